Context: an optimization exercise on an open-source flow, tuned for small area. The choices shown serve that exercise and are no tape-out recipe. Where RTL was checked, it was by simulation tests only, not by an equivalence proof against the original. The runs stand in the order in which they began. Some may have run side by side, so a run need not build on the results above it, and the first need not be the original design. Not every run is shown, and edits may drop behaviour that the tests do not exercise. Only the layout flow was run in run 1; the RTL was not checked for function there. Power is estimated from default activity; no workload was simulated.

<file path="design.v">
package addr_filter_pkg;
  localparam int ID_W   = 4;
  localparam int ADDR_W = 64;
  localparam int DATA_W = 32;
  localparam int STRB_W = DATA_W / 8;
  localparam int WR_FIFO_DEPTH  = 16;
  localparam int WR_FIFO_SLACK  = 4;
  localparam int RD_FIFO_DEPTH  = 8;
  localparam int RD_FIFO_SLACK  = 3;
  localparam int RSP_FIFO_DEPTH = 8;
  localparam int RSP_FIFO_SLACK = 3;
  localparam int AX_W = ID_W + ADDR_W + 8 + 3 + 2;
  localparam int W_W  = DATA_W + STRB_W + 1;
  localparam int B_W  = ID_W + 2;
  localparam logic [ADDR_W-1:0] PIPE0_START = 64'h0000_0000_8000_0000;
  localparam logic [ADDR_W-1:0] PIPE0_END   = 64'h0000_0000_FFFF_FFFF;
  localparam logic [ADDR_W-1:0] PIPE1_START = 64'h0000_0008_8000_0000;
  localparam logic [ADDR_W-1:0] PIPE1_END   = 64'h0000_0009_FFFF_FFFF;
  localparam logic [ADDR_W-1:0] MSI_START   = 64'h0000_0000_2001_8000;
  localparam logic [ADDR_W-1:0] MSI_END     = 64'h0000_0000_2001_807F;
  typedef struct packed {
    logic [ID_W-1:0]   id;
    logic [ADDR_W-1:0] addr;
    logic [7:0]        len;
    logic [2:0]        size;
    logic [1:0]        burst;
  } ax_req_t;
  typedef struct packed {
    logic [DATA_W-1:0] data;
    logic [STRB_W-1:0] strb;
    logic              last;
  } w_beat_t;
  typedef struct packed {
    logic [ID_W-1:0] id;
    logic [1:0]      resp;
  } b_rsp_t;
  typedef logic [1:0] route_t;
  localparam logic [1:0] ROUTE_DP   = 2'd0;
  localparam logic [1:0] ROUTE_MSI  = 2'd1;
  localparam logic [1:0] ROUTE_DROP = 2'd2;
  function automatic logic [1:0] decode_route(input logic [ADDR_W-1:0] addr);
    if ((addr >= PIPE0_START && addr <= PIPE0_END) ||
        (addr >= PIPE1_START && addr <= PIPE1_END)) begin
      decode_route = ROUTE_DP;
    end else if (addr >= MSI_START && addr <= MSI_END) begin
      decode_route = ROUTE_MSI;
    end else begin
      decode_route = ROUTE_DROP;
    end
  endfunction
endpackage
`timescale 1ns/100ps
module axi_fifo #(
  parameter int  WIDTH     = 1,
  parameter int  DEPTH     = 16,
  parameter int  SLACK     = 4
) (
  input  logic     clk
 ,input  logic     rst
 ,input  logic [WIDTH-1:0] push_data
 ,input  logic     push_valid
 ,output  logic     push_ready
 ,output  logic [WIDTH-1:0] pop_data
 ,output  logic     empty
 ,input  logic     pop
);
  logic [WIDTH-1:0] mem [DEPTH];
  logic [$clog2(DEPTH)-1:0]   wr_ptr;
  logic [$clog2(DEPTH)-1:0]   rd_ptr;
  logic [$clog2(DEPTH+1)-1:0] count;
  logic                       do_push;
  assign do_push  = push_valid & push_ready;
  assign empty    = (count == '0);
  assign pop_data = mem[rd_ptr];
  always_ff @(posedge clk) begin
    if (do_push) begin
      mem[wr_ptr] <= push_data;
    end
  end
  always_ff @(posedge clk) begin
    if (rst) begin
      wr_ptr     <= '0;
      rd_ptr     <= '0;
      count      <= '0;
      push_ready <= 1'b0;
    end else begin
      push_ready <= (count < DEPTH - SLACK);
      if (do_push) begin
        wr_ptr <= (wr_ptr == DEPTH - 1) ? '0 : wr_ptr + 1'b1;
      end
      if (pop) begin
        rd_ptr <= (rd_ptr == DEPTH - 1) ? '0 : rd_ptr + 1'b1;
      end
      case ({do_push, pop})
        2'b10:   count <= count + 1'b1;
        2'b01:   count <= count - 1'b1;
        default: count <= count;
      endcase
    end
  end
endmodule
`timescale 1ns/100ps
module wr_router (
  input  logic    clk
 ,input  logic    rst
 ,input  addr_filter_pkg::ax_req_t igr_aw
 ,input  logic    igr_aw_valid
 ,output  logic    igr_aw_ready
 ,input  addr_filter_pkg::w_beat_t igr_w
 ,input  logic    igr_w_valid
 ,output  logic    igr_w_ready
 ,output  addr_filter_pkg::ax_req_t egr_aw
 ,output  addr_filter_pkg::w_beat_t egr_w
 ,output  logic    dp_aw_valid
 ,output  logic    dp_w_valid
 ,output  logic    msi_aw_valid
 ,output  logic    msi_w_valid
 ,input  logic    dp_aw_ready
 ,input  logic    dp_w_ready
 ,input  logic    msi_aw_ready
 ,input  logic    msi_w_ready
);
  logic   aw_empty;
  logic   w_empty;
  logic   aw_pop;
  logic   w_pop;
  logic   burst_pending;
  logic   burst_start;
  addr_filter_pkg::route_t start_route;
  addr_filter_pkg::route_t held_route;
  axi_fifo #(
    .WIDTH     (addr_filter_pkg::AX_W),
    .DEPTH     (addr_filter_pkg::WR_FIFO_DEPTH),
    .SLACK     (addr_filter_pkg::WR_FIFO_SLACK)
  ) u_aw_fifo (
    .clk        (clk),
    .rst        (rst),
    .push_data  (igr_aw),
    .push_valid (igr_aw_valid),
    .push_ready (igr_aw_ready),
    .pop_data   (egr_aw),
    .empty      (aw_empty),
    .pop        (aw_pop)
  );
  axi_fifo #(
    .WIDTH     (addr_filter_pkg::W_W),
    .DEPTH     (addr_filter_pkg::WR_FIFO_DEPTH),
    .SLACK     (addr_filter_pkg::WR_FIFO_SLACK)
  ) u_w_fifo (
    .clk        (clk),
    .rst        (rst),
    .push_data  (igr_w),
    .push_valid (igr_w_valid),
    .push_ready (igr_w_ready),
    .pop_data   (egr_w),
    .empty      (w_empty),
    .pop        (w_pop)
  );
  assign start_route = addr_filter_pkg::decode_route(egr_aw.addr);
  assign burst_start = !aw_empty && !w_empty && !burst_pending;
  always_comb begin
    dp_aw_valid  = 1'b0;
    dp_w_valid   = 1'b0;
    msi_aw_valid = 1'b0;
    msi_w_valid  = 1'b0;
    aw_pop       = 1'b0;
    w_pop        = 1'b0;
    if (burst_start) begin
      case (start_route)
        addr_filter_pkg::ROUTE_DP: begin
          dp_aw_valid = 1'b1;
          dp_w_valid  = 1'b1;
          aw_pop      = dp_aw_ready & dp_w_ready;
        end
        addr_filter_pkg::ROUTE_MSI: begin
          msi_aw_valid = 1'b1;
          msi_w_valid  = 1'b1;
          aw_pop       = msi_aw_ready & msi_w_ready;
        end
        default: aw_pop = 1'b1;
      endcase
      w_pop = aw_pop;
    end else if (burst_pending && !w_empty) begin
      case (held_route)
        addr_filter_pkg::ROUTE_DP: begin
          dp_w_valid = 1'b1;
          w_pop      = dp_w_ready;
        end
        addr_filter_pkg::ROUTE_MSI: begin
          msi_w_valid = 1'b1;
          w_pop       = msi_w_ready;
        end
        default: w_pop = 1'b1;
      endcase
    end
  end
  always_ff @(posedge clk) begin
    if (rst) begin
      burst_pending <= 1'b0;
      held_route    <= addr_filter_pkg::ROUTE_DROP;
    end else begin
      if (aw_pop) begin
        held_route <= start_route;
      end
      if (w_pop) begin
        burst_pending <= !egr_w.last;
      end
    end
  end
endmodule
`timescale 1ns/100ps
module rd_router (
  input  logic    clk
 ,input  logic    rst
 ,input  addr_filter_pkg::ax_req_t igr_ar
 ,input  logic    igr_ar_valid
 ,output  logic    igr_ar_ready
 ,output  addr_filter_pkg::ax_req_t egr_ar
 ,output  logic    dp_ar_valid
 ,output  logic    msi_ar_valid
 ,input  logic    dp_ar_ready
 ,input  logic    msi_ar_ready
);
  logic   ar_empty;
  logic   ar_pop;
  addr_filter_pkg::route_t ar_route;
  axi_fifo #(
    .WIDTH     (addr_filter_pkg::AX_W),
    .DEPTH     (addr_filter_pkg::RD_FIFO_DEPTH),
    .SLACK     (addr_filter_pkg::RD_FIFO_SLACK)
  ) u_ar_fifo (
    .clk        (clk),
    .rst        (rst),
    .push_data  (igr_ar),
    .push_valid (igr_ar_valid),
    .push_ready (igr_ar_ready),
    .pop_data   (egr_ar),
    .empty      (ar_empty),
    .pop        (ar_pop)
  );
  assign ar_route     = addr_filter_pkg::decode_route(egr_ar.addr);
  assign dp_ar_valid  = !ar_empty && (ar_route == addr_filter_pkg::ROUTE_DP);
  assign msi_ar_valid = !ar_empty && (ar_route == addr_filter_pkg::ROUTE_MSI);
  assign ar_pop = (dp_ar_valid && dp_ar_ready) ||
                  (msi_ar_valid && msi_ar_ready) ||
                  (!ar_empty && (ar_route == addr_filter_pkg::ROUTE_DROP));
endmodule
`timescale 1ns/100ps
module b_rsp_merge (
  input  logic   clk
 ,input  logic   rst
 ,input  addr_filter_pkg::b_rsp_t dp_b
 ,input  logic   dp_b_valid
 ,output  logic   dp_b_ready
 ,input  addr_filter_pkg::b_rsp_t msi_b
 ,input  logic   msi_b_valid
 ,output  logic   msi_b_ready
 ,output  addr_filter_pkg::b_rsp_t igr_b
 ,output  logic   igr_b_valid
 ,input  logic   igr_b_ready
);
  addr_filter_pkg::b_rsp_t dp_head;
  addr_filter_pkg::b_rsp_t msi_head;
  logic   dp_empty;
  logic   msi_empty;
  logic   dp_pop;
  logic   msi_pop;
  axi_fifo #(
    .WIDTH     (addr_filter_pkg::B_W),
    .DEPTH     (addr_filter_pkg::RSP_FIFO_DEPTH),
    .SLACK     (addr_filter_pkg::RSP_FIFO_SLACK)
  ) u_dp_fifo (
    .clk        (clk),
    .rst        (rst),
    .push_data  (dp_b),
    .push_valid (dp_b_valid),
    .push_ready (dp_b_ready),
    .pop_data   (dp_head),
    .empty      (dp_empty),
    .pop        (dp_pop)
  );
  axi_fifo #(
    .WIDTH     (addr_filter_pkg::B_W),
    .DEPTH     (addr_filter_pkg::RSP_FIFO_DEPTH),
    .SLACK     (addr_filter_pkg::RSP_FIFO_SLACK)
  ) u_msi_fifo (
    .clk        (clk),
    .rst        (rst),
    .push_data  (msi_b),
    .push_valid (msi_b_valid),
    .push_ready (msi_b_ready),
    .pop_data   (msi_head),
    .empty      (msi_empty),
    .pop        (msi_pop)
  );
  assign igr_b_valid = !msi_empty || !dp_empty;
  assign igr_b       = msi_empty ? dp_head : msi_head;
  assign msi_pop     = !msi_empty && igr_b_ready;
  assign dp_pop      = msi_empty && !dp_empty && igr_b_ready;
endmodule
`timescale 1ns/100ps
module addr_filter (
  input logic    clk
 ,input logic    rst
 ,input logic [80:0] igr_aw
 ,input logic    igr_aw_valid
 ,output logic    igr_aw_ready
 ,input logic [36:0] igr_w
 ,input logic    igr_w_valid
 ,output logic    igr_w_ready
 ,output logic [5:0]  igr_b
 ,output logic    igr_b_valid
 ,input logic    igr_b_ready
 ,input logic [80:0] igr_ar
 ,input logic    igr_ar_valid
 ,output logic    igr_ar_ready
 ,output logic [80:0] dp_aw
 ,output logic    dp_aw_valid
 ,input logic    dp_aw_ready
 ,output logic [36:0] dp_w
 ,output logic    dp_w_valid
 ,input logic    dp_w_ready
 ,input logic [5:0]  dp_b
 ,input logic    dp_b_valid
 ,output logic    dp_b_ready
 ,output logic [80:0] dp_ar
 ,output logic    dp_ar_valid
 ,input logic    dp_ar_ready
 ,output logic [80:0] msi_aw
 ,output logic    msi_aw_valid
 ,input logic    msi_aw_ready
 ,output logic [36:0] msi_w
 ,output logic    msi_w_valid
 ,input logic    msi_w_ready
 ,input logic [5:0]  msi_b
 ,input logic    msi_b_valid
 ,output logic    msi_b_ready
 ,output logic [80:0] msi_ar
 ,output logic    msi_ar_valid
 ,input logic    msi_ar_ready
);
  addr_filter_pkg::ax_req_t egr_aw;
  addr_filter_pkg::w_beat_t egr_w;
  addr_filter_pkg::ax_req_t egr_ar;
  assign dp_aw  = egr_aw;
  assign msi_aw = egr_aw;
  assign dp_w   = egr_w;
  assign msi_w  = egr_w;
  assign dp_ar  = egr_ar;
  assign msi_ar = egr_ar;
  wr_router u_wr_router (
    .clk          (clk),
    .rst          (rst),
    .igr_aw       (igr_aw),
    .igr_aw_valid (igr_aw_valid),
    .igr_aw_ready (igr_aw_ready),
    .igr_w        (igr_w),
    .igr_w_valid  (igr_w_valid),
    .igr_w_ready  (igr_w_ready),
    .egr_aw       (egr_aw),
    .egr_w        (egr_w),
    .dp_aw_valid  (dp_aw_valid),
    .dp_w_valid   (dp_w_valid),
    .msi_aw_valid (msi_aw_valid),
    .msi_w_valid  (msi_w_valid),
    .dp_aw_ready  (dp_aw_ready),
    .dp_w_ready   (dp_w_ready),
    .msi_aw_ready (msi_aw_ready),
    .msi_w_ready  (msi_w_ready)
  );
  rd_router u_rd_router (
    .clk          (clk),
    .rst          (rst),
    .igr_ar       (igr_ar),
    .igr_ar_valid (igr_ar_valid),
    .igr_ar_ready (igr_ar_ready),
    .egr_ar       (egr_ar),
    .dp_ar_valid  (dp_ar_valid),
    .msi_ar_valid (msi_ar_valid),
    .dp_ar_ready  (dp_ar_ready),
    .msi_ar_ready (msi_ar_ready)
  );
  b_rsp_merge u_b_rsp_merge (
    .clk         (clk),
    .rst         (rst),
    .dp_b        (dp_b),
    .dp_b_valid  (dp_b_valid),
    .dp_b_ready  (dp_b_ready),
    .msi_b       (msi_b),
    .msi_b_valid (msi_b_valid),
    .msi_b_ready (msi_b_ready),
    .igr_b       (igr_b),
    .igr_b_valid (igr_b_valid),
    .igr_b_ready (igr_b_ready)
  );
endmodule
</file>
<file path="run.sh">
#!/bin/bash
# synth_recipe.tcl (not shown) runs the flow's synth.tcl, then flattens the netlist and writes it again
# the make line also repeats each setting of config.mk as NAME=value (left out here)
make -C /OpenROAD-flow-scripts/flow DESIGN_CONFIG=/design/flow/config.mk WORK_HOME=/design/flow/orfs CLKGATE_MAP_FILE= SYNTH_SCRIPT=/design/flow/synth_recipe.tcl finish
</file>
<file path="config.mk">
export PLATFORM = sky130hd
export DESIGN_NAME = addr_filter
export DESIGN_NICKNAME = addr_filter
export VERILOG_FILES = /design/flow/design.v
export SDC_FILE = /design/flow/constraint.sdc
export NUM_CORES = 4
export LEC_CHECK = 0
export CAP_MARGIN = 20
export CORE_MARGIN = 2
export CORE_UTILIZATION = 40
export SLEW_MARGIN = 20
</file>
<file path="constraint.sdc">
create_clock -name core_clock -period 8.0 [get_ports {clk}]
set_input_delay 1.6000 -clock core_clock [delete_from_list [all_inputs] [get_ports {clk}]]
set_output_delay 1.6000 -clock core_clock [all_outputs]
set_load 0.01 [all_outputs]
</file>
==> metrics.sh, run 1 <==
FIRST_ITER_VIOLATIONS=4669
CTS.REPORTEDPATHS.CLKPINSLEW_NS=0.05
COMB_POWER_SHARE=0.201
CRITICAL_PATH_REQUIRED_NS=6.40
POWER_DENSITY_mW_PER_MM2=298
POSTSYNTHCELLCOUNT=4626
NETLIST_AREA_MM2=0.105
MAX_CAP_VIOL_COUNT=0
REGISTER_TO_REGISTER_SETUP_SLACK_NS=1.62
DRIVE_ABOVE_1_SHARE=0.252
NUM-NETS-FINAL=5540
MIN_DELAY_WORST_TYPE='reg2reg'
SYNTH_AREA_LEADER_CELL='edfxtp_1'
ROUTE.VIAS.TOTAL=49500
GPL.FINAL_WEIGHTED_CONGESTION=0.757
LAYOUT.CELLS.MOST_COMMON='edfxtp_1'
CP.ARRIVAL_NS=5.77
CELL_ROWS=187
TIMING_HOLD_VIOLATIONS_FINAL=0
YOSYSTOPAREACELLSHARE=0.756
POSTSYNTH.ASYNCRESETSHARE=0
FLOORPLAN.DIE.HEIGHT_UM=515
FIN_CRIT_SH=0.922
SYNTH-MAIN-FF-CELL='edfxtp_1'
SYNTH-SEQ-CELLS=2713
WORST_CLOCK_SKEW_NS=0.0996
DRT_DRC_VIOLATIONS_LEFT=0
SYNTH_ENABLE_FLOP_CELLS=2632
POWER_REPORT.INTERNAL_TOTAL_mW=27.8
CP_CELL_SEQUENCE='buf_4, mux4_2, mux4_2, nand3b_1, or4_1, nor4_2, buf_4, and3_1, a21o_1, clkdlybuf4s50_1'
DR.MAX_LAYER_USED='met5'
CTS_MAX_PATH_BUFFERS=4
GRT_PASS1_WL_UM=363000
CRITICAL_PATH_CELL_COUNT=10
RSZ0062_AT_GRT='false'
YOSYS_WARNINGS=6
FF2FF_PATH_DEPTH=17
CLOCK_SINKS=2713
INITIAL_CORE_UTIL=0.403
REG2REG_TO='u_wr_router.u_w_fifo.count[4]'
WL_MET3_UM=19300
SETUP-TNS-FINAL_NS=0
WORSTSETUPPATHTYPE='reg2out'
CLOCKROOTBUFFER='clkbuf_16'
GRT_ANTENNA_BEFORE_REPAIR=58
SWITCHINGPOWER_mW=9.17
AVGSYNTHCELLAREA_UM2=22.6
DIE_AREA_MM2=0.266
GRT_START_MAX_NET_PINS=107
WIRELENGTH_UM=257000
CP-ENDPOINT='msi_w_valid'
CP_NUM_BUF_INV=3
FLOW.AREA_GROWTH_FROM_SYNTHESIS_PCT=18.5
CTS_INSERTED_BUFFERS=300
POWER.SEQUENTIAL.FRACTION=0.437
RELATIVE_MAX_TRANSITION_MARGIN=0.237
LEAST_MARGIN_PIN_SLEW_NS=1.14
GRT_REMAINING_OVERFLOW=0
FINAL_CELLS=8912
TIMING.CRITICAL_PATH.TO_TYPE='primary output'
DP.FINAL_HPWL_UM=146000
TIMING_MAX_TRANSITION_VIOLATIONS_FINAL=0
GROUTE.USAGE.OVERALL=0.191
PLACEMENT.IO_BUFFERS=640
DRT_PASS1_ITERATIONS=7
FINALSETUPVIOLATIONS=0
RUN_STATUS='finished clean'
DRTANTENNAVIOLNETS=0
CLKPWRFRAC=0.362
WL_MET1_UM=104000
MAXIMUM_CELL_STAGE_DELAY_ALONG_THE_CRITICAL_PATH_NS=0.87
IO_PINS=641
SYNTH_SEQ_AREA_SHARE=0.771
ROUTED_VIA_DENSITY=5.56
TIMING.CRITICAL_PATH.SLOWEST_STAGE_CELL='dfxtp_4'
HTREE_NUM_LEVELS=5
HOLD-PATH-CELL-COUNT=2
CELLLEAKAGEPOWER_nW=37.9
FP.COREAREA_MM2=0.260
DIE_X_UM=515
WL_PER_CELL_UM=28.9
IR_DROP_uV=234
CP_MAX_FO=51
FINALCRITICALPERIOD_NS=7.37
NUMBER_OF_GLOBAL_ROUTE_VIAS_BEFORE_REPAIR=49800
MOSTFREQUENTLAYOUTCELLS='edfxtp_1, mux4_2, clkdlybuf4s50_1'
DETAILROUTE.WIRELENGTH.MET2_UM=126000
CRITPATHLAUNCHTYPE='register'
YS_TYPES=62
CRITICAL_PATH.TOP_DELAY_FAMILY='simple AND/OR/NAND/NOR gates'
NETLIST_TOP_CELLS_AREA='edfxtp_1, mux4_2, dfxtp_1'
SWITCHING_SHARE=0.248
NUMPLACEDINSTANCES=8371
FMAX_MHz=136
CLKLATENCYLATEPIN_NS=0.97
CTS_TREE='built'
[repair_timing]
| action | in CTS | in global routing |
|---|---|---|
| resized for setup | 0 | 1 |
| endpoints found under the setup margin | 0 | 1 |
| setup buffers | 0 | 0 |
| hold buffers | 0 | 0 |
[worst reg2reg max path: stages, from the launching register on]
cell      delay, ns
dfxtp_4        0.87
buf_4          0.67
mux4_2         0.41
mux4_2         0.53
nand3b_1       0.18
or4_1          0.45
nor4_2         0.68
buf_4          0.24
nand3_2        0.23
a21oi_4        0.35
inv_2          0.07
ha_1           0.26
fa_1           0.44
a21o_1         0.19
a21oi_1        0.17
xor2_1         0.09
or3_1          0.31
a21oi_1        0.14
[power groups by stage]
stage	sequential [mW]	combinational, mW	clock, mW
after global placement	16.5	7.50	0
after global routing	16.2	7.92	14.2
after detailed placement	16.5	7.54	0
after CTS	16.2	7.57	13.7
final	16.2	7.42	13.4
after floorplan	16.2	4.91	0
[flip-flops by register name, indices dropped and copies added, names as in the netlist, 4 cells and up, named ones only]
name	flops
u_wr_router.u_aw_fifo.mem	1296
u_rd_router.u_ar_fifo.mem	648
u_wr_router.u_w_fifo.mem	592
u_b_rsp_merge.u_dp_fifo.mem	48
u_b_rsp_merge.u_msi_fifo.mem	48
u_wr_router.u_aw_fifo.count	5
u_wr_router.u_w_fifo.count	5
u_b_rsp_merge.u_dp_fifo.count	4
u_b_rsp_merge.u_msi_fifo.count	4
u_rd_router.u_ar_fifo.count	4
u_wr_router.u_aw_fifo.rd_ptr	4
u_wr_router.u_aw_fifo.wr_ptr	4
u_wr_router.u_w_fifo.rd_ptr	4
u_wr_router.u_w_fifo.wr_ptr	4
[cell type report]
type	instances	area (um2)
Clock inverter	147	1570
Clock buffer	372	7930
Fill cell	21000	136000
Timing Repair Buffer	758	7530
Antenna cell	22	55.1
Tap cell	3402	4260
Multi-Input combinational cell	1471	21800
Inverter	27	101
Sequential cell	2713	80700
[logic make-up after synthesis]
logic type	count (synthesis)	synth area share
flip-flops	2713	0.771
multiplexers	847	0.167
buffers and inverters	442	0.0241
AND/OR/NAND/NOR	349	0.0162
AO/OA/AOI/OAI	208	0.0136
adder cells (fa/ha/maj)	44	0.00562
XOR/XNOR	23	0.00193
[metrics by stage]
stage	utilization	hold WS [ns]	worst slack [ns]	instance area [um2]	power, mW
finish	0.477	0.471	0.628	124000	37.0
global route	0.477	0.500	0.294	124000	38.4
CTS	0.477	0.474	0.0879	124000	37.5
detailed placement	0.440	0.462	1.10	114000	24.0
global placement	0.440	0.457	1.12	114000	24.0
floorplan	-	0.426	0.0201	105000	21.1
[Yosys cell counts (all sizes together), types with 11 or more instances]
library cell	count
edfxtp	2632
mux4	711
buf	293
clkbuf	122
nor2	105
mux2	84
a22oi	83
nand2	82
dfxtp	81
a21oi	55
mux2i	52
ha	39
nor3	38
inv	26
nor4	26
nand3	21
nand2b	16
o21ai	16
xor2	16
nor2b	13
a211oi	11
a221oi	11
[metal layers]
metal / vias up / global-route usage
met4: 48 / 0.0617
li1: 20600 / -
met2: 1794 / 0.308
met1: 26600 / 0.254
met5: - / 0
met3: 430 / 0.0475
[how the worst min path moves through the flow]
stage / startpoint / end / slack [ns]
4_1_cts: u_rd_router.u_ar_fifo.rd_ptr[1] / register / 0.47
5_1_grt: u_rd_router.u_ar_fifo.rd_ptr[1] / register / 0.50
6_report: u_rd_router.u_ar_fifo.rd_ptr[1] / register / 0.47
3_3_place_gp: u_rd_router.u_ar_fifo.count[3] / u_rd_router.u_ar_fifo.push_ready / 0.46
2_1_floorplan: u_wr_router.u_aw_fifo.count[4] / u_wr_router.u_aw_fifo.push_ready / 0.43
3_5_place_dp: u_wr_router.u_w_fifo.count[4] / u_wr_router.u_w_fifo.push_ready / 0.46
==> inputs of run 2 (changes only) <==
==> design.v (replaced) <==
package addr_filter_pkg;
  localparam int ID_W   = 4;
  localparam int ADDR_W = 64;
  localparam int DATA_W = 32;
  localparam int STRB_W = DATA_W / 8;
  localparam int WR_FIFO_LIMIT  = 16 - 4;
  localparam int WR_FIFO_ENTRIES = WR_FIFO_LIMIT + 1;
  localparam int RD_FIFO_LIMIT  = 8 - 3;
  localparam int RD_FIFO_ENTRIES = RD_FIFO_LIMIT + 1;
  localparam int RSP_FIFO_LIMIT = 8 - 3;
  localparam int RSP_FIFO_ENTRIES = RSP_FIFO_LIMIT + 1;
  localparam int AX_W = ID_W + ADDR_W + 8 + 3 + 2;
  localparam int W_W  = DATA_W + STRB_W + 1;
  localparam int B_W  = ID_W + 2;
  localparam int CAX_W = ID_W + 3 + 31 + 8 + 3 + 2;
  function automatic logic [CAX_W-1:0] compress(input logic [AX_W-1:0] ax);
    logic [ADDR_W-1:0] a;
    logic              hi0, dp0, dp8, dp9, msi;
    logic [2:0]        code;
    a   = ax[76:13];
    hi0 = (a[63:36] == 28'd0);
    dp0 = hi0 && (a[35:31] == 5'b00001);
    dp8 = hi0 && (a[35:31] == 5'b10001);
    dp9 = hi0 && (a[35:32] == 4'b1001);
    msi = (a[63:7] == 57'h40_0300);
    if (dp0)      code = 3'b100;
    else if (dp8) code = 3'b110;
    else if (dp9) code = {a[31], 2'b11};
    else if (msi) code = 3'b101;
    else          code = 3'b001;
    compress = {ax[80:77], code, a[30:0], ax[12:0]};
  endfunction
  function automatic logic cax_dp(input logic [CAX_W-1:0] c);
    cax_dp = c[45] | ~c[44];
  endfunction
  function automatic logic cax_msi(input logic [CAX_W-1:0] c);
    cax_msi = c[46] & ~c[45] & c[44];
  endfunction
  function automatic logic [AX_W-1:0] expand_dp(input logic [CAX_W-1:0] c);
    expand_dp = {c[50:47], 28'd0, c[45], 2'b00, c[44], c[46], c[43:0]};
  endfunction
  function automatic logic [AX_W-1:0] expand_msi(input logic [CAX_W-1:0] c);
    expand_msi = {c[50:47], 57'h40_0300, c[19:13], c[12:0]};
  endfunction
endpackage
`timescale 1ns/100ps
module axi_fifo #(
  parameter int  WIDTH   = 1,
  parameter int  LIMIT   = 12,
  parameter int  ENTRIES = LIMIT + 1
) (
  input  logic     clk
 ,input  logic     rst
 ,input  logic [WIDTH-1:0] push_data
 ,input  logic     push_valid
 ,output  logic     push_ready
 ,output  logic [WIDTH-1:0] pop_data
 ,output  logic     empty
 ,input  logic     pop
);
  localparam int CW = $clog2(ENTRIES + 1);
  logic [WIDTH-1:0] mem [1:ENTRIES];
  logic [CW-1:0]    count;
  logic             do_push;
  assign do_push  = push_valid & push_ready;
  assign empty    = (count == '0);
  assign pop_data = mem[count];
  always_ff @(posedge clk) begin
    if (do_push) begin
      mem[1] <= push_data;
      for (int i = 2; i <= ENTRIES; i++) begin
        mem[i] <= mem[i-1];
      end
    end
  end
  always_ff @(posedge clk) begin
    if (rst) begin
      count      <= '0;
      push_ready <= 1'b0;
    end else begin
      push_ready <= (count < LIMIT);
      case ({do_push, pop})
        2'b10:   count <= count + 1'b1;
        2'b01:   count <= count - 1'b1;
        default: count <= count;
      endcase
    end
  end
endmodule
`timescale 1ns/100ps
module wr_router (
  input  logic    clk
 ,input  logic    rst
 ,input  logic [addr_filter_pkg::AX_W-1:0] igr_aw
 ,input  logic    igr_aw_valid
 ,output  logic    igr_aw_ready
 ,input  logic [addr_filter_pkg::W_W-1:0] igr_w
 ,input  logic    igr_w_valid
 ,output  logic    igr_w_ready
 ,output  logic [addr_filter_pkg::CAX_W-1:0] egr_aw
 ,output  logic [addr_filter_pkg::W_W-1:0] egr_w
 ,output  logic    dp_aw_valid
 ,output  logic    dp_w_valid
 ,output  logic    msi_aw_valid
 ,output  logic    msi_w_valid
 ,input  logic    dp_aw_ready
 ,input  logic    dp_w_ready
 ,input  logic    msi_aw_ready
 ,input  logic    msi_w_ready
);
  logic   aw_empty;
  logic   w_empty;
  logic   aw_pop;
  logic   w_pop;
  logic   burst_pending;
  logic   burst_start;
  logic   start_dp;
  logic   start_msi;
  logic   held_dp;
  logic   held_msi;
  axi_fifo #(
    .WIDTH     (addr_filter_pkg::CAX_W),
    .LIMIT     (addr_filter_pkg::WR_FIFO_LIMIT)
  ) u_aw_fifo (
    .clk        (clk),
    .rst        (rst),
    .push_data  (addr_filter_pkg::compress(igr_aw)),
    .push_valid (igr_aw_valid),
    .push_ready (igr_aw_ready),
    .pop_data   (egr_aw),
    .empty      (aw_empty),
    .pop        (aw_pop)
  );
  axi_fifo #(
    .WIDTH     (addr_filter_pkg::W_W),
    .LIMIT     (addr_filter_pkg::WR_FIFO_LIMIT)
  ) u_w_fifo (
    .clk        (clk),
    .rst        (rst),
    .push_data  (igr_w),
    .push_valid (igr_w_valid),
    .push_ready (igr_w_ready),
    .pop_data   (egr_w),
    .empty      (w_empty),
    .pop        (w_pop)
  );
  assign start_dp    = addr_filter_pkg::cax_dp(egr_aw);
  assign start_msi   = addr_filter_pkg::cax_msi(egr_aw);
  assign burst_start = !aw_empty && !w_empty && !burst_pending;
  always_comb begin
    dp_aw_valid  = 1'b0;
    dp_w_valid   = 1'b0;
    msi_aw_valid = 1'b0;
    msi_w_valid  = 1'b0;
    aw_pop       = 1'b0;
    w_pop        = 1'b0;
    if (burst_start) begin
      if (start_dp) begin
        dp_aw_valid = 1'b1;
        dp_w_valid  = 1'b1;
        aw_pop      = dp_aw_ready & dp_w_ready;
      end else if (start_msi) begin
        msi_aw_valid = 1'b1;
        msi_w_valid  = 1'b1;
        aw_pop       = msi_aw_ready & msi_w_ready;
      end else begin
        aw_pop = 1'b1;
      end
      w_pop = aw_pop;
    end else if (burst_pending && !w_empty) begin
      if (held_dp) begin
        dp_w_valid = 1'b1;
        w_pop      = dp_w_ready;
      end else if (held_msi) begin
        msi_w_valid = 1'b1;
        w_pop       = msi_w_ready;
      end else begin
        w_pop = 1'b1;
      end
    end
  end
  always_ff @(posedge clk) begin
    if (rst) begin
      burst_pending <= 1'b0;
    end else if (w_pop) begin
      burst_pending <= !egr_w[0];
    end
  end
  always_ff @(posedge clk) begin
    if (aw_pop) begin
      held_dp  <= start_dp;
      held_msi <= start_msi;
    end
  end
endmodule
`timescale 1ns/100ps
module rd_router (
  input  logic    clk
 ,input  logic    rst
 ,input  logic [addr_filter_pkg::AX_W-1:0] igr_ar
 ,input  logic    igr_ar_valid
 ,output  logic    igr_ar_ready
 ,output  logic [addr_filter_pkg::CAX_W-1:0] egr_ar
 ,output  logic    dp_ar_valid
 ,output  logic    msi_ar_valid
 ,input  logic    dp_ar_ready
 ,input  logic    msi_ar_ready
);
  logic   ar_empty;
  logic   ar_pop;
  axi_fifo #(
    .WIDTH     (addr_filter_pkg::CAX_W),
    .LIMIT     (addr_filter_pkg::RD_FIFO_LIMIT)
  ) u_ar_fifo (
    .clk        (clk),
    .rst        (rst),
    .push_data  (addr_filter_pkg::compress(igr_ar)),
    .push_valid (igr_ar_valid),
    .push_ready (igr_ar_ready),
    .pop_data   (egr_ar),
    .empty      (ar_empty),
    .pop        (ar_pop)
  );
  assign dp_ar_valid  = !ar_empty && addr_filter_pkg::cax_dp(egr_ar);
  assign msi_ar_valid = !ar_empty && addr_filter_pkg::cax_msi(egr_ar);
  assign ar_pop = (dp_ar_valid && dp_ar_ready) ||
                  (msi_ar_valid && msi_ar_ready) ||
                  (!ar_empty && !addr_filter_pkg::cax_dp(egr_ar) &&
                   !addr_filter_pkg::cax_msi(egr_ar));
endmodule
`timescale 1ns/100ps
module b_rsp_merge (
  input  logic   clk
 ,input  logic   rst
 ,input  logic [addr_filter_pkg::B_W-1:0] dp_b
 ,input  logic   dp_b_valid
 ,output  logic   dp_b_ready
 ,input  logic [addr_filter_pkg::B_W-1:0] msi_b
 ,input  logic   msi_b_valid
 ,output  logic   msi_b_ready
 ,output  logic [addr_filter_pkg::B_W-1:0] igr_b
 ,output  logic   igr_b_valid
 ,input  logic   igr_b_ready
);
  logic [addr_filter_pkg::B_W-1:0] dp_head;
  logic [addr_filter_pkg::B_W-1:0] msi_head;
  logic   dp_empty;
  logic   msi_empty;
  logic   dp_pop;
  logic   msi_pop;
  axi_fifo #(
    .WIDTH     (addr_filter_pkg::B_W),
    .LIMIT     (addr_filter_pkg::RSP_FIFO_LIMIT)
  ) u_dp_fifo (
    .clk        (clk),
    .rst        (rst),
    .push_data  (dp_b),
    .push_valid (dp_b_valid),
    .push_ready (dp_b_ready),
    .pop_data   (dp_head),
    .empty      (dp_empty),
    .pop        (dp_pop)
  );
  axi_fifo #(
    .WIDTH     (addr_filter_pkg::B_W),
    .LIMIT     (addr_filter_pkg::RSP_FIFO_LIMIT)
  ) u_msi_fifo (
    .clk        (clk),
    .rst        (rst),
    .push_data  (msi_b),
    .push_valid (msi_b_valid),
    .push_ready (msi_b_ready),
    .pop_data   (msi_head),
    .empty      (msi_empty),
    .pop        (msi_pop)
  );
  assign igr_b_valid = !msi_empty || !dp_empty;
  assign igr_b       = msi_empty ? dp_head : msi_head;
  assign msi_pop     = !msi_empty && igr_b_ready;
  assign dp_pop      = msi_empty && !dp_empty && igr_b_ready;
endmodule
`timescale 1ns/100ps
module addr_filter (
  input logic    clk
 ,input logic    rst
 ,input logic [80:0] igr_aw
 ,input logic    igr_aw_valid
 ,output logic    igr_aw_ready
 ,input logic [36:0] igr_w
 ,input logic    igr_w_valid
 ,output logic    igr_w_ready
 ,output logic [5:0]  igr_b
 ,output logic    igr_b_valid
 ,input logic    igr_b_ready
 ,input logic [80:0] igr_ar
 ,input logic    igr_ar_valid
 ,output logic    igr_ar_ready
 ,output logic [80:0] dp_aw
 ,output logic    dp_aw_valid
 ,input logic    dp_aw_ready
 ,output logic [36:0] dp_w
 ,output logic    dp_w_valid
 ,input logic    dp_w_ready
 ,input logic [5:0]  dp_b
 ,input logic    dp_b_valid
 ,output logic    dp_b_ready
 ,output logic [80:0] dp_ar
 ,output logic    dp_ar_valid
 ,input logic    dp_ar_ready
 ,output logic [80:0] msi_aw
 ,output logic    msi_aw_valid
 ,input logic    msi_aw_ready
 ,output logic [36:0] msi_w
 ,output logic    msi_w_valid
 ,input logic    msi_w_ready
 ,input logic [5:0]  msi_b
 ,input logic    msi_b_valid
 ,output logic    msi_b_ready
 ,output logic [80:0] msi_ar
 ,output logic    msi_ar_valid
 ,input logic    msi_ar_ready
);
  logic [addr_filter_pkg::CAX_W-1:0] egr_aw;
  logic [addr_filter_pkg::W_W-1:0]   egr_w;
  logic [addr_filter_pkg::CAX_W-1:0] egr_ar;
  assign dp_aw  = addr_filter_pkg::expand_dp(egr_aw);
  assign msi_aw = addr_filter_pkg::expand_msi(egr_aw);
  assign dp_w   = egr_w;
  assign msi_w  = egr_w;
  assign dp_ar  = addr_filter_pkg::expand_dp(egr_ar);
  assign msi_ar = addr_filter_pkg::expand_msi(egr_ar);
  wr_router u_wr_router (
    .clk          (clk),
    .rst          (rst),
    .igr_aw       (igr_aw),
    .igr_aw_valid (igr_aw_valid),
    .igr_aw_ready (igr_aw_ready),
    .igr_w        (igr_w),
    .igr_w_valid  (igr_w_valid),
    .igr_w_ready  (igr_w_ready),
    .egr_aw       (egr_aw),
    .egr_w        (egr_w),
    .dp_aw_valid  (dp_aw_valid),
    .dp_w_valid   (dp_w_valid),
    .msi_aw_valid (msi_aw_valid),
    .msi_w_valid  (msi_w_valid),
    .dp_aw_ready  (dp_aw_ready),
    .dp_w_ready   (dp_w_ready),
    .msi_aw_ready (msi_aw_ready),
    .msi_w_ready  (msi_w_ready)
  );
  rd_router u_rd_router (
    .clk          (clk),
    .rst          (rst),
    .igr_ar       (igr_ar),
    .igr_ar_valid (igr_ar_valid),
    .igr_ar_ready (igr_ar_ready),
    .egr_ar       (egr_ar),
    .dp_ar_valid  (dp_ar_valid),
    .msi_ar_valid (msi_ar_valid),
    .dp_ar_ready  (dp_ar_ready),
    .msi_ar_ready (msi_ar_ready)
  );
  b_rsp_merge u_b_rsp_merge (
    .clk         (clk),
    .rst         (rst),
    .dp_b        (dp_b),
    .dp_b_valid  (dp_b_valid),
    .dp_b_ready  (dp_b_ready),
    .msi_b       (msi_b),
    .msi_b_valid (msi_b_valid),
    .msi_b_ready (msi_b_ready),
    .igr_b       (igr_b),
    .igr_b_valid (igr_b_valid),
    .igr_b_ready (igr_b_ready)
  );
endmodule
==> run 2 against run 1 <==
Still clean. Power shrank 47%. Via count down 31%. Wire length decreased by 41%. Fmax is 20% higher. Count of clock-buffer cells in the layout fell by 172. Synthesized area shrank 43%. Clock skew fell by 0.069 ns. Critical endpoint is now msi_aw[0]. Utilization is 0.25 points lower. Sequential power is about 40% lower. Cell count is 31% lower. Flip-flop and latch count down 1166. Largest cell class unchanged.
==> metrics.sh, run 2 <==
RUN_STATUS='finished clean'
SYNTH-SIMPLE-AREA-SHARE=0.0406  # +0.0244
TIMING.CRITICAL_PATH.SLOWEST_STAGE_CELL='nor3_4'
FIN_TOTAL_PWR_mW=19.6  # -47%
TIMING_MAX_TRANSITION_VIOLATIONS_FINAL=0  # unchanged
YOSYSMOSTFREQUENTCELL='edfxtp_1'
DRTANTENNAVIOLNETS=0  # unchanged
DIE_X_UM=391  # -24%
SYNTH_MUX_AREA_FRAC=0.0257  # -0.141
HOLD-PATH-CELL-COUNT=0  # -2
CELLLEAKAGEPOWER_nW=23.1  # -39%
CP_NUM_BUF_INV=2  # -1
PLACEMENT.IO_BUFFERS=466  # -27%
SYNTH-SEQ-CELLS=1547  # -43%
DIE_AREA_MM2=0.153  # -42%
YOSYS-TOP-CELLS-COUNT='edfxtp_1, buf_4, a22oi_1'
CLOCK_SINKS=1547  # -43%
ROUTE.VIAS.TOTAL=34200  # -31%
HOLD_BUFFERS=0  # unchanged
TIMING_HOLD_VIOLATIONS_FINAL=0  # unchanged
SYNTH-MAIN-FF-CELL='edfxtp_1'
POSTCTSRESIZEDCELLS=0  # unchanged
YOSYSTOPAREACELLSHARE=0.763  # +0.00723
IO_PINS=641  # unchanged
CTS_POST_SETUP_BUFFERS_INSERTED=0  # unchanged
LARGEST-REGISTER='u_wr_router.u_aw_fifo.mem'
FMAX_MHz=163  # +20%
RSZ0062_AT_GRT='false'
YS_TYPES=77  # +24%
CP.ARRIVAL_NS=4.54  # -1.23 ns
CRITPATHLAUNCHTYPE='register'
XOR_XNOR_SHARE_OF_THE_SYNTHESIZED_AREA=0.00175  # -0.000174
FLOW.AREA_GROWTH_FROM_SYNTHESIS_PCT=18.2
CLOCKROOTBUFFER='clkbuf_16'
NETLIST_TOP_CELLS_AREA='edfxtp_1, buf_4, a22oi_1'
LAYOUT.CORE_UTILIZATION=0.475  # -0.00248
GRT_START_MAX_NET_PINS=210  # +96%
GRT_PASS1_WL_UM=219000  # -40%
CRIT_PATH_START='u_wr_router.u_aw_fifo.count[3]'
POSTSYNTH.ASYNCRESETSHARE=0  # unchanged
FIN_CRIT_SH=0.768  # -0.153
WORSTSETUPPATHTYPE='reg2out'
SYNTH_COMPOUND_GATE_AREA_SHARE=0.110  # +0.0960
POST-PLACE-WS_NS=2.56  # +1.46 ns
ROUTED_VIA_DENSITY=5.58  # +0.31%
HOLD_START='u_rd_router.u_ar_fifo.mem[3][41]'
CELL_ROWS=142  # -24%
CTS_TREE='built'
NUMBER_OF_GLOBAL_ROUTE_VIAS_BEFORE_REPAIR=33100  # -34%
FINAL_CELLS=6142  # -31%
FF2FF_PATH_DEPTH=14  # -3
YOSYS_WARNINGS=162  # +156
GRT_REMAINING_OVERFLOW=0  # unchanged
IR_DROP_uV=179  # -23%
NETLIST_AREA_MM2=0.0600  # -43%
DRT_PASS1_ITERATIONS=8  # +1
FINALCRITICALPERIOD_NS=6.14  # -1.23 ns
POSTSYNTHCELLCOUNT=3563  # -23%
BIGGEST_REGISTERS_AFTER_LAYOUT='u_wr_router.u_aw_fifo.mem x663, u_wr_router.u_w_fifo.mem x481, u_rd_router.u_ar_fifo.mem x306'
INITIAL_CORE_UTIL=0.401  # -0.00125
CTS_INSERTED_BUFFERS=163  # -46%
LARGEST_REGISTER_FF_COUNT=663  # -49%
CP_CELL_SEQUENCE='nand2b_1, nor3_4, buf_4, a22o_1, a221oi_1, nand4_1, clkdlybuf4s50_1'
WORST_CLOCK_SKEW_NS=0.0310  # -0.0686 ns
HTREE_NUM_LEVELS=4  # -1
LAYOUT.CELLS.MOST_COMMON='edfxtp_1'
CTS_MAX_PATH_BUFFERS=3  # -1
CTS.REPORTEDPATHS.CLKPINSLEW_NS=0.06  # about the same
DP.FINAL_HPWL_UM=92700  # -36%
FINALSETUPVIOLATIONS=0  # unchanged
SYNTH_AREA_LEADER_CELL='edfxtp_1'
CRIT-REG2REG-LAUNCH='u_wr_router.u_aw_fifo.count[0]'
RELATIVE_MAX_TRANSITION_MARGIN=0.206  # -0.0318
MOSTFREQUENTLAYOUTCELLS='edfxtp_1, clkdlybuf4s50_1, a22oi_1'
DRIVE_ABOVE_1_SHARE=0.0963  # -0.156
CRITICAL_PATH_REQUIRED_NS=6.40  # about the same
TIMING.CRITICAL_PATH.TO_TYPE='primary output'
LEAST_MARGIN_PIN_SLEW_NS=1.19  # +0.0504 ns
POWER_DENSITY_mW_PER_MM2=277  # -7.2%
CRITICAL_PATH.TOP_DELAY_FAMILY='simple AND/OR/NAND/NOR gates'
NUMPLACEDINSTANCES=5843  # -30%
FP.COREAREA_MM2=0.149  # -42%
FIRST_ITER_VIOLATIONS=3981  # -15%
FINAL.HOLD.WORST_SLACK_NS=0.425  # -0.0452 ns
SYNTH_ADDER_AREA_SHARE=0.00355  # -0.00208
MIN_DELAY_WORST_TYPE='reg2reg'
CLKLATENCYLATEPIN_NS=0.79  # -0.18 ns
GROUTE.USAGE.OVERALL=0.192  # +0.00125
SYNTH_SEQ_AREA_SHARE=0.771  # about the same
MAX_CAP_VIOL_COUNT=0  # unchanged
AVGSYNTHCELLAREA_UM2=16.8  # -26%
GPL.FINAL_WEIGHTED_CONGESTION=0.796  # +5.2%
WL_PER_CELL_UM=24.7  # -14%
WIRELENGTH_UM=152000  # -41%
MAXIMUM_CELL_STAGE_DELAY_ALONG_THE_CRITICAL_PATH_NS=0.92  # +0.05 ns
DOMINANT_COMBINATIONAL_CELL_FAMILY_BY_AREA_AFTER_SYNTHESIS='compound AO/OA/AOI/OAI gates'
WORST_SLACK_NS=1.86  # +1.23 ns
CP_MAX_FO=21  # -59%
CRITICAL_PATH_CELL_COUNT=7  # -3
GRT_ANTENNA_BEFORE_REPAIR=11  # -81%
SYNTH_ENABLE_FLOP_CELLS=1524  # -42%
FLOORPLAN.DIE.HEIGHT_UM=391  # -24%
DRT_DRC_VIOLATIONS_LEFT=0  # unchanged
NUM-NETS-FINAL=4232  # -24%
run 2: worst register-to-register path, delay by kind of cell (launching register included):
family,cells,cell delay (ns)
AND/OR/NAND/NOR,4,1.24
XOR/XNOR,1,0.13
buffers and inverters,1,0.64
flip-flops,1,0.43
AO/OA/AOI/OAI,6,2.18
adder cells (fa/ha/maj),2,0.63
run 2: path summary, 6_finish.rpt:
kind | end | slack [ns]
min reg2reg | u_rd_router.u_ar_fifo.mem[4][41] | 0.43
max reg2reg | u_wr_router.u_aw_fifo.count[3] | 2.68
max | msi_aw[0] | 1.86
min | u_rd_router.u_ar_fifo.mem[4][41] | 0.43
run 2: metrics by stage:
stage | TNS (ns) | area (um2)
final | 0 | 70900
after global placement | 0 | 65800
after CTS | 0 | 70900
after floorplan | -3293.65 | 60700
after detailed placement | 0 | 65800
after global routing | 0 | 70900
run 2: cells by family after synthesis:
| kind of cell | after synthesis |
|---|---|
| adder cells (fa/ha/maj) | 14 |
| buffers and inverters | 475 |
| flip-flops | 1547 |
| AO/OA/AOI/OAI | 895 |
| XOR/XNOR | 12 |
| multiplexers | 132 |
| AND/OR/NAND/NOR | 486 |
| other | 2 |
run 2: report_power, final:
group	switching [mW]	internal (mW)
sequential	0.333	9.34
clock	3.19	4.01
combinational	1.56	1.21
total	5.08	14.6
run 2: area by class of cell:
class,instances,area [um2]
Timing Repair Buffer,534,5260
Clock inverter,95,792
Tap cell,2016,2520
Multi-Input combinational cell,1713,11700
Clock buffer,200,4260
Inverter,34,139
Fill cell,12600,78500
Antenna cell,3,7.51
Sequential cell,1547,46200
run 2: per-layer routing:
metal | vias up | share of wire | routed length (um) | track usage
met4 | 4 | 0.028 | 4260 | 0.0659
met2 | 1590 | 0.46 | 69600 | 0.288
met3 | 232 | 0.081 | 12300 | 0.0443
li1 | 14900 | - | - | -
met1 | 17500 | 0.43 | 65700 | 0.275
met5 | - | 0.00020 | 31 | 0
==> inputs of run 3 (changes only) <==
--- a/design.v
+++ b/design.v
@@ -59,11 +59,15 @@
  ,input  logic     pop
 );
-  localparam int CW = $clog2(ENTRIES + 1);
   logic [WIDTH-1:0] mem [1:ENTRIES];
-  logic [CW-1:0]    count;
+  logic [ENTRIES:0] lvl;
   logic             do_push;
   assign do_push  = push_valid & push_ready;
-  assign empty    = (count == '0);
-  assign pop_data = mem[count];
+  assign empty    = lvl[0];
+  always_comb begin
+    pop_data = '0;
+    for (int i = 1; i <= ENTRIES; i++) begin
+      pop_data = pop_data | ({WIDTH{lvl[i]}} & mem[i]);
+    end
+  end
   always_ff @(posedge clk) begin
     if (do_push) begin
@@ -76,12 +80,12 @@
   always_ff @(posedge clk) begin
     if (rst) begin
-      count      <= '0;
+      lvl        <= {{ENTRIES{1'b0}}, 1'b1};
       push_ready <= 1'b0;
     end else begin
-      push_ready <= (count < LIMIT);
+      push_ready <= ~|lvl[ENTRIES:LIMIT];
       case ({do_push, pop})
-        2'b10:   count <= count + 1'b1;
-        2'b01:   count <= count - 1'b1;
-        default: count <= count;
+        2'b10:   lvl <= {lvl[ENTRIES-1:0], 1'b0};
+        2'b01:   lvl <= {1'b0, lvl[ENTRIES:1]};
+        default: lvl <= lvl;
       endcase
     end
==> flow/run.sh (new file) <==
#!/bin/bash
# The standard layout, with the port buffers made from the smallest buffer cell
# instead of the delay cell buffer_ports picks by default, and with non-critical
# cells downsized after global routing
set -euo pipefail
bash standard.sh "BUFFER_PORTS_ARGS=-buffer_cell sky130_fd_sc_hd__buf_1" "RECOVER_POWER=100" finish > standard.log 2>&1
==> standard.sh (new file) <==
#!/bin/bash
# synth_recipe.tcl (not shown) runs the flow's synth.tcl, then flattens the netlist and writes it again
# the make line also repeats each setting of config.mk as NAME=value (left out here)
make -C /OpenROAD-flow-scripts/flow DESIGN_CONFIG=/design/flow/config.mk WORK_HOME=/design/flow/orfs CLKGATE_MAP_FILE= SYNTH_SCRIPT=/design/flow/synth_recipe.tcl "${@:-finish}"
--- a/config.mk
+++ b/config.mk
@@ -8,4 +8,8 @@
 export CAP_MARGIN = 20
 export CORE_MARGIN = 2
-export CORE_UTILIZATION = 40
+export CORE_UTILIZATION = 65
+export CTS_BUF_LIST = sky130_fd_sc_hd__clkbuf_16
+export CTS_CLUSTER_DIAMETER = 60
+export CTS_CLUSTER_SIZE = 30
+export PLACE_DENSITY = 0.75
 export SLEW_MARGIN = 20
removed: run.sh
==> run 3 against run 2 <==
The layout now fails its checks (capacitance limit, slew limit). Critical endpoint is now dp_aw[35]. First-iteration DRC count up 22%. Non-clock buffer count decreased by 20. Wire length is 14% lower. Design area fell by 10%. Cell count is 21% lower. Global-route usage grew 8.0 points. Critical path depth fell by 1.
==> metrics.sh, run 3 <==
ROUTE.VIAS.TOTAL=32900  # -3.9%
GRT_PASS1_WL_UM=189000  # -14%
CTS_MAX_PATH_BUFFERS=3  # unchanged
FINALCRITICALPERIOD_NS=6.21  # +0.0693 ns
YOSYSMOSTFREQUENTCELL='edfxtp_1'
NETLIST_AREA_MM2=0.0583  # -2.7%
NUM-NETS-FINAL=3852  # -9.0%
ROUTED_VIA_DENSITY=6.75  # +21%
DP.FINAL_HPWL_UM=73300  # -21%
POSTCTSRESIZEDCELLS=0  # unchanged
FINAL_CELLS=4873  # -21%
SYNTH_AREA_LEADER_CELL='edfxtp_1'
LARGEST-REGISTER='u_wr_router.u_aw_fifo.mem'
CELLLEAKAGEPOWER_nW=20.7  # -10%
RUN_STATUS='finished with violations'
CTS_TREE='built'
CRITICAL_PATH.TOP_DELAY_FAMILY='buffers and inverters'
SETUP-TNS-FINAL_NS=0  # unchanged
IO_PINS=641  # unchanged
CTS.REPORTEDPATHS.CLKPINSLEW_NS=0.10  # +0.04 ns
LAYOUT.FAILED_CHECKS='capacitance limit, slew limit'
TIMING.CRITICAL_PATH.SLOWEST_STAGE_CELL='clkbuf_1'
POWER_DENSITY_mW_PER_MM2=251  # -9.4%
FMAX_MHz=161  # -1.1%
CTS_POST_SETUP_BUFFERS_INSERTED=0  # unchanged
YOSYS-TOP-CELLS-COUNT='edfxtp_1, a22oi_1, buf_4'
DRT_PASS1_ITERATIONS=7  # -1
TIMING_MAX_TRANSITION_VIOLATIONS_FINAL=972  # +972
CTS_INSERTED_BUFFERS=99  # -39%
AVGSYNTHCELLAREA_UM2=17.7  # +5.2%
CRITPATHLAUNCHTYPE='register'
FINAL.HOLD.WORST_SLACK_NS=0.438  # +0.0125 ns
FP.COREAREA_MM2=0.0886  # -41%
FLOORPLAN.DIE.HEIGHT_UM=304  # -22%
WORST_CLOCK_SKEW_NS=0.0375  # +0.00654 ns
INITIAL_CORE_UTIL=0.658  # +0.257
CRITICAL_PATH_REQUIRED_NS=6.40  # about the same
LEAST_MARGIN_PIN_SLEW_NS=4.53  # +3.33 ns
CP_NUM_BUF_INV=2  # unchanged
GROUTE.USAGE.OVERALL=0.272  # +0.0801
YS_TYPES=44  # -43%
WIRELENGTH_UM=131000  # -14%
SYNTH-MAIN-FF-CELL='edfxtp_1'
RELATIVE_MAX_TRANSITION_MARGIN=-2.02  # -2.22
FIN_CRIT_SH=0.777  # +0.00866
HOLD_BUFFERS=0  # unchanged
LAYOUT.CELLS.MOST_COMMON='edfxtp_1'
MAX_CAP_VIOL_COUNT=14  # +14
GPL.FINAL_WEIGHTED_CONGESTION=0.834  # +4.8%
CP_MAX_FO=34  # +62%
GRT_ANTENNA_BEFORE_REPAIR=4  # -7
YOSYSTOPAREACELLSHARE=0.785  # +0.0215
CLOCK_SINKS=1579  # +2.1%
CELL_ROWS=109  # -23%
DRT_DRC_VIOLATIONS_LEFT=0  # unchanged
LARGEST_REGISTER_FF_COUNT=663  # unchanged
FLOW.AREA_GROWTH_FROM_SYNTHESIS_PCT=8.93
CP_CELL_SEQUENCE='clkbuf_1, a22oi_1, nand2_1, a221oi_1, nand3_1, buf_1'
POSTSYNTHCELLCOUNT=3295  # -7.5%
DIE_AREA_MM2=0.0921  # -40%
YOSYS_WARNINGS=11  # -93%
FINALSETUPVIOLATIONS=0  # unchanged
DRTANTENNAVIOLNETS=0  # unchanged
NETLIST_TOP_CELLS_AREA='edfxtp_1, a22oi_1, buf_4'
SYNTH-SEQ-CELLS=1579  # +2.1%
BIGGEST_REGISTERS_AFTER_LAYOUT='u_wr_router.u_aw_fifo.mem x663, u_wr_router.u_w_fifo.mem x481, u_rd_router.u_ar_fifo.mem x306'
MIN_DELAY_WORST_TYPE='reg2reg'
SYNTH_SEQ_AREA_SHARE=0.803  # +0.0327
WORSTSETUPPATHTYPE='reg2out'
CLKLATENCYLATEPIN_NS=0.71  # -0.08 ns
RSZ0062_AT_GRT='false'
TIMING_HOLD_VIOLATIONS_FINAL=0  # unchanged
MAXIMUM_CELL_STAGE_DELAY_ALONG_THE_CRITICAL_PATH_NS=1.74  # +0.82 ns
SYNTH_ENABLE_FLOP_CELLS=1524  # unchanged
GRT_START_MAX_NET_PINS=235  # +12%
DRIVE_ABOVE_1_SHARE=0.0645  # -0.0318
MOSTFREQUENTLAYOUTCELLS='edfxtp_1, buf_1, a22oi_1'
FIN_TOTAL_PWR_mW=15.9  # -19%
DIE_X_UM=304  # -22%
POST-PLACE-WS_NS=3.99  # +1.43 ns
NUMBER_OF_GLOBAL_ROUTE_VIAS_BEFORE_REPAIR=31200  # -5.7%
HTREE_NUM_LEVELS=3  # -1
PLACEMENT.IO_BUFFERS=466  # unchanged
CP.ARRIVAL_NS=4.61  # +0.07 ns
GRT_REMAINING_OVERFLOW=0  # unchanged
WL_PER_CELL_UM=26.8  # +8.5%
WORST_SLACK_NS=1.79  # -0.0692 ns
CLOCKROOTBUFFER='clkbuf_16'
POSTSYNTH.ASYNCRESETSHARE=0  # unchanged
TIMING.CRITICAL_PATH.TO_TYPE='primary output'
IR_DROP_uV=277  # +54%
NUMPLACEDINSTANCES=4684  # -20%
FIRST_ITER_VIOLATIONS=4850  # +22%
-- run 3: changes by cell type after synthesis, sizes merged, moves of 39 or more --
cell,before,now
a221oi,76,169
clkbuf,99,173
nand3,45,141
mux2,41,1
mux2i,78,39
o21ai,96,10
buf,342,287
o22ai,44,0
a22oi,218,351
nand4,68,8
a21oi,161,55
-- run 3: report_power, final --
part / internal, mW / leakage [nW] / switching [mW]
Sequential: 9.42 / 14.9 / 0.192
Clock: 2.65 / 1.77 / 3.11
Combinational: 0.145 / 4.10 / 0.433
Total: 12.2 / 20.7 / 3.73
-- run 3: path summary, 6_finish.rpt --
check                           cells past startpoint  slack [ns]                                to                             start
worst max-delay path                                6        1.79                         dp_aw[35]      u_wr_router.u_aw_fifo.lvl[3]
worst min-delay path                                0        0.44  u_wr_router.u_aw_fifo.mem[5][14]  u_wr_router.u_aw_fifo.mem[4][14]
worst max register to register                      9        2.68     u_wr_router.u_aw_fifo.lvl[10]     u_wr_router.u_aw_fifo.lvl[11]
worst min register to register                      0        0.44  u_wr_router.u_aw_fifo.mem[5][14]  u_wr_router.u_aw_fifo.mem[4][14]
-- run 3: layout make-up --
class                      count  area (um2)
antenna                        3        7.51
clock buffer                 101        2530
clock inverter                83        1130
fill                        5371       25100
inverter                      12        51.3
multi-input combinational   1416        9350
sequential                  1579       46900
tap                         1165        1460
timing repair buffer         514        2120
-- run 3: stage by stage --
| stage | util | cell area [um2] |
|---|---|---|
| 4_1_cts | 0.717 | 63600 |
| 3_5_place_dp | 0.676 | 59900 |
| 5_1_grt | 0.717 | 63500 |
| 2_1_floorplan | - | 59000 |
| 6_report | 0.717 | 63500 |
| 3_3_place_gp | 0.676 | 59900 |
-- run 3: cell families (layout without fill, tap and decap cells) --
kind of cell / after synthesis / after routing / share of synthesized area
muxes: 40 / 40 / 0.00695
DFF: 1579 / 1579 / 0.803
adders and majority gates: 5 / 5 / 0.00107
AOI/OAI and AO/OA: 783 / 783 / 0.108
and+or+nand+nor: 414 / 414 / 0.0331
buffers and inverters: 472 / 710 / 0.0476
other: 2 / 177 / 0.000129
-- run 3: worst register-to-register path, stage by stage, from the launching register on --
cell and delay, ns:
dfxtp_2 0.80, clkbuf_1 1.85, a22oi_1 0.24, nand3_1 0.37, o21ai_0 0.18, o211a_1 0.35, ha_1 0.86, nor2_1 0.14
a21oi_1 0.19, nor2_1 0.08
-- run 3: layer usage --
| layer | share of wire | track usage |
|---|---|---|
| met1 | 0.38 | 0.395 |
| met2 | 0.49 | 0.426 |
| met3 | 0.11 | 0.0538 |
| met4 | 0.025 | 0.0818 |
| met5 | 0.00019 | 0 |
==> inputs of run 4 (changes only) <==
==> flow/run.sh (replaced) <==
#!/bin/bash
# The standard layout (standard.sh) with two changes to how it is built:
# - port buffers use the smallest buffer cell instead of the delay cell
#   buffer_ports picks by default (every port still gets its own buffer)
# - the clock tree uses clkbuf_8 leaf buffers for clusters of up to 16 flip-flops,
#   with no dummy loads
# The whole make output goes to standard.log in this folder; each step's own log
# is under orfs/logs/.
set -euo pipefail
CTS="-sink_clustering_enable -repair_clock_nets -dont_use_dummy_load"
CTS="$CTS -buf_list sky130_fd_sc_hd__clkbuf_8"
CTS="$CTS -sink_clustering_size 16 -sink_clustering_max_diameter 70"
bash standard.sh \
  "BUFFER_PORTS_ARGS=-buffer_cell sky130_fd_sc_hd__buf_1" \
  "CTS_ARGS=$CTS" \
  finish > standard.log 2>&1
--- a/config.mk
+++ b/config.mk
@@ -9,7 +9,4 @@
 export CORE_MARGIN = 2
 export CORE_UTILIZATION = 65
-export CTS_BUF_LIST = sky130_fd_sc_hd__clkbuf_16
-export CTS_CLUSTER_DIAMETER = 60
-export CTS_CLUSTER_SIZE = 30
 export PLACE_DENSITY = 0.75
 export SLEW_MARGIN = 20
==> run 4 against run 3 <==
Now clean on timing, DRC and antenna. Power is 14% lower. Worst hold slack worse by 0.023 ns. Combinational power hardly changed. Fmax is 27% higher. Critical endpoint is now msi_w_valid. Largest cell class unchanged.
==> metrics.sh, run 4 <==
SYNTH-MAIN-FF-CELL='edfxtp_1'
FLOW.AREA_GROWTH_FROM_SYNTHESIS_PCT=5.46
GRT_START_MAX_NET_PINS=235  # unchanged
IO_PINS=641  # unchanged
COMB_POWER_SHARE=0.042  # +0.006
DIE_AREA_MM2=0.0921  # unchanged
CRIT_PATH_START='u_wr_router.u_aw_fifo.lvl[11]'
MAXIMUM_CELL_STAGE_DELAY_ALONG_THE_CRITICAL_PATH_NS=0.79  # -0.95 ns
YOSYS_WARNINGS=11  # unchanged
GRT_ANTENNA_BEFORE_REPAIR=8  # +4
POSTSYNTH.ASYNCRESETSHARE=0  # unchanged
POWER_DENSITY_mW_PER_MM2=223  # -11%
CP_MAX_FO=32  # -5.9%
TIMING.CRITICAL_PATH.TO_TYPE='primary output'
SWITCHINGPOWER_mW=2.96  # -21%
CRITICAL_PATH_CELL_COUNT=7  # +1
CLKLATENCYLATEPIN_NS=0.79  # +0.08 ns
AVGSYNTHCELLAREA_UM2=17.7  # unchanged
RUN_STATUS='finished clean'
GRT_REMAINING_OVERFLOW=0  # unchanged
DRT_PASS1_ITERATIONS=7  # unchanged
DP.FINAL_HPWL_UM=73300  # unchanged
CTS_INSERTED_BUFFERS=109  # +10%
HOLD_BUFFERS=0  # unchanged
DRIVE_ABOVE_1_SHARE=0.0526  # -0.0119
PATH_COMMON_CELL='nor2_1'
WORST_CLOCK_SKEW_NS=0.0667  # +0.0292 ns
SETUP-TNS-FINAL_NS=0  # unchanged
CP_NUM_BUF_INV=2  # unchanged
CLOCKROOTBUFFER='clkbuf_8'
CRITICAL_PATH.TOP_DELAY_FAMILY='flip-flops'
FINALCRITICALPERIOD_NS=4.88  # -1.34 ns
CRIT-REG2REG-LAUNCH='u_wr_router.u_aw_fifo.lvl[1]'
MIN_DELAY_WORST_TYPE='reg2reg'
CTS.REPORTEDPATHS.CLKPINSLEW_NS=0.10  # about the same
RSZ0062_AT_GRT='false'
MAX_CAP_VIOL_COUNT=0  # -14
CELL_ROWS=109  # unchanged
FF2FF_PATH_DEPTH=12  # +3
RELATIVE_MAX_TRANSITION_MARGIN=0.223  # +2.24
PLACEMENT.IO_BUFFERS=466  # unchanged
CP_CELL_SEQUENCE='buf_4, a22oi_1, nand3_1, nor2_1, nor2_1, a32o_1, buf_1'
FINAL.HOLD.WORST_SLACK_NS=0.415  # -0.0231 ns
FLOORPLAN.DIE.HEIGHT_UM=304  # unchanged
FILL_CELLS=5630  # +4.8%
FINALSETUPVIOLATIONS=0  # unchanged
WORSTSETUPPATHTYPE='reg2out'
YOSYSTOPAREACELLSHARE=0.785  # unchanged
WL_PER_CELL_UM=26.9  # +0.26%
DRTANTENNAVIOLNETS=0  # unchanged
ROUTED_VIA_DENSITY=6.78  # +0.50%
SWITCHING_SHARE=0.216  # -0.0183
REGISTER_TO_REGISTER_SETUP_SLACK_NS=4.14  # +1.46 ns
FIRST_ITER_VIOLATIONS=5007  # +3.2%
SYNTH_SEQ_AREA_SHARE=0.803  # unchanged
CP-ENDPOINT='msi_w_valid'
FMAX_MHz=205  # +27%
LAYOUT.CORE_UTILIZATION=0.694  # -0.0228
SYNTH_ENABLE_FLOP_CELLS=1524  # unchanged
ROUTE.VIAS.TOTAL=32600  # -1.0%
CELLLEAKAGEPOWER_nW=19.8  # -4.4%
TIMING_HOLD_VIOLATIONS_FINAL=0  # unchanged
SYNTH_ADDER_AREA_SHARE=0.00107  # unchanged
DOMINANT_COMBINATIONAL_CELL_FAMILY_BY_AREA_AFTER_SYNTHESIS='compound AO/OA/AOI/OAI gates'
CTS_TREE='built'
POSTSYNTHCELLCOUNT=3295  # unchanged
SYNTH-SIMPLE-AREA-SHARE=0.0331  # unchanged
DRT_DRC_VIOLATIONS_LEFT=0  # unchanged
POSTCTSRESIZEDCELLS=0  # unchanged
POWER.SEQUENTIAL.FRACTION=0.699  # +0.097
GPL.FINAL_WEIGHTED_CONGESTION=0.834  # unchanged
IR_DROP_uV=168  # -39%
FIN_CRIT_SH=0.609  # -0.167
LAYOUT.CELLS.MOST_COMMON='edfxtp_1'
TIMING.CRITICAL_PATH.SLOWEST_STAGE_CELL='dfxtp_2'
CRITPATHLAUNCHTYPE='register'
GRT_PASS1_WL_UM=187000  # -1.1%
BIGGEST_REGISTERS_AFTER_LAYOUT='u_wr_router.u_aw_fifo.mem x663, u_wr_router.u_w_fifo.mem x481, u_rd_router.u_ar_fifo.mem x306'
HTREE_NUM_LEVELS=3  # unchanged
NUM-NETS-FINAL=3862  # +0.26%
SYNTH_AREA_LEADER_CELL='edfxtp_1'
WIRELENGTH_UM=129000  # -1.2%
LARGEST_REGISTER_FF_COUNT=663  # unchanged
LARGEST-REGISTER='u_wr_router.u_aw_fifo.mem'
FP.COREAREA_MM2=0.0886  # unchanged
POWER_REPORT.INTERNAL_TOTAL_mW=10.8  # -12%
DIE_X_UM=304  # unchanged
NUMBER_OF_GLOBAL_ROUTE_VIAS_BEFORE_REPAIR=30900  # -0.81%
NETLIST_AREA_MM2=0.0583  # unchanged
YOSYSMOSTFREQUENTCELL='edfxtp_1'
XOR_XNOR_SHARE_OF_THE_SYNTHESIZED_AREA=0  # unchanged
CRITICAL_PATH_REQUIRED_NS=6.40  # about the same
GROUTE.USAGE.OVERALL=0.269  # -0.00326
NETLIST_TOP_CELLS_AREA='edfxtp_1, a22oi_1, buf_4'
CTS_MAX_PATH_BUFFERS=3  # unchanged
CP.ARRIVAL_NS=3.28  # -1.33 ns
CLKPWRFRAC=0.259  # -0.102
INITIAL_CORE_UTIL=0.658  # unchanged
SYNTH-SEQ-CELLS=1579  # unchanged
CLOCK_SINKS=1579  # unchanged
SYNTH_MUX_AREA_FRAC=0.00695  # unchanged
REG2REG_TO='u_wr_router.u_aw_fifo.lvl[1]'
YS_TYPES=44  # unchanged
MOSTFREQUENTLAYOUTCELLS='edfxtp_1, buf_1, a22oi_1'
TIMING_MAX_TRANSITION_VIOLATIONS_FINAL=0  # -100%
CTS_POST_SETUP_BUFFERS_INSERTED=0  # unchanged
LEAST_MARGIN_PIN_SLEW_NS=1.17  # -3.36 ns
SYNTH_COMPOUND_GATE_AREA_SHARE=0.108  # unchanged
YOSYS-TOP-CELLS-COUNT='edfxtp_1, a22oi_1, buf_4'
==> run 4: cell types whose count changed in the layout (fill, tap and decap cells not counted), moves of 5 or more <==
cell / before / now
clkbuf_16: 101 / 0
buf_1: 459 / 465
inv_8: 9 / 0
inv_16: 8 / 0
clkbuf_8: 0 / 109
buf_4: 28 / 40
clkinv_4: 5 / 0
inv_12: 12 / 0
clkinv_1: 6 / 0
inv_6: 12 / 0
clkbuf_1: 20 / 0
clkinv_8: 19 / 0
==> run 4: layout make-up <==
cell class | instances | area, um2 | area share
inverters | 12 | 56.3 | 0.000915
multi-input cells | 1416 | 9370 | 0.152
diodes | 5 | 12.5 | 0.000203
clock buffers | 109 | 1500 | 0.0244
flip-flops and latches | 1579 | 46900 | 0.762
repair buffers | 514 | 2230 | 0.0362
well taps | 1165 | 1460 | 0.0237
==> run 4: metal layers <==
| metal | track usage | vias to the layer above | part of all wire |
|---|---|---|---|
| met5 | 0 | - | 0.00029 |
| met4 | 0.0746 | 6 | 0.022 |
| met3 | 0.0570 | 223 | 0.11 |
| met2 | 0.421 | 2315 | 0.48 |
| met1 | 0.391 | 16400 | 0.38 |
| li1 | - | 13600 | - |
==> run 4: stage by stage <==
stage	total power, mW	area (um2)	cells	worst slack, ns
after floorplan	10.2	59000	3467	-4.04
after global placement	10.3	59900	4684	4.04
after detailed placement	10.3	59900	4684	3.99
after CTS	13.8	61400	4793	3.07
after global routing	14.1	61500	4798	2.92
final	13.7	61500	4800	3.12
==> run 4: power groups by stage <==
stage,sequential [mW],combinational (mW),clock [mW]
2_1_floorplan,9.77,0.457,0
3_3_place_gp,9.74,0.558,0
3_5_place_dp,9.76,0.575,0
4_1_cts,9.58,0.575,3.64
5_1_grt,9.61,0.633,3.90
6_report,9.59,0.580,3.56
==> run 4: worst min path at each step <==
stage          cells past startpoint                               from  slack, ns                                 to
4_1_cts                            0   u_rd_router.u_ar_fifo.mem[2][42]       0.42   u_rd_router.u_ar_fifo.mem[3][42]
6_report                           0   u_wr_router.u_aw_fifo.mem[2][46]       0.41   u_wr_router.u_aw_fifo.mem[3][46]
5_1_grt                            0   u_rd_router.u_ar_fifo.mem[2][42]       0.42   u_rd_router.u_ar_fifo.mem[3][42]
3_3_place_gp                       0   u_wr_router.u_aw_fifo.mem[4][35]       0.43   u_wr_router.u_aw_fifo.mem[5][35]
2_1_floorplan                      0  u_b_rsp_merge.u_dp_fifo.mem[4][0]       0.43  u_b_rsp_merge.u_dp_fifo.mem[5][0]
3_5_place_dp                       0    u_wr_router.u_aw_fifo.mem[6][4]       0.43    u_wr_router.u_aw_fifo.mem[7][4]
==> run 4: cells by family after synthesis <==
logic type | Yosys count
AOI/OAI and AO/OA | 783
adders and majority gates | 5
buffers and inverters | 472
DFF | 1579
muxes | 40
other | 2
and+or+nand+nor | 414
==> run 4: worst register-to-register path: stages (launching register included) <==
cell	delay [ns]
dfxtp_2	0.44
buf_4	0.40
a22oi_1	0.28
nand3_1	0.13
nor3_2	0.49
inv_2	0.08
nand2b_1	0.18
o211a_1	0.38
ha_1	0.74
mux2i_1	0.27
nor2_1	0.07
a21oi_1	0.17
nor2_1	0.08

-- port drivers added, routing unchanged --
Ports are ideal in the flow. The routed layouts listed here were re-timed in OpenROAD.
Step 1 (the two cells are an assumption about what drives the block):
set clk [get_ports {clk}]
set_driving_cell -lib_cell sky130_fd_sc_hd__clkbuf_16 $clk
set_driving_cell -lib_cell sky130_fd_sc_hd__buf_2 [delete_from_list [all_inputs] $clk]
Step 2 also shifts input and output timing later by t, the mid clock arrival at the registers, as if the neighbouring blocks saw the same clock.
Three values: no drivers, after step 1, after step 2; two values: the first two.
| run | t (ns) | setup slack, ns | clock arrival spread, ns | worst register clock-pin slew, ns |
|---|---|---|---|---|
| run 1 | 1.002 | 0.628 / 0.533 / 1.535 | 0.128 / 0.128 | 0.07 / 0.07 |
| run 2 | 0.859 | 1.855 / 1.776 / 2.635 | 0.036 / 0.036 | 0.06 / 0.06 |
| run 3 | 0.752 | 1.786 / 1.721 / 1.304 | 0.047 / 0.047 | 0.11 / 0.11 |
| run 4 | 0.821 | 3.124 / 3.058 / 3.879 | 0.091 / 0.091 | 0.11 / 0.11 |
The setup slack of run 3, which loses most, moves by -0.065 ns with the drivers and by -0.482 ns with both steps.
